What follows belongs to an exercise in optimizing a design on an open flow for small area, a short achievable clock period and few clock cycles; a production flow would make more cautious choices. RTL that was checked went through simulation tests only; none was proved equivalent to the original. The runs stand in the order in which they began. Some may have run side by side, so a run need not build on the results above it, and the first need not be the original design. The series may have gaps, and a smaller design here may also do less where the tests do not look. Only the layout flow was run in run 1; the RTL was not checked for function there. Power figures rest on the tool's default switching activity, not on a simulated workload.

File: design.v
package core_pkg;
	localparam int xlen = 64;
	localparam int ilen = 32;
	localparam int reg_addr_w = 5;
	localparam logic [xlen-1:0] default_reset_pc = 64'h8000_0000;
	localparam logic [6:0] opcode_op_imm = 7'b0010011;
	localparam logic [6:0] opcode_op = 7'b0110011;
	localparam logic [6:0] opcode_lui = 7'b0110111;
	localparam logic [6:0] funct7_base = 7'b0000000;
	localparam logic [6:0] funct7_alt = 7'b0100000;
endpackage
module fetch_stage #(
	parameter logic [core_pkg::xlen-1:0] RESET_PC = core_pkg::default_reset_pc
) (
	input  logic clk,
	input  logic reset,
	output logic ireq_valid,
	output logic [core_pkg::xlen-1:0] ireq_addr,
	input  logic iresp_data_ok,
	input  logic [core_pkg::ilen-1:0] iresp_data,
	output logic [core_pkg::xlen-3:0] pc,
	input  logic stall,
	input  logic [31:1] rf_valid,
	input  logic c_wen,
	input  logic [core_pkg::reg_addr_w-1:0] c_rd,
	input  logic x_wen,
	input  logic [core_pkg::reg_addr_w-1:0] x_rd,
	input  logic d_wen,
	input  logic [core_pkg::reg_addr_w-1:0] d_rd,
	output logic f_valid,
	output logic [core_pkg::ilen-1:0] f_instr,
	output logic f_wen,
	output logic [31:1] f_sel1,
	output logic [31:1] f_sel2,
	output logic f_bp1,
	output logic f_bp2,
	output logic f_imm,
	output logic f_m1a,
	output logic f_m1b,
	output logic f_m2a,
	output logic f_m2b
);
	logic [core_pkg::xlen-3:0] pc_inc;
	logic s_valid;
	logic [core_pkg::ilen-1:0] s_instr;
	logic accept;
	logic adv;
	logic go;
	logic [core_pkg::ilen-1:0] n_instr;
	logic [core_pkg::reg_addr_w-1:0] n_rs1, n_rs2, f_rd;
	logic n_lui, n_op, n_use1, n_wen;
	logic n_bp1, n_bp2, n_m1a, n_m1b;
	logic [31:1] n_valid;
	assign ireq_valid = !s_valid;
	assign ireq_addr = {pc, 2'b00};
	assign accept = !s_valid && iresp_data_ok;
	assign adv = !(f_valid && stall);
	assign go = f_valid && !stall;
	incr #(.W(core_pkg::xlen-2)) pc_incr (.x(pc), .y(pc_inc));
	always_ff @(posedge clk) begin
		if (reset) pc <= RESET_PC[core_pkg::xlen-1:2];
		else if (accept) pc <= pc_inc;
	end
	always_ff @(posedge clk) begin
		if (reset) begin
			f_valid <= 1'b0;
			s_valid <= 1'b0;
		end else if (adv) begin
			f_valid <= s_valid || accept;
			s_valid <= 1'b0;
		end else begin
			s_valid <= s_valid || accept;
		end
	end
	assign n_instr = !adv ? f_instr : s_valid ? s_instr : iresp_data;
	assign n_rs1 = n_instr[19:15];
	assign n_rs2 = n_instr[24:20];
	assign n_lui = n_instr[6:0] == core_pkg::opcode_lui;
	assign n_op = n_instr[6:0] == core_pkg::opcode_op;
	assign n_use1 = !n_lui;
	assign f_rd = f_instr[11:7];
	decode_wen n_dec (.instr(n_instr), .wen(n_wen));
	assign n_m1a = go && f_wen && f_rd == n_rs1 && n_use1;
	assign n_m1b = go && f_wen && f_rd == n_rs2 && n_op;
	assign n_bp1 = x_wen && x_rd == n_rs1 && n_use1;
	assign n_bp2 = x_wen && x_rd == n_rs2 && n_op;
	for (genvar i = 1; i < 32; i++) begin : v
		assign n_valid[i] = rf_valid[i] || (c_wen && c_rd == i);
	end
	always_ff @(posedge clk) begin
		f_instr <= n_instr;
		if (!s_valid) s_instr <= iresp_data;
		for (int i = 1; i < 32; i++) begin
			f_sel1[i] <= n_rs1 == i && n_valid[i] && !n_bp1 && n_use1;
			f_sel2[i] <= n_rs2 == i && n_valid[i] && !n_bp2 && n_op;
		end
		f_bp1 <= n_bp1;
		f_bp2 <= n_bp2;
		f_imm <= !n_op;
		f_wen <= n_wen;
		f_m1a <= n_m1a;
		f_m1b <= n_m1b;
		f_m2a <= !n_m1a && d_wen && d_rd == n_rs1 && n_use1;
		f_m2b <= !n_m1b && d_wen && d_rd == n_rs2 && n_op;
	end
endmodule
module decode_wen (
	input  logic [core_pkg::ilen-1:0] instr,
	output logic wen
);
	logic [6:0] opcode;
	logic [2:0] funct3;
	logic [6:0] funct7;
	assign opcode = instr[6:0];
	assign funct3 = instr[14:12];
	assign funct7 = instr[31:25];
	assign wen = instr[11:7] != '0 && (
		(opcode == core_pkg::opcode_op_imm && funct3 == 3'b000)
		|| opcode == core_pkg::opcode_lui
		|| (opcode == core_pkg::opcode_op && funct7 == core_pkg::funct7_base
			&& (funct3 == 3'b000 || funct3 == 3'b111 || funct3 == 3'b110
				|| funct3 == 3'b100 || funct3 == 3'b010))
		|| (opcode == core_pkg::opcode_op && funct7 == core_pkg::funct7_alt && funct3 == 3'b000));
endmodule
module incr #(
	parameter int W = 62
) (
	input  logic [W-1:0] x,
	output logic [W-1:0] y
);
	localparam int L = $clog2(W);
	logic [W-1:0] c [0:L];
	assign c[0] = x;
	for (genvar l = 0; l < L; l++) begin : lvl
		for (genvar i = 0; i < W; i++) begin : bitp
			if (i >= (1 << l)) assign c[l+1][i] = c[l][i] & c[l][i-(1<<l)];
			else assign c[l+1][i] = c[l][i];
		end
	end
	assign y = x ^ {c[L][W-2:0], 1'b1};
endmodule
module decode (
	input  logic clk,
	input  logic reset,
	input  logic f_valid,
	input  logic [core_pkg::ilen-1:0] f_instr,
	input  logic f_wen,
	input  logic f_imm,
	input  logic f_m1a,
	input  logic f_m1b,
	input  logic f_m2a,
	input  logic f_m2b,
	output logic stall,
	input  logic [core_pkg::xlen-1:0] rf_rdata1,
	input  logic [core_pkg::xlen-1:0] rf_rdata2,
	input  logic [core_pkg::xlen/2-1:0] x1_res,
	input  logic [core_pkg::xlen-1:0] x2_res,
	output logic d_valid,
	output logic [core_pkg::ilen-1:0] d_instr,
	output logic d_wen,
	output logic d_sub,
	output logic d_sel_sum,
	output logic d_sel_and,
	output logic d_sel_or,
	output logic d_sel_xor,
	output logic d_sel_slt,
	output logic d_m1a,
	output logic d_m1b,
	output logic [core_pkg::xlen-1:0] d_a,
	output logic [core_pkg::xlen-1:0] d_b
);
	localparam int H = core_pkg::xlen / 2;
	logic [6:0] opcode;
	logic [2:0] funct3;
	logic [6:0] funct7;
	logic is_addi, is_lui, is_op, op_base, op_alt;
	logic is_add, is_sub, is_and, is_or, is_xor, is_slt;
	logic sub;
	logic go;
	logic [core_pkg::xlen-1:0] imm;
	logic [core_pkg::xlen-1:0] b_read;
	logic [core_pkg::xlen-1:0] a, b;
	assign opcode = f_instr[6:0];
	assign funct3 = f_instr[14:12];
	assign funct7 = f_instr[31:25];
	assign is_addi = opcode == core_pkg::opcode_op_imm && funct3 == 3'b000;
	assign is_lui = opcode == core_pkg::opcode_lui;
	assign is_op = opcode == core_pkg::opcode_op;
	assign op_base = is_op && funct7 == core_pkg::funct7_base;
	assign op_alt = is_op && funct7 == core_pkg::funct7_alt;
	assign is_add = op_base && funct3 == 3'b000;
	assign is_sub = op_alt && funct3 == 3'b000;
	assign is_and = op_base && funct3 == 3'b111;
	assign is_or = op_base && funct3 == 3'b110;
	assign is_xor = op_base && funct3 == 3'b100;
	assign is_slt = op_base && funct3 == 3'b010;
	assign sub = is_sub || is_slt;
	assign imm = is_lui ? {{(core_pkg::xlen-32){f_instr[31]}}, f_instr[31:12], 12'b0}
		: {{(core_pkg::xlen-12){f_instr[31]}}, f_instr[31:20]};
	assign stall = d_sel_slt && (f_m1a || f_m1b);
	assign go = f_valid && !stall;
	assign b_read = rf_rdata2 | ({core_pkg::xlen{f_imm}} & imm);
	assign a[H-1:0] = f_m1a ? x1_res : f_m2a ? x2_res[H-1:0] : rf_rdata1[H-1:0];
	assign a[2*H-1:H] = f_m2a ? x2_res[2*H-1:H] : rf_rdata1[2*H-1:H];
	assign b[H-1:0] = f_m1b ? x1_res : f_m2b ? x2_res[H-1:0] : b_read[H-1:0];
	assign b[2*H-1:H] = f_m2b ? x2_res[2*H-1:H] : b_read[2*H-1:H];
	always_ff @(posedge clk) begin
		if (reset) begin
			d_valid <= 1'b0;
			d_wen <= 1'b0;
		end else begin
			d_valid <= go;
			d_wen <= go && f_wen;
		end
	end
	always_ff @(posedge clk) begin
		d_instr <= f_instr;
		d_sub <= sub;
		d_sel_sum <= is_addi || is_lui || is_add || is_sub;
		d_sel_and <= is_and;
		d_sel_or <= is_or;
		d_sel_xor <= is_xor;
		d_sel_slt <= go && is_slt;
		d_m1a <= f_m1a;
		d_m1b <= f_m1b;
		d_a <= a;
		d_b <= b ^ {core_pkg::xlen{sub}};
	end
endmodule
module regfile (
	input  logic clk,
	input  logic reset,
	input  logic [31:1] sel1,
	input  logic [31:1] sel2,
	input  logic bp1,
	input  logic bp2,
	output logic [core_pkg::xlen-1:0] rdata1,
	output logic [core_pkg::xlen-1:0] rdata2,
	output logic [31:1] valid,
	input  logic wen,
	input  logic [core_pkg::reg_addr_w-1:0] waddr,
	input  logic [core_pkg::xlen-1:0] wdata
);
	logic [core_pkg::xlen-1:0] regs [1:31];
	logic [31:1] we;
	for (genvar i = 1; i < 32; i++) begin : r
		assign we[i] = wen && waddr == i;
		always_ff @(posedge clk) begin
			if (we[i]) regs[i] <= wdata;
		end
	end
	always_ff @(posedge clk) begin
		if (reset) valid <= '0;
		else valid <= valid | we;
	end
	always_comb begin
		rdata1 = {core_pkg::xlen{bp1}} & wdata;
		rdata2 = {core_pkg::xlen{bp2}} & wdata;
		for (int i = 1; i < 32; i++) begin
			rdata1 = rdata1 | ({core_pkg::xlen{sel1[i]}} & regs[i]);
			rdata2 = rdata2 | ({core_pkg::xlen{sel2[i]}} & regs[i]);
		end
	end
endmodule
module execute (
	input  logic clk,
	input  logic reset,
	input  logic d_valid,
	input  logic [core_pkg::ilen-1:0] d_instr,
	input  logic d_wen,
	input  logic d_sub,
	input  logic d_sel_sum,
	input  logic d_sel_and,
	input  logic d_sel_or,
	input  logic d_sel_xor,
	input  logic d_sel_slt,
	input  logic d_m1a,
	input  logic d_m1b,
	input  logic [core_pkg::xlen-1:0] d_a,
	input  logic [core_pkg::xlen-1:0] d_b,
	output logic x_valid,
	output logic x_wen,
	output logic [core_pkg::ilen-1:0] x_instr,
	output logic [core_pkg::xlen/2-1:0] x1_res,
	output logic [core_pkg::xlen-1:0] result
);
	localparam int H = core_pkg::xlen / 2;
	logic [H-1:0] sum_lo;
	logic cout_lo;
	logic x_sub, x_sel_sum, x_sel_and, x_sel_or, x_sel_xor, x_sel_slt;
	logic x_carry;
	logic [H-1:0] x_rlo;
	logic [H-1:0] x_a_hi, x_b_hi;
	logic [H-1:0] sum_hi, r_hi;
	logic lt;
	addc #(.W(H)) add_lo (.a(d_a[H-1:0]), .b(d_b[H-1:0]), .cin(d_sub), .s(sum_lo), .cout(cout_lo));
	assign x1_res = ({H{d_sel_sum}} & sum_lo)
		| ({H{d_sel_and}} & (d_a[H-1:0] & d_b[H-1:0]))
		| ({H{d_sel_or}} & (d_a[H-1:0] | d_b[H-1:0]))
		| ({H{d_sel_xor}} & (d_a[H-1:0] ^ d_b[H-1:0]));
	always_ff @(posedge clk) begin
		if (reset) begin
			x_valid <= 1'b0;
			x_wen <= 1'b0;
		end else begin
			x_valid <= d_valid;
			x_wen <= d_wen;
		end
	end
	always_ff @(posedge clk) begin
		x_instr <= d_instr;
		x_sub <= d_sub;
		x_sel_sum <= d_sel_sum;
		x_sel_and <= d_sel_and;
		x_sel_or <= d_sel_or;
		x_sel_xor <= d_sel_xor;
		x_sel_slt <= d_sel_slt;
		x_carry <= cout_lo;
		x_rlo <= x1_res;
		x_a_hi <= d_m1a ? r_hi : d_a[2*H-1:H];
		x_b_hi <= d_m1b ? (r_hi ^ {H{d_sub}}) : d_b[2*H-1:H];
	end
	addc #(.W(H)) add_hi (.a(x_a_hi), .b(x_b_hi), .cin(x_carry), .s(sum_hi), .cout());
	assign lt = (x_a_hi[H-1] == x_b_hi[H-1]) ? x_a_hi[H-1] : sum_hi[H-1];
	assign r_hi = ({H{x_sel_sum}} & sum_hi)
		| ({H{x_sel_and}} & (x_a_hi & x_b_hi))
		| ({H{x_sel_or}} & (x_a_hi | x_b_hi))
		| ({H{x_sel_xor}} & (x_a_hi ^ x_b_hi));
	assign result = {r_hi, x_sel_slt ? {{(H-1){1'b0}}, lt} : x_rlo};
endmodule
module addc #(
	parameter int W = 32
) (
	input  logic [W-1:0] a,
	input  logic [W-1:0] b,
	input  logic cin,
	output logic [W-1:0] s,
	output logic cout
);
	localparam int L = $clog2(W);
	logic [W-1:0] p0;
	logic [W-1:0] g [0:L];
	logic [W-1:0] p [0:L];
	assign p0 = a ^ b;
	assign p[0] = p0;
	assign g[0] = {a[W-1:1] & b[W-1:1], (a[0] & b[0]) | (p0[0] & cin)};
	for (genvar l = 0; l < L; l++) begin : lvl
		for (genvar i = 0; i < W; i++) begin : bitp
			if (i >= (1 << l)) begin : comb
				assign g[l+1][i] = g[l][i] | (p[l][i] & g[l][i-(1<<l)]);
				assign p[l+1][i] = p[l][i] & p[l][i-(1<<l)];
			end else begin : pass
				assign g[l+1][i] = g[l][i];
				assign p[l+1][i] = p[l][i];
			end
		end
	end
	assign s = p0 ^ {g[L][W-2:0], cin};
	assign cout = g[L][W-1];
endmodule
module writeback #(
	parameter logic [core_pkg::xlen-1:0] RESET_PC = core_pkg::default_reset_pc
) (
	input  logic clk,
	input  logic reset,
	input  logic [core_pkg::xlen-3:0] pc,
	input  logic x_valid,
	input  logic [core_pkg::ilen-1:0] x_instr,
	input  logic x_wen,
	input  logic [core_pkg::xlen-1:0] result,
	output logic commit_valid,
	output logic [core_pkg::xlen-1:0] commit_pc,
	output logic [core_pkg::ilen-1:0] commit_instr,
	output logic commit_wen,
	output logic [core_pkg::reg_addr_w-1:0] commit_wdest,
	output logic [core_pkg::xlen-1:0] commit_wdata
);
	logic [3:0] cpc_lo;
	logic [core_pkg::xlen-7:0] cpc_hi;
	always_ff @(posedge clk) begin
		if (reset) begin
			commit_valid <= 1'b0;
			commit_wen <= 1'b0;
			cpc_lo <= RESET_PC[5:2];
			cpc_hi <= RESET_PC[core_pkg::xlen-1:6];
		end else begin
			commit_valid <= x_valid;
			commit_wen <= x_wen;
			if (commit_valid) begin
				cpc_lo <= cpc_lo + 4'd1;
				if (cpc_lo == 4'hf) cpc_hi <= pc[core_pkg::xlen-3:4];
			end
		end
	end
	always_ff @(posedge clk) begin
		commit_instr <= x_instr;
		commit_wdata <= result;
	end
	assign commit_pc = {cpc_hi, cpc_lo, 2'b00};
	assign commit_wdest = commit_instr[11:7];
endmodule
module core #(
	parameter logic [core_pkg::xlen-1:0] RESET_PC = core_pkg::default_reset_pc
) (
	input  logic clk,
	input  logic reset,
	output logic ireq_valid,
	output logic [core_pkg::xlen-1:0] ireq_addr,
	input  logic iresp_data_ok,
	input  logic [core_pkg::ilen-1:0] iresp_data,
	output logic commit_valid,
	output logic [core_pkg::xlen-1:0] commit_pc,
	output logic [core_pkg::ilen-1:0] commit_instr,
	output logic commit_wen,
	output logic [core_pkg::reg_addr_w-1:0] commit_wdest,
	output logic [core_pkg::xlen-1:0] commit_wdata
);
	logic [core_pkg::xlen-3:0] pc;
	logic stall;
	logic f_valid;
	logic [core_pkg::ilen-1:0] f_instr;
	logic f_wen;
	logic [31:1] f_sel1, f_sel2;
	logic f_bp1, f_bp2, f_imm;
	logic f_m1a, f_m1b, f_m2a, f_m2b;
	logic d_valid;
	logic [core_pkg::ilen-1:0] d_instr;
	logic d_wen;
	logic d_sub, d_sel_sum, d_sel_and, d_sel_or, d_sel_xor, d_sel_slt;
	logic d_m1a, d_m1b;
	logic [core_pkg::xlen-1:0] d_a;
	logic [core_pkg::xlen-1:0] d_b;
	logic x_valid;
	logic x_wen;
	logic [core_pkg::ilen-1:0] x_instr;
	logic [core_pkg::xlen/2-1:0] x1_res;
	logic [31:1] rf_valid;
	logic [core_pkg::xlen-1:0] rf_rdata1;
	logic [core_pkg::xlen-1:0] rf_rdata2;
	logic [core_pkg::xlen-1:0] result;
	fetch_stage #(.RESET_PC(RESET_PC)) fetch_stage_i (
		.clk, .reset,
		.ireq_valid, .ireq_addr, .iresp_data_ok, .iresp_data, .pc,
		.stall, .rf_valid,
		.c_wen(commit_wen), .c_rd(commit_wdest),
		.x_wen, .x_rd(x_instr[11:7]),
		.d_wen, .d_rd(d_instr[11:7]),
		.f_valid, .f_instr, .f_wen, .f_sel1, .f_sel2, .f_bp1, .f_bp2, .f_imm,
		.f_m1a, .f_m1b, .f_m2a, .f_m2b
	);
	decode decode_i (
		.clk, .reset,
		.f_valid, .f_instr, .f_wen, .f_imm, .f_m1a, .f_m1b, .f_m2a, .f_m2b, .stall,
		.rf_rdata1, .rf_rdata2, .x1_res, .x2_res(result),
		.d_valid, .d_instr, .d_wen,
		.d_sub, .d_sel_sum, .d_sel_and, .d_sel_or, .d_sel_xor, .d_sel_slt,
		.d_m1a, .d_m1b, .d_a, .d_b
	);
	regfile regfile_i (
		.clk, .reset,
		.sel1(f_sel1), .sel2(f_sel2), .bp1(f_bp1), .bp2(f_bp2),
		.rdata1(rf_rdata1), .rdata2(rf_rdata2), .valid(rf_valid),
		.wen(commit_wen), .waddr(commit_wdest), .wdata(commit_wdata)
	);
	execute execute_i (
		.clk, .reset,
		.d_valid, .d_instr, .d_wen,
		.d_sub, .d_sel_sum, .d_sel_and, .d_sel_or, .d_sel_xor, .d_sel_slt,
		.d_m1a, .d_m1b, .d_a, .d_b,
		.x_valid, .x_wen, .x_instr, .x1_res, .result
	);
	writeback #(.RESET_PC(RESET_PC)) writeback_i (
		.clk, .reset, .pc,
		.x_valid, .x_instr, .x_wen, .result,
		.commit_valid, .commit_pc, .commit_instr,
		.commit_wen, .commit_wdest, .commit_wdata
	);
endmodule
File: run.sh
#!/bin/bash
# synth_recipe.tcl (not shown) runs the flow's synth.tcl, then flattens the netlist and writes it again
# the make line also repeats each setting of config.mk as NAME=value (left out here)
make -C /OpenROAD-flow-scripts/flow DESIGN_CONFIG=/design/flow/config.mk WORK_HOME=/design/flow/orfs CLKGATE_MAP_FILE= SYNTH_SCRIPT=/design/flow/synth_recipe.tcl finish
File: config.mk
export PLATFORM = sky130hd
export DESIGN_NAME = core
export DESIGN_NICKNAME = core
export VERILOG_FILES = /design/flow/design.v
export SDC_FILE = /design/flow/constraint.sdc
export NUM_CORES = 4
export LEC_CHECK = 0
export ABC_CLOCK_PERIOD_IN_PS = 2500
export CAP_MARGIN = 20
export CORE_MARGIN = 2
export CORE_UTILIZATION = 40
export CTS_BUF_LIST = sky130_fd_sc_hd__clkbuf_4 sky130_fd_sc_hd__clkbuf_8 sky130_fd_sc_hd__clkbuf_16
export CTS_CLUSTER_DIAMETER = 100
export CTS_CLUSTER_SIZE = 30
export SETUP_SLACK_MARGIN = 2.0
export SLEW_MARGIN = 20
File: constraint.sdc
create_clock -name core_clock -period 5.5 [get_ports {clk}]
set_input_delay 1.1000 -clock core_clock [delete_from_list [all_inputs] [get_ports {clk}]]
set_output_delay 1.1000 -clock core_clock [all_outputs]
set_load 0.01 [all_outputs]
==> run_results.csv, run 1 <==
group,metric,value,unit
route,drtIter0Drc,22843,
floorplan,initial_core_util,40.16,%
grt,grt_pass1_wl,708.2,mm
cells_and_area,layoutNonFillerInstCount,11957,
logic_synthesis,yosys_register_bits,2679,
setup_path,end_kind,"register",
route,wl_per_cell,44.68,um
logic_synthesis,yosysTopAreaCell,"edfxtp_1",
grt,grt_overflow,0,
setup_path,crit_required,6220,ps
setup_path,crit_path_cell_trace,"buf_4 -> buf_4 -> a221oi_1 -> nand4_1 -> nor3_1 -> a221oi_1 -> a21oi_1 -> xnor2_1",
power_and_ir_drop,p_per_area,270.2,nW/um^2
setup_path,crit_path_max_fanout,27,
route,dr_wl_met2,209.3,mm
grt,antenna_found_initial,33,
logic_synthesis,synth_ff_type,"edfxtp_1",
sta,relSlewSlack,10.54,%
floorplan,rows,192,
clock_tree,clkLatencyLatePin,880,ps
logic_synthesis,yosysWarningCount,11,
route,met1_length,176.6,mm
floorplan,die_w,527.7,um
clock_tree,cts_inserted_buffers,106,
route,wl_met3,98.61,mm
sta,worstMarginPinSlew,1332,ps
placed_design,numPortBuffers,262,
route,drt-total-wl,534.2,mm
cells_and_area,area_growth,11.51,%
route,drtPass1Iterations,22,
logic_synthesis,synth_seq_area_share,66.99,%
route,vias,91949,
flow_run,drv_cap,0,
clock_tree,clock-sinks,2679,
clock_tree,cts-root-buf,"clkbuf_16",
placed_design,hpwlAfterDp,283.7,mm
logic_synthesis,avgSynthCellArea,13.43,um^2
sta,finalHoldViolations,0,
route,ant_nets,0,
grt,track_usage,36.66,%
clock_tree,htreeDepth,3,
hold_path,holdCritPathClass,"reg2reg",
logic_synthesis,synthCells,8171,
floorplan,core-area,273100,um^2
floorplan,dieArea,278500,um^2
logic_synthesis,async_flop_share,0,%
sta,finalClockSkew,61.58,ps
floorplan,die_y,527.7,um
sta,tns,0,ps
route,via_per_inst,7.690,
setup_path,path_buf_inv,2,
run_status,status,"no timing/DRC/antenna violations",
cells_and_area,fin_nets,8420,
clock_tree,clockBufferDepth,3,
setup_path,slowest_delay,960,ps
sta,period_share,66.94,%
logic_synthesis,synth_edf_count,1984,
sta,fmax,0.2716,GHz
cells_and_area,final_core_util,44.79,%
route,drc_errors,0,
placed_design,dp_cells,11704,
setup_path,cp_data_arrival_time,4400,ps
logic_synthesis,netlist_top_cells_area,"edfxtp_1, dfxtp_1, a22oi_1",
route,top_layer,"met5",
sta,slew_violations,0,
clock_tree,cts_tree,"done",
clock_tree,hold_buffers,0,
cells_and_area,layout-drive-gt1-share,9.769,%
floorplan,pin_count,267,
logic_synthesis,synth_area,109700,um^2
sta,finalSetupViolations,0,
power_and_ir_drop,ir_worst_vdd,332.2,uV
setup_path,timing.setup.critical_path_class,"reg2reg",
clock_tree,clk_pin_slew_worst_paths,110,ps
setup_path,cp-start-kind,"register",
setup_path,crit_path_top_delay_cell,"nor3_1",
logic_synthesis,synth_cell_types,83,
grt,grt_max_degree,77,
setup_path,path_delay_family,"simple AND/OR/NAND/NOR gates",
placed_design,gp_congestion,0.9377,
power_and_ir_drop,p_leak,43.48,nW
sta,finalCriticalPeriod,3681,ps
sta,rsz0062_at_grt,"true",
logic_synthesis,synth_top_area_share,54.31,%
grt,grt_pass1_vias,83423,
cells in the mapped netlist (12+ instances only):
| cell | count |
|---|---|
| a22oi_1 | 817 |
| a211oi_1 | 31 |
| or3_1 | 37 |
| nor3_1 | 201 |
| and2_1 | 12 |
| a31oi_1 | 12 |
| o211ai_1 | 14 |
| a221oi_1 | 589 |
| a21o_1 | 59 |
| o21ai_0 | 110 |
| a21oi_1 | 361 |
| a222oi_1 | 75 |
| edfxtp_1 | 1984 |
| mux2i_1 | 26 |
| inv_1 | 255 |
| xor2_1 | 81 |
| dfxtp_1 | 695 |
| ha_1 | 130 |
| buf_1 | 205 |
| nor4_1 | 27 |
| nand2b_1 | 36 |
| a22o_1 | 546 |
| a32oi_1 | 32 |
| o21ai_1 | 15 |
| nor2_1 | 252 |
| and3_1 | 17 |
| clkbuf_1 | 401 |
| mux2_2 | 64 |
| nor2b_1 | 21 |
| nand2_1 | 317 |
| nand3_1 | 201 |
| nand4_1 | 265 |
| xnor2_1 | 108 |
registers in the layout, summed over array words and instances (netlist names), 4 cells and up:
signal	count
regfile_i.regs	1984
decode_i.d_a	64
decode_i.d_b	64
writeback_i.commit_wdata	64
fetch_stage_i.pc	62
writeback_i.cpc_hi	58
decode_i.d_instr	32
execute_i.x_a_hi	32
execute_i.x_b_hi	32
execute_i.x_instr	32
execute_i.x_rlo	32
fetch_stage_i.f_instr	32
fetch_stage_i.s_instr	32
writeback_i.commit_instr	32
fetch_stage_i.f_sel1	31
fetch_stage_i.f_sel2	31
regfile_i.valid	31
writeback_i.cpc_lo	4
layout by cell type (no fill, tap or decap), types with 110 or more instances in the layout:
master / netlist / layout
edfxtp_1: 1984 / 1984
a22oi_1: 817 / 817
dfxtp_1: 695 / 600
a221oi_1: 589 / 589
a22o_1: 546 / 546
a21oi_1: 361 / 349
nand2_1: 317 / 317
nand4_1: 265 / 265
buf_4: 10 / 264
clkdlybuf4s50_1: 0 / 258
inv_1: 255 / 255
nor2_1: 252 / 218
nand3_1: 201 / 200
nor3_1: 201 / 197
ha_1: 130 / 124
clkbuf_16: 0 / 110
logic make-up after synthesis:
group           count (synthesis)  synth area share, %
compound gates               2771                19.54
flops                        2679                66.99
simple gates                 1429                6.459
buf+inv                       878                3.045
xor+xnor                      189                1.509
fa+ha+maj                     134                1.556
mux                            90               0.8942
other cells                     1             0.003418
worst reg2reg max path, cell delays in order (launching register included):
cell and delay, ps:
dfxtp_4 680, buf_4 470, buf_4 360, a221oi_1 480, nand4_1 140, nor3_1 960
a221oi_1 170, a21oi_1 200, xnor2_1 80
timing repair:
item                       CTS  global route
setup buffers                9            18
pin swaps                    9            32
setup endpoints to repair  141           125
resized for setup           41            62
report_power, final:
group	internal, mW	leakage (nW)	switching, mW	total, mW
clock	4.24	1.81	6.62	10.9
combinational	0.214	14.0	0.350	0.564
sequential	21.5	27.6	0.0958	21.6
total	26.0	43.5	7.07	33.1
metrics by stage:
step | setup WS, ps | total power, mW | area [um^2] | hold slack [ps]
floorplan | 1355 | 22.40 | 109700 | 309.6
global placement | 1311 | 22.61 | 118000 | 310.1
detailed placement | 1305 | 22.63 | 118000 | 312.1
CTS | 1968 | 32.93 | 121800 | 336.2
global route | 1963 | 33.65 | 122300 | 341.4
finish | 1819 | 33.05 | 122300 | 335.7
final timing paths:
path,from,endpoint,slack (ps),cells after the start
hold / removal,decode_i.d_instr[28],execute_i.x_instr[28],340,0
setup / recovery,fetch_stage_i.f_sel2[1],decode_i.d_b[11],1820,8
hold reg to reg,decode_i.d_instr[28],execute_i.x_instr[28],340,0
setup reg to reg,fetch_stage_i.f_sel2[1],decode_i.d_b[11],1820,8
layout make-up:
cell class,instances,area [um^2]
clock buffer,165,3178
tap,3589,4491
multi-input combinational,4617,33560
sequential,2679,73800
inverter,256,960.9
timing repair buffer,591,5882
fill,24101,150800
antenna,25,62.56
clock inverter,35,386.6
routing by layer:
metal  vias up  track usage [%]
li1      33178                -
met5         -           0.4675
met2     11018            50.62
met1     44521            46.16
met3      3188            15.76
met4        44            24.87
==> run 2, diff against run 1 <==
--- a/design.v
+++ b/design.v
@@ -38,41 +38,55 @@
 	output logic f_m1a,
 	output logic f_m1b,
 	output logic f_m2a,
-	output logic f_m2b
+	output logic f_m2b,
+	output logic f_stall
 );
-	logic [core_pkg::xlen-3:0] pc_inc;
-	logic s_valid;
-	logic [core_pkg::ilen-1:0] s_instr;
+	logic [3:0] pc_lo;
+	logic [core_pkg::xlen-7:0] pc_hi;
+	logic [core_pkg::xlen-7:0] pc_hi_inc;
+	logic [core_pkg::xlen-7:0] pc_hi_p1;
+	logic hold;
 	logic accept;
+	logic n_valid_f;
+	logic n_stall;
 	logic adv;
 	logic go;
 	logic [core_pkg::ilen-1:0] n_instr;
 	logic [core_pkg::reg_addr_w-1:0] n_rs1, n_rs2, f_rd;
-	logic n_lui, n_op, n_use1, n_wen;
+	logic n_lui, n_op, n_use1, n_wen, n_slt;
+	logic f_slt;
 	logic n_bp1, n_bp2, n_m1a, n_m1b;
 	logic [31:1] n_valid;
-	assign ireq_valid = !s_valid;
+	assign ireq_valid = !hold;
 	assign ireq_addr = {pc, 2'b00};
-	assign accept = !s_valid && iresp_data_ok;
-	assign adv = !(f_valid && stall);
+	assign accept = !hold && iresp_data_ok;
+	assign adv = !hold;
 	assign go = f_valid && !stall;
-	incr #(.W(core_pkg::xlen-2)) pc_incr (.x(pc), .y(pc_inc));
+	assign pc = {pc_hi, pc_lo};
+	incr #(.W(core_pkg::xlen-6)) pc_incr (.x(pc_hi), .y(pc_hi_inc));
 	always_ff @(posedge clk) begin
-		if (reset) pc <= RESET_PC[core_pkg::xlen-1:2];
-		else if (accept) pc <= pc_inc;
+		if (reset) begin
+			pc_lo <= RESET_PC[5:2];
+			pc_hi <= RESET_PC[core_pkg::xlen-1:6];
+		end else if (accept) begin
+			pc_lo <= pc_lo + 4'd1;
+			if (pc_lo == 4'hf) pc_hi <= pc_hi_p1;
+		end
+	end
+	always_ff @(posedge clk) begin
+		pc_hi_p1 <= pc_hi_inc;
 	end
+	assign n_valid_f = adv ? accept : f_valid;
 	always_ff @(posedge clk) begin
 		if (reset) begin
 			f_valid <= 1'b0;
-			s_valid <= 1'b0;
-		end else if (adv) begin
-			f_valid <= s_valid || accept;
-			s_valid <= 1'b0;
+			hold <= 1'b0;
 		end else begin
-			s_valid <= s_valid || accept;
+			f_valid <= n_valid_f;
+			hold <= n_valid_f && n_stall;
 		end
 	end
-	assign n_instr = !adv ? f_instr : s_valid ? s_instr : iresp_data;
+	assign n_instr = adv ? iresp_data : f_instr;
 	assign n_rs1 = n_instr[19:15];
 	assign n_rs2 = n_instr[24:20];
 	assign n_lui = n_instr[6:0] == core_pkg::opcode_lui;
@@ -80,6 +94,8 @@
 	assign n_use1 = !n_lui;
 	assign f_rd = f_instr[11:7];
 	decode_wen n_dec (.instr(n_instr), .wen(n_wen));
+	assign n_stall = f_slt && (n_m1a || n_m1b);
+	assign n_slt = n_op && n_instr[31:25] == core_pkg::funct7_base && n_instr[14:12] == 3'b010;
 	assign n_m1a = go && f_wen && f_rd == n_rs1 && n_use1;
 	assign n_m1b = go && f_wen && f_rd == n_rs2 && n_op;
 	assign n_bp1 = x_wen && x_rd == n_rs1 && n_use1;
@@ -89,7 +105,6 @@
 	end
 	always_ff @(posedge clk) begin
 		f_instr <= n_instr;
-		if (!s_valid) s_instr <= iresp_data;
 		for (int i = 1; i < 32; i++) begin
 			f_sel1[i] <= n_rs1 == i && n_valid[i] && !n_bp1 && n_use1;
 			f_sel2[i] <= n_rs2 == i && n_valid[i] && !n_bp2 && n_op;
@@ -98,6 +113,8 @@
 		f_bp2 <= n_bp2;
 		f_imm <= !n_op;
 		f_wen <= n_wen;
+		f_slt <= n_slt;
+		f_stall <= n_stall;
 		f_m1a <= n_m1a;
 		f_m1b <= n_m1b;
 		f_m2a <= !n_m1a && d_wen && d_rd == n_rs1 && n_use1;
@@ -128,7 +145,7 @@
 	input  logic [W-1:0] x,
 	output logic [W-1:0] y
 );
-	localparam int L = $clog2(W);
+	localparam int L = W > 32 ? 6 : W > 16 ? 5 : W > 8 ? 4 : W > 4 ? 3 : W > 2 ? 2 : 1;
 	logic [W-1:0] c [0:L];
 	assign c[0] = x;
 	for (genvar l = 0; l < L; l++) begin : lvl
@@ -150,6 +167,7 @@
 	input  logic f_m1b,
 	input  logic f_m2a,
 	input  logic f_m2b,
+	input  logic f_stall,
 	output logic stall,
 	input  logic [core_pkg::xlen-1:0] rf_rdata1,
 	input  logic [core_pkg::xlen-1:0] rf_rdata2,
@@ -197,7 +215,7 @@
 	assign sub = is_sub || is_slt;
 	assign imm = is_lui ? {{(core_pkg::xlen-32){f_instr[31]}}, f_instr[31:12], 12'b0}
 		: {{(core_pkg::xlen-12){f_instr[31]}}, f_instr[31:20]};
-	assign stall = d_sel_slt && (f_m1a || f_m1b);
+	assign stall = f_stall;
 	assign go = f_valid && !stall;
 	assign b_read = rf_rdata2 | ({core_pkg::xlen{f_imm}} & imm);
 	assign a[H-1:0] = f_m1a ? x1_res : f_m2a ? x2_res[H-1:0] : rf_rdata1[H-1:0];
@@ -337,7 +355,7 @@
 	output logic [W-1:0] s,
 	output logic cout
 );
-	localparam int L = $clog2(W);
+	localparam int L = W > 32 ? 6 : W > 16 ? 5 : W > 8 ? 4 : W > 4 ? 3 : W > 2 ? 2 : 1;
 	logic [W-1:0] p0;
 	logic [W-1:0] g [0:L];
 	logic [W-1:0] p [0:L];
@@ -422,7 +440,7 @@
 	logic f_wen;
 	logic [31:1] f_sel1, f_sel2;
 	logic f_bp1, f_bp2, f_imm;
-	logic f_m1a, f_m1b, f_m2a, f_m2b;
+	logic f_m1a, f_m1b, f_m2a, f_m2b, f_stall;
 	logic d_valid;
 	logic [core_pkg::ilen-1:0] d_instr;
 	logic d_wen;
@@ -446,11 +464,11 @@
 		.x_wen, .x_rd(x_instr[11:7]),
 		.d_wen, .d_rd(d_instr[11:7]),
 		.f_valid, .f_instr, .f_wen, .f_sel1, .f_sel2, .f_bp1, .f_bp2, .f_imm,
-		.f_m1a, .f_m1b, .f_m2a, .f_m2b
+		.f_m1a, .f_m1b, .f_m2a, .f_m2b, .f_stall
 	);
 	decode decode_i (
 		.clk, .reset,
-		.f_valid, .f_instr, .f_wen, .f_imm, .f_m1a, .f_m1b, .f_m2a, .f_m2b, .stall,
+		.f_valid, .f_instr, .f_wen, .f_imm, .f_m1a, .f_m1b, .f_m2a, .f_m2b, .f_stall, .stall,
 		.rf_rdata1, .rf_rdata2, .x1_res, .x2_res(result),
 		.d_valid, .d_instr, .d_wen,
 		.d_sub, .d_sel_sum, .d_sel_and, .d_sel_or, .d_sel_xor, .d_sel_slt,
==> config.mk (replaced) <==
export PLATFORM = sky130hd
export DESIGN_NAME = core
export DESIGN_NICKNAME = core
export VERILOG_FILES = /design/flow/design.v
export SDC_FILE = /design/flow/constraint.sdc
export NUM_CORES = 4
export LEC_CHECK = 0
export CAP_MARGIN = 20
export CORE_MARGIN = 2
export CORE_UTILIZATION = 40
export CTS_CLUSTER_DIAMETER = 70
export CTS_CLUSTER_SIZE = 22
export SETUP_SLACK_MARGIN = 2.4
export SLEW_MARGIN = 20
==> run 2 against run 1 <==
Still clean. Power up 9.6%. Synthesized cell count rose by 1.4%. Count of clock-buffer cells in the layout up 56. First-iteration DRC count grew 0.40%. Final area is 3.1% higher. Critical path type unchanged.
==> run_results.csv, run 2 <==
group,metric,value,unit
grt,antenna_found_initial,33,
clock_tree,htreeDepth,4,
floorplan,pin_count,267,
setup_path,cp-start-kind,"register",
sta,finalHoldViolations,0,
sta,tns,0,ps
grt,track_usage,37.18,%
cells_and_area,largest_reg_flops,1984,
logic_synthesis,synth_area,110400,um^2
grt,grt_max_degree,79,
grt,grt_overflow,0,
setup_path,path_buf_inv,1,
sta,finalSetupViolations,0,
setup_path,end_kind,"register",
cells_and_area,final_common_cell,"edfxtp_1",
sta,fmax,0.3049,GHz
route,met1_length,177.1,mm
logic_synthesis,synth_seq_area_share,67.07,%
clock_tree,clk_pin_slew_worst_paths,90,ps
floorplan,die_w,529.4,um
logic_synthesis,yosysMostFrequentCell,"edfxtp_1",
clock_tree,cts_inserted_buffers,163,
clock_tree,clock-sinks,2707,
route,wl_met3,100.1,mm
route,drt-total-wl,543.4,mm
placed_design,dpl-instance-area,118900,um^2
setup_path,crit_path_max_fanout,25,
clock_tree,clockBufferDepth,3,
run_status,status,"no timing/DRC/antenna violations",
sta,slew_violations,0,
logic_synthesis,yosysWarningCount,11,
logic_synthesis,synth_ff_type,"edfxtp_1",
power_and_ir_drop,finalPower,36.22,mW
floorplan,die_y,529.4,um
floorplan,rows,192,
clock_tree,cts_tree,"done",
setup_path,timing.setup.critical_path_class,"reg2reg",
route,via_per_inst,7.592,
cells_and_area,final_cell_mix,"edfxtp_1, a22oi_1, dfxtp_1",
route,drtIter0Drc,22934,
sta,relSlewSlack,6.463,%
setup_path,crit_path_top_delay_cell,"nor3_1",
cells_and_area,area_growth,14.19,%
cells_and_area,final_core_util,46.00,%
logic_synthesis,synth_cell_types,80,
placed_design,numPortBuffers,262,
floorplan,core-area,274100,um^2
placed_design,gp_congestion,0.9869,
setup_path,cp_data_arrival_time,4010,ps
route,vias,93509,
logic_synthesis,yosysTopAreaCell,"edfxtp_1",
setup_path,slowest_delay,960,ps
sta,finalClockSkew,48.18,ps
setup_path,crit_path_cell_trace,"buf_4 -> a22o_1 -> a221oi_1 -> nand4_1 -> nor3_1 -> o31ai_1",
sta,finalCriticalPeriod,3280,ps
placed_design,hpwlAfterDp,285.9,mm
setup_path,r2r_setup_slack,2220,ps
route,drc_errors,0,
logic_synthesis,netlist_top_cells_area,"edfxtp_1, dfxtp_1, a22oi_1",
clock_tree,cts-root-buf,"clkbuf_16",
clock_tree,clkLatencyLatePin,900,ps
cells_and_area,regMostFlops,"regfile_i.regs",
setup_path,crit_required,6230,ps
hold_path,holdCritPathClass,"reg2reg",
sta,rsz0062_at_grt,"true",
logic_synthesis,yosys_register_bits,2707,
floorplan,dieArea,280300,um^2
logic_synthesis,async_flop_share,0,%
grt,grt_pass1_vias,85082,
logic_synthesis,avgSynthCellArea,13.32,um^2
setup_path,path_delay_family,"simple AND/OR/NAND/NOR gates",
sta,worstMarginPinSlew,1400,ps
floorplan,initial_core_util,40.28,%
route,top_layer,"met5",
logic_synthesis,synth_edf_count,1984,
route,dr_wl_met2,212.7,mm
logic_synthesis,synth_top_area_share,53.96,%
cells_and_area,fin_nets,8630,
power_and_ir_drop,p_per_area,287.2,nW/um^2
sta,period_share,59.63,%
logic_synthesis,synthCells,8288,
power_and_ir_drop,p_leak,44.85,nW
flow_run,drv_cap,0,
route,ant_nets,0,
route,wl_per_cell,44.12,um
cells_and_area,fin_area,126100,um^2
logic_synthesis,synth.cells.most_frequent,"edfxtp_1, a22oi_1, dfxtp_1",
power_and_ir_drop,ir_worst_vdd,247.9,uV
route,drtPass1Iterations,14,
cells_and_area,layout-drive-gt1-share,11.47,%
grt,grt_pass1_wl,719.8,mm
## run 2: cell types whose count changed after synthesis, moves of 18 or more
| cell | change |
|---|---|
| a221oi_1 | -26 |
| nand2_1 | +124 |
| xnor2_1 | +29 |
| a22oi_1 | +48 |
| or3_1 | -26 |
| nor2_1 | -28 |
| mux2_2 | -18 |
| dfxtp_1 | +28 |
| a22o_1 | -22 |
## run 2: timing repair
item	4_1_cts	5_1_grt
hold buffers	0	0
endpoints found under the setup margin	240	146
cloned	1	1
setup buffers	33	28
pin swaps	32	38
resized for setup	232	133
## run 2: metrics by stage
step,hold slack [ps],worst slack (ps),instances
global route,323.2,2155,12290
detailed placement,312.1,1558,11917
floorplan,309.6,1355,8291
finish,321.4,2220,12317
global placement,310.4,1502,11916
CTS,325.3,2177,12253
## run 2: kinds of logic (layout without fill, tap and decap cells)
group                    after synthesis  in the layout  synth area share (%)
XOR/XNOR                             203            203                 1.610
AO/OA/AOI/OAI                       2772           2772                 19.34
adder cells (fa/ha/maj)              135            135                 1.557
AND/OR/NAND/NOR                     1543           1543                 6.811
buffers and inverters                863           1169                 2.975
flip-flops                          2707           2707                 67.07
multiplexers                          64             64                0.6323
other                                  1             38              0.003396
## run 2: per-layer routing
metal / vias to the layer above / track usage [%]
li1: 33759 / -
met1: 45092 / 45.28
met2: 11142 / 51.41
met3: 3483 / 17.38
met4: 33 / 26.37
met5: - / 1.022
## run 2: layout make-up
type / instances / area, um^2
Multi-Input combinational cell: 4721 / 34160
Clock inverter: 81 / 887.1
Antenna cell: 34 / 85.08
Tap cell: 3686 / 4612
Clock buffer: 221 / 4579
Sequential cell: 2707 / 74410
Fill cell: 23928 / 148000
Timing Repair Buffer: 626 / 6444
Inverter: 241 / 904.6
## run 2: path summary, 6_finish.rpt
check / startpoint / to / cells after the start
worst max-delay path: fetch_stage_i.f_bp1 / decode_i.d_a[22] / 6
worst max register to register: fetch_stage_i.f_bp1 / decode_i.d_a[22] / 6
worst min register to register: decode_i.d_instr[14] / execute_i.x_instr[14] / 0
worst min-delay path: decode_i.d_instr[14] / execute_i.x_instr[14] / 0
## run 2: worst reg2reg max path: stages, from the launching register on
cell and delay [ps]:
dfxtp_4 600, buf_4 660, a22o_1 380, a221oi_1 260, nand4_1 140, nor3_1 960
o31ai_1 140
## run 2: power by group
group          internal, mW  total (mW)  switching (mW)  leakage [nW]
Clock                  6.37        13.8            7.44          2.65
Sequential             21.7        21.8          0.0907          27.8
Combinational         0.225       0.593           0.369          14.4
Total                  28.3        36.2            7.90          44.9
Testbench counts for the RTL of run 2, summed over its fixed seeds: cycles 43,120.
==> run 3, diff against run 2 <==
--- a/config.mk
+++ b/config.mk
@@ -7,7 +7,7 @@
 export LEC_CHECK = 0
 export CAP_MARGIN = 20
 export CORE_MARGIN = 2
-export CORE_UTILIZATION = 40
+export CORE_UTILIZATION = 55
 export CTS_CLUSTER_DIAMETER = 70
 export CTS_CLUSTER_SIZE = 22
 export SETUP_SLACK_MARGIN = 2.4
==> run 3 against run 2 <==
Synthesized cell count did not move. Synthesized area stayed put. Global-route usage rose by 14 points. Routed wire length decreased by 1.3%. Worst hold slack improved by 8.9 ps. Sequential cell count unchanged. Non-clock buffer count increased by 3. Worst setup slack lost 64 ps. Die area shrank 27%. Count of clock-buffer cells in the layout is 1 lower.
==> run_results.csv, run 3 <==
group,metric,value,unit
run_status,status,"no timing/DRC/antenna violations",
setup_path,crit_path_max_fanout,4,
placed_design,dpl-instance-area,117400,um^2
sta,period_share,60.79,%
setup_path,crit_path_cell_trace,"fa_2 -> a211oi_4 -> o31ai_4 -> buf_4 -> buf_6 -> a2111oi_4 -> o21ai_2 -> or4_4 -> a32oi_4 -> a31oi_4 -> xnor2_1 -> mux2_4",
placed_design,dp_cells,10880,
placed_design,hpwlAfterDp,278.0,mm
logic_synthesis,yosysTopAreaCell,"edfxtp_1",
logic_synthesis,netlist_top_cells_area,"edfxtp_1, dfxtp_1, a22oi_1",
grt,track_usage,51.01,%
placed_design,numPortBuffers,262,
floorplan,initial_core_util,55.30,%
clock_tree,cts_inserted_buffers,160,
route,vias,93008,
setup_path,startpoint,"execute_i.x_carry",
power_and_ir_drop,ir_worst_vdd,339.5,uV
setup_path,cp_data_arrival_time,4120,ps
grt,grt_pass1_vias,84773,
floorplan,core-area,199700,um^2
logic_synthesis,yosys_register_bits,2707,
setup_path,end_kind,"register",
logic_synthesis,synth_ff_type,"edfxtp_1",
sta,finalWorstSetupSlack,2156,ps
power_and_ir_drop,p_leak,44.79,nW
sta,slew_violations,0,
cells_and_area,fin_area,124900,um^2
sta,finalClockSkew,41.26,ps
cells_and_area,register_area,74420,um^2
floorplan,pin_count,267,
logic_synthesis,yosys.area_share.xor_xnor,1.610,%
floorplan,die_y,452.1,um
clock_tree,cts-root-buf,"clkbuf_16",
grt,antenna_found_initial,27,
sta,finalSetupViolations,0,
floorplan,rows,164,
hold_path,holdCritPathClass,"reg2reg",
cells_and_area,multi_input_area,34420,um^2
grt,grt_overflow,0,
cells_and_area,fillCellCount,15211,
route,drtPass1Iterations,12,
sta,finalCriticalPeriod,3344,ps
clock_tree,clk_pin_slew_worst_paths,90,ps
logic_synthesis,synth_edf_count,1984,
logic_synthesis,synth_simple_gate_area_share,6.811,%
clock_tree,clock-sinks,2707,
setup_path,timing.setup.critical_path_class,"reg2reg",
setup_path,rr_startpoint,"execute_i.x_carry",
logic_synthesis,avgSynthCellArea,13.32,um^2
cells_and_area,fin_nets,8630,
logic_synthesis,synth_adder_area_share,1.557,%
power_and_ir_drop,finalPower,35.87,mW
placed_design,gp_congestion,0.9838,
logic_synthesis,synth.cells.most_frequent,"edfxtp_1, a22oi_1, dfxtp_1",
sta,rsz0062_at_grt,"true",
cells_and_area,largest_reg_flops,1984,
floorplan,die_w,452.1,um
sta,worst_hold_slack,330.3,ps
cells_and_area,final_common_cell,"edfxtp_1",
logic_synthesis,synth_compound_area_share,19.34,%
logic_synthesis,synth.mux.area_fraction,0.6323,%
logic_synthesis,synth_top_area_share,53.96,%
logic_synthesis,synth_comb_area_leader,"compound AO/OA/AOI/OAI gates",
cells_and_area,final_core_util,62.54,%
sta,finalHoldViolations,0,
flow_run,drv_cap,0,
sta,tns,0,ps
cells_and_area,final_cell_mix,"edfxtp_1, a22oi_1, dfxtp_1",
hold_path,min_from,"decode_i.d_sel_slt",
sta,fmax,0.2991,GHz
clock_tree,htreeDepth,4,
route,drtIter0Drc,23520,
clock_tree,clkLatencyLatePin,900,ps
route,via_per_inst,8.251,
logic_synthesis,synth_area,110400,um^2
logic_synthesis,yosysWarningCount,11,
logic_synthesis,async_flop_share,0,%
clock_tree,clockBufferDepth,3,
clock_tree,cts_tree,"done",
route,drt-total-wl,536.5,mm
setup_path,cp-start-kind,"register",
logic_synthesis,synth_seq_area_share,67.07,%
logic_synthesis,synthCells,8288,
route,wl_per_cell,47.59,um
logic_synthesis,synth_cell_types,80,
cells_and_area,regMostFlops,"regfile_i.regs",
sta,relSlewSlack,17.49,%
clock_tree,hold_buffers,0,
setup_path,crit_path_top_delay_cell,"or4_4",
grt,grt_max_degree,93,
placed_design,dp_slack,1624,ps
route,ant_nets,0,
cells_and_area,layoutNonFillerInstCount,11273,
power_and_ir_drop,p_per_area,287.3,nW/um^2
setup_path,slowest_delay,440,ps
grt,grt_pass1_wl,715.2,mm
sta,worstMarginPinSlew,1238,ps
cells_and_area,area_growth,13.08,%
cells_and_area,layout-drive-gt1-share,11.82,%
floorplan,dieArea,204400,um^2
logic_synthesis,yosysMostFrequentCell,"edfxtp_1",
route,drc_errors,0,
setup_path,crit_required,6280,ps
run 3: worst paths after layout:
kind,end,slack [ps],depth (start not counted)
worst max-delay path,execute_i.x_b_hi[15],2160,12
worst min-delay path,execute_i.x_sel_slt,330,0
worst max register to register,execute_i.x_b_hi[15],2160,12
worst min register to register,execute_i.x_sel_slt,330,0
run 3: cells by family (layout without fill, tap and decap cells):
kind of cell | after synthesis | count (layout)
AOI/OAI and AO/OA | 2772 | 2772
buffers and inverters | 863 | 1164
xor gates and xnor gates | 203 | 203
adders and majority gates | 135 | 135
DFF | 2707 | 2707
and+or+nand+nor | 1543 | 1543
muxes | 64 | 64
other | 1 | 29
run 3: timing repair:
item / in CTS / in global routing
endpoints found under the setup margin: 254 / 151
gates resized for setup: 294 / 164
setup buffers: 41 / 28
gates cloned: 2 / 0
hold endpoints to repair: 0 / 0
pin swaps: 47 / 60
run 3: power breakdown:
part / switching [mW] / internal, mW / total, mW
clock: 7.33 / 6.14 / 13.5
sequential: 0.0893 / 21.7 / 21.8
combinational: 0.374 / 0.228 / 0.602
total: 7.79 / 28.1 / 35.9
run 3: final cells by class:
class	instances	area share [%]
repair buffers	629	5.168
clock inverters	74	0.6413
well taps	2656	2.662
flip-flops and latches	2707	59.60
clock buffers	220	3.579
diodes	25	0.05010
multi-input cells	4721	27.57
inverters	241	0.7265
run 3: worst max-delay path, delay by kind of cell (launching register included):
| family | cells | cell delay (ps) |
|---|---|---|
| xor gates and xnor gates | 1 | 200 |
| buffers and inverters | 2 | 270 |
| adders and majority gates | 1 | 390 |
| and+or+nand+nor | 1 | 440 |
| AOI/OAI and AO/OA | 6 | 1270 |
| DFF | 1 | 390 |
| muxes | 1 | 280 |
run 3: per-layer routing:
metal	wire (um)	global-route usage (%)	part of all wire, %
met2	213600	70.86	40
met1	173100	64.54	32
met4	52060	35.57	9.7
met3	97210	21.15	18
met5	485	0.4664	0.090
==> run 4, diff against run 3 <==
==> flow/run.sh (new file) <==
#!/bin/bash
# The standard layout, with plain buffers (buf_2) rather than the
# default delay cells on the input and output ports.
set -euo pipefail
export BUFFER_PORTS_ARGS="-buffer_cell sky130_fd_sc_hd__buf_2"
bash standard.sh > standard.log 2>&1
==> standard.sh (new file) <==
#!/bin/bash
# synth_recipe.tcl (not shown) runs the flow's synth.tcl, then flattens the netlist and writes it again
# the make line also repeats each setting of config.mk as NAME=value (left out here)
make -C /OpenROAD-flow-scripts/flow DESIGN_CONFIG=/design/flow/config.mk WORK_HOME=/design/flow/orfs CLKGATE_MAP_FILE= SYNTH_SCRIPT=/design/flow/synth_recipe.tcl "${@:-finish}"
removed: run.sh
==> run 4 against run 3 <==
Still clean. Worst setup slack got worse by 15 ps. Fmax decreased by 0.44%. Register-to-register slack about the same. Synthesized cell count unchanged. Clock skew increased by 1.0 ps. Critical path depth decreased by 1. Combinational power decreased by 8.5%. First-iteration DRC count decreased by 1.4%. Highest routed layer unchanged.
==> run_results.csv, run 4 <==
group,metric,value,unit
setup_path,cp-start-kind,"register",
flow_run,drv_cap,0,
placed_design,dp_cells,10892,
logic_synthesis,yosys_register_bits,2707,
logic_synthesis,synth_cell_types,80,
floorplan,dieArea,204400,um^2
cells_and_area,fillCellCount,15279,
logic_synthesis,synth_area,110400,um^2
grt,grt_overflow,0,
floorplan,die_y,452.1,um
placed_design,numPortBuffers,262,
sta,worstMarginPinSlew,1232,ps
power_and_ir_drop,clkPwrFrac,37.5,%
floorplan,initial_core_util,55.30,%
setup_path,crit_required,6290,ps
cells_and_area,largest_reg_flops,1984,
run_status,status,"no timing/DRC/antenna violations",
cells_and_area,area_growth,11.47,%
setup_path,crit_path_max_fanout,5,
placed_design,gp_congestion,0.9443,
clock_tree,clockBufferDepth,3,
grt,antenna_found_initial,32,
sta,slew_violations,0,
sta,tns,0,ps
power_and_ir_drop,p_leak,44.85,nW
route,drtPass1Iterations,21,
clock_tree,cts-root-buf,"clkbuf_16",
logic_synthesis,yosysMostFrequentCell,"edfxtp_1",
logic_synthesis,synth_ff_type,"edfxtp_1",
clock_tree,cts_inserted_buffers,158,
sta,rsz0062_at_grt,"true",
clock_tree,clk_pin_slew_worst_paths,90,ps
route,via_per_inst,8.256,
clock_tree,hold_buffers,0,
route,wl_per_cell,47.09,um
cells_and_area,final_cell_mix,"edfxtp_1, a22oi_1, dfxtp_1",
cells_and_area,fin_nets,8630,
power_and_ir_drop,power_frac_seq,60.9,%
cells_and_area,layout-drive-gt1-share,13.73,%
route,drc_errors,0,
floorplan,die_w,452.1,um
sta,fmax,0.2978,GHz
logic_synthesis,synth.cells.most_frequent,"edfxtp_1, a22oi_1, dfxtp_1",
logic_synthesis,synth_edf_count,1984,
sta,relSlewSlack,17.24,%
floorplan,rows,164,
logic_synthesis,synthCells,8288,
cells_and_area,regMostFlops,"regfile_i.regs",
logic_synthesis,avgSynthCellArea,13.32,um^2
clock_tree,cts_tree,"done",
setup_path,cp_data_arrival_time,4140,ps
grt,grt_pass1_vias,84594,
power_and_ir_drop,ir_worst_vdd,403.8,uV
clock_tree,clkLatencyLatePin,900,ps
sta,period_share,61.06,%
sta,finalSetupViolations,0,
power_and_ir_drop,p_int,28.14,mW
clock_tree,clock-sinks,2707,
cells_and_area,final_common_cell,"edfxtp_1",
logic_synthesis,netlist_top_cells_area,"edfxtp_1, dfxtp_1, a22oi_1",
hold_path,holdCritPathClass,"reg2reg",
floorplan,pin_count,267,
route,drtIter0Drc,23195,
route,drt-total-wl,531.2,mm
logic_synthesis,async_flop_share,0,%
setup_path,end_kind,"register",
sta,finalClockSkew,42.30,ps
sta,finalCriticalPeriod,3358,ps
power_and_ir_drop,p_sw,7.658,mW
logic_synthesis,yosysTopAreaCell,"edfxtp_1",
route,ant_nets,0,
floorplan,core-area,199700,um^2
logic_synthesis,yosysWarningCount,11,
grt,grt_max_degree,108,
setup_path,timing.setup.critical_path_class,"reg2reg",
grt,track_usage,50.21,%
sta,finalHoldViolations,0,
clock_tree,htreeDepth,4,
placed_design,hpwlAfterDp,274.2,mm
power_and_ir_drop,pwr-share-comb,1.5,%
power_and_ir_drop,p_per_area,290.8,nW/um^2
logic_synthesis,synth_top_area_share,53.96,%
grt,grt_pass1_wl,702.8,mm
logic_synthesis,synth_seq_area_share,67.07,%
route,vias,93128,
cells_and_area,layoutNonFillerInstCount,11280,
power_and_ir_drop,switching_share,21.39,%
## run 4: path summary, 6_finish.rpt
kind	slack, ps	from	cells after the start	end
setup / recovery	2140	execute_i.x_carry	11	execute_i.x_b_hi[31]
hold / removal	320	decode_i.d_sel_slt	0	execute_i.x_sel_slt
setup reg to reg	2140	execute_i.x_carry	11	execute_i.x_b_hi[31]
hold reg to reg	320	decode_i.d_sel_slt	0	execute_i.x_sel_slt
## run 4: kinds of logic after synthesis
group                      share of synthesized area, %
AOI/OAI and AO/OA                                 19.34
DFF                                               67.07
and+or+nand+nor                                   6.811
buffers and inverters                             2.975
xor gates and xnor gates                          1.610
adders and majority gates                         1.557
muxes                                            0.6323
other                                          0.003396
## run 4: final cells by class
| cell class | instances | area, um^2 | area share [%] |
|---|---|---|---|
| well taps | 2656 | 3323 | 2.700 |
| multi-input cells | 4721 | 34150 | 27.75 |
| clock buffers | 234 | 4652 | 3.780 |
| clock inverters | 54 | 591.8 | 0.4808 |
| repair buffers | 631 | 5021 | 4.079 |
| inverters | 241 | 904.6 | 0.7350 |
| flip-flops and latches | 2707 | 74350 | 60.40 |
| diodes | 36 | 90.09 | 0.07319 |
## run 4: repair_timing
item / CTS / global route
gates resized for setup: 98 / 93
setup endpoints to repair: 150 / 114
setup buffers: 27 / 34
hold endpoints to repair: 0 / 0
pin swaps: 26 / 41
## run 4: power by group through the flow
stage	sequential, mW	clock (mW)	combinational [mW]
floorplan	22.3	0	0.286
finish	21.8	13.4	0.551
global placement	22.3	0	0.500
detailed placement	22.3	0	0.509
global route	21.8	14.1	0.588
CTS	21.8	13.3	0.523
## run 4: worst max-delay path: stages, from the launching register on
cell,delay (ps)
dfxtp_4,390
fa_2,420
a211oi_4,270
o31ai_4,100
a2111o_1,450
o2111ai_4,250
buf_12,170
a211oi_4,90
or4_1,440
and4_4,230
xnor2_1,140
mux2_4,280
## run 4: through the flow
step	setup WS, ps	instance area (um^2)	util, %	total power, mW	hold slack (ps)
5_1_grt	2056	123000	61.60	36.46	328.4
3_5_place_dp	1419	116400	58.29	22.78	312.1
3_3_place_gp	1509	116300	58.25	22.77	310.8
4_1_cts	2125	122200	61.22	35.66	324.1
2_1_floorplan	1355	110500	-	22.60	309.6
6_report	2142	123100	61.65	35.79	316.3
## run 4: routing by layer
metal	up-vias	GRT usage [%]	part of all wire, %
met5	-	0.4431	0.095
met4	46	35.01	9.8
met3	3566	24.32	19
met2	11168	68.93	39
met1	44595	61.88	32
li1	33753	-	-
==> run 5, diff against run 4 <==
--- a/design.v
+++ b/design.v
@@ -359,9 +359,10 @@
 	logic [W-1:0] p0;
 	logic [W-1:0] g [0:L];
 	logic [W-1:0] p [0:L];
+	logic [W:0] c;
 	assign p0 = a ^ b;
 	assign p[0] = p0;
-	assign g[0] = {a[W-1:1] & b[W-1:1], (a[0] & b[0]) | (p0[0] & cin)};
+	assign g[0] = a & b;
 	for (genvar l = 0; l < L; l++) begin : lvl
 		for (genvar i = 0; i < W; i++) begin : bitp
 			if (i >= (1 << l)) begin : comb
@@ -373,8 +374,9 @@
 			end
 		end
 	end
-	assign s = p0 ^ {g[L][W-2:0], cin};
-	assign cout = g[L][W-1];
+	assign c = {g[L] | (p[L] & {W{cin}}), cin};
+	assign s = p0 ^ c[W-1:0];
+	assign cout = c[W];
 endmodule
 module writeback #(
 	parameter logic [core_pkg::xlen-1:0] RESET_PC = core_pkg::default_reset_pc
==> run.sh (new file) <==
#!/bin/bash
# synth_recipe.tcl (not shown) runs the flow's synth.tcl, then flattens the netlist and writes it again
# the make line also repeats each setting of config.mk as NAME=value (left out here)
make -C /OpenROAD-flow-scripts/flow DESIGN_CONFIG=/design/flow/config.mk WORK_HOME=/design/flow/orfs CLKGATE_MAP_FILE= SYNTH_SCRIPT=/design/flow/synth_recipe.tcl finish
removed: flow/run.sh
removed: standard.sh
==> run 5 against run 4 <==
Still clean on timing, DRC and antenna. Combinational power increased by 0.7%. First-iteration DRC count decreased by 1.3%. Synthesized cell count decreased by 1.6%. Power increased by 0.67%. Sequential power about the same. Sequential share of layout area decreased by 0.53 points. Fmax increased by 0.48%. Critical path depth decreased by 4. Worst hold slack improved by 5.5 ps. Largest power group unchanged. Highest routed layer unchanged.
==> run_results.csv, run 5 <==
group,metric,value,unit
cells_and_area,fin_area,124300,um^2
floorplan,rows,164,
setup_path,reg2reg_to,"decode_i.d_a[27]",
logic_synthesis,synth_area,109800,um^2
grt,grt_overflow,0,
grt,track_usage,50.91,%
floorplan,core-area,199000,um^2
cells_and_area,layout-drive-gt1-share,11.45,%
logic_synthesis,synth_ff_type,"edfxtp_1",
clock_tree,cts-root-buf,"clkbuf_16",
hold_path,min_path_cells,0,
setup_path,slowest_delay,1110,ps
flow_run,drv_cap,0,
sta,finalWorstSetupSlack,2158,ps
sta,slew_violations,0,
setup_path,r2r_setup_slack,2160,ps
setup_path,crit_required,6310,ps
grt,grt_pass1_vias,83841,
setup_path,end_kind,"register",
logic_synthesis,synth.cells.most_frequent,"edfxtp_1, a22oi_1, dfxtp_1",
grt,grt_max_degree,74,
grt,antenna_found_initial,40,
setup_path,cp_data_arrival_time,4150,ps
logic_synthesis,avgSynthCellArea,13.47,um^2
setup_path,crit_path_top_delay_cell,"dfxtp_4",
cells_and_area,fin_nets,8483,
sta,period_share,60.77,%
logic_synthesis,synth_seq_area_share,67.42,%
cells_and_area,final_cell_mix,"edfxtp_1, a22oi_1, dfxtp_1",
route,drtIter0Drc,22894,
cells_and_area,regMostFlops,"regfile_i.regs",
route,wl_per_cell,48.20,um
clock_tree,clock-sinks,2707,
route,ant_nets,0,
logic_synthesis,netlist_top_cells_area,"edfxtp_1, dfxtp_1, a22oi_1",
sta,finalCriticalPeriod,3342,ps
clock_tree,hold_buffers,0,
route,drc_errors,0,
clock_tree,cts_tree,"done",
cells_and_area,final_core_util,62.44,%
logic_synthesis,async_flop_share,0,%
sta,finalClockSkew,37.19,ps
route,drtPass1Iterations,15,
run_status,status,"no timing/DRC/antenna violations",
floorplan,die_y,450.9,um
placed_design,numPortBuffers,262,
sta,tns,0,ps
cells_and_area,largest_reg_flops,1984,
power_and_ir_drop,p_per_area,289.9,nW/um^2
route,drt-total-wl,536.3,mm
hold_path,worst_hold_path.endpoint,"writeback_i.commit_instr[15]",
floorplan,pin_count,267,
setup_path,crit_path_max_fanout,27,
setup_path,r2r_cells,7,
setup_path,rr_startpoint,"fetch_stage_i.f_bp1",
clock_tree,cts_inserted_buffers,158,
clock_tree,clk_pin_slew_worst_paths,90,ps
cells_and_area,area_growth,13.15,%
logic_synthesis,synth_top_area_share,54.24,%
route,via_per_inst,8.316,
placed_design,dpl-instance-area,116800,um^2
setup_path,path_delay_family,"flip-flops",
floorplan,dieArea,203300,um^2
sta,worstMarginPinSlew,1333,ps
clock_tree,htreeDepth,4,
power_and_ir_drop,p_leak,45.06,nW
route,vias,92527,
cells_and_area,final_common_cell,"edfxtp_1",
placed_design,dp_slack,1587,ps
setup_path,timing.setup.critical_path_class,"reg2reg",
hold_path,min_from,"execute_i.x_instr[15]",
sta,finalSetupViolations,0,
sta,finalHoldViolations,0,
sta,relSlewSlack,10.95,%
logic_synthesis,synth_cell_types,81,
setup_path,path_buf_inv,1,
clock_tree,clkLatencyLatePin,870,ps
logic_synthesis,synth_edf_count,1984,
placed_design,gp_congestion,0.9562,
logic_synthesis,yosys_register_bits,2707,
logic_synthesis,synthCells,8157,
logic_synthesis,yosysMostFrequentCell,"edfxtp_1",
clock_tree,clockBufferDepth,3,
setup_path,crit_path_cell_trace,"buf_4 -> a22o_1 -> a221oi_1 -> nand4_1 -> nor3_1 -> a221oi_1 -> a21o_1",
placed_design,hpwlAfterDp,269.2,mm
power_and_ir_drop,ir_worst_vdd,366.4,uV
logic_synthesis,yosysTopAreaCell,"edfxtp_1",
sta,fmax,0.2992,GHz
floorplan,initial_core_util,55.18,%
logic_synthesis,yosysWarningCount,11,
floorplan,die_w,450.9,um
setup_path,cp-start-kind,"register",
hold_path,holdCritPathClass,"reg2reg",
grt,grt_pass1_wl,708.7,mm
sta,rsz0062_at_grt,"true",
setup_path,cpMostUsedCell,"a221oi_1",
sta,worst_hold_slack,321.8,ps
-- run 5: cell types whose count changed in the layout (fill, tap and decap cells not counted), sizes merged, moves of 12 or more --
cell | previous run | this run
buf | 630 | 346
clkdlybuf4s50 | 0 | 209
a22oi | 865 | 818
dlygate4sd2 | 0 | 41
nand2 | 441 | 407
a221oi | 563 | 591
nor2 | 224 | 203
a22o | 524 | 543
a21o | 46 | 61
nand3 | 215 | 202
o221ai | 14 | 2
-- run 5: timing repair --
action | in CTS | in global routing
cloned | 1 | 2
endpoints found under the setup margin | 289 | 178
setup buffers | 45 | 27
gates resized for setup | 251 | 153
pin swaps | 49 | 54
-- run 5: area by class of cell --
| type | instances | area [um^2] |
|---|---|---|
| fill | 15101 | 74760 |
| tap | 2656 | 3323 |
| clock buffer | 226 | 4504 |
| inverter | 237 | 889.6 |
| multi-input combinational | 4601 | 33890 |
| timing repair buffer | 610 | 6347 |
| antenna | 29 | 72.57 |
| clock inverter | 61 | 838.3 |
| sequential | 2707 | 74420 |
-- run 5: power breakdown --
part	switching [mW]	total, mW	internal, mW
clock	7.22	13.7	6.47
combinational	0.327	0.555	0.228
sequential	0.0970	21.8	21.7
-- run 5: cells by family after synthesis --
kind of cell / after synthesis / synth area share, %
xor+xnor: 212 / 1.690
other cells: 1 / 0.003414
simple gates: 1430 / 6.346
buf+inv: 853 / 2.959
compound gates: 2756 / 19.40
fa+ha+maj: 133 / 1.529
flops: 2707 / 67.42
mux: 65 / 0.6493
-- run 5: metal layers --
| layer | up-vias | part of all wire, % | GRT usage (%) |
|---|---|---|---|
| met3 | 3292 | 19 | 22.64 |
| met2 | 11236 | 40 | 70.17 |
| met1 | 44739 | 32 | 63.92 |
| met5 | - | 0.049 | 0.2367 |
| li1 | 33238 | - | - |
| met4 | 22 | 9.3 | 35.39 |
-- run 5: worst max path at each step --
stage                                start                       end  slack, ps  cells past startpoint
CTS                    execute_i.x_b_hi[0]      execute_i.x_b_hi[30]       2240                     12
global route           execute_i.x_a_hi[0]      execute_i.x_b_hi[26]       2170                     14
finish                 fetch_stage_i.f_bp1          decode_i.d_a[27]       2160                      7
detailed placement           iresp_data[3]  fetch_stage_i.f_sel1[28]       1590                     10
floorplan           writeback_i.commit_wen  fetch_stage_i.f_sel2[25]       1360                      5
global placement             iresp_data[3]  fetch_stage_i.f_sel1[20]       1600                     10
-- run 5: per-stage QoR --
step	instances	power [mW]
detailed placement	10735	22.74
CTS	11068	35.85
global placement	10733	22.73
floorplan	8160	22.54
global route	11103	36.60
finish	11127	36.03
Testbench counts for the RTL of run 5, summed over its fixed seeds: cycles 43,120.
==> run 6, diff against run 5 <==
--- a/design.v
+++ b/design.v
@@ -56,7 +56,7 @@
 	logic n_lui, n_op, n_use1, n_wen, n_slt;
 	logic f_slt;
 	logic n_bp1, n_bp2, n_m1a, n_m1b;
-	logic [31:1] n_valid;
+	logic [31:1] n_ok;
 	assign ireq_valid = !hold;
 	assign ireq_addr = {pc, 2'b00};
 	assign accept = !hold && iresp_data_ok;
@@ -101,13 +101,13 @@
 	assign n_bp1 = x_wen && x_rd == n_rs1 && n_use1;
 	assign n_bp2 = x_wen && x_rd == n_rs2 && n_op;
 	for (genvar i = 1; i < 32; i++) begin : v
-		assign n_valid[i] = rf_valid[i] || (c_wen && c_rd == i);
+		assign n_ok[i] = (rf_valid[i] || (c_wen && c_rd == i)) && !(x_wen && x_rd == i);
 	end
 	always_ff @(posedge clk) begin
 		f_instr <= n_instr;
 		for (int i = 1; i < 32; i++) begin
-			f_sel1[i] <= n_rs1 == i && n_valid[i] && !n_bp1 && n_use1;
-			f_sel2[i] <= n_rs2 == i && n_valid[i] && !n_bp2 && n_op;
+			f_sel1[i] <= n_rs1 == i && n_ok[i] && n_use1;
+			f_sel2[i] <= n_rs2 == i && n_ok[i] && n_op;
 		end
 		f_bp1 <= n_bp1;
 		f_bp2 <= n_bp2;
==> flow/run.sh (new file) <==
#!/bin/bash
# The standard layout, with plain buffers (buf_2) rather than the
# default delay cells on the input and output ports.
set -euo pipefail
export BUFFER_PORTS_ARGS="-buffer_cell sky130_fd_sc_hd__buf_2"
bash standard.sh > standard.log 2>&1
==> standard.sh (new file) <==
#!/bin/bash
# synth_recipe.tcl (not shown) runs the flow's synth.tcl, then flattens the netlist and writes it again
# the make line also repeats each setting of config.mk as NAME=value (left out here)
make -C /OpenROAD-flow-scripts/flow DESIGN_CONFIG=/design/flow/config.mk WORK_HOME=/design/flow/orfs CLKGATE_MAP_FILE= SYNTH_SCRIPT=/design/flow/synth_recipe.tcl "${@:-finish}"
removed: run.sh
==> run 6 against run 5 <==
Global-route usage decreased by 0.61 points. Worst hold slack improved by 9.4 ps. Critical endpoint is now decode_i.d_b[9]. Register-to-register slack improved by 50 ps. Via count increased by 0.43%. Worst setup slack improved by 52 ps. Core utilization decreased by 0.72 points. First-iteration DRC count increased by 3.0%. Non-clock buffer count increased by 38. Critical path type unchanged.
==> run_results.csv, run 6 <==
group,metric,value,unit
setup_path,end_kind,"register",
floorplan,initial_core_util,55.20,%
placed_design,numPortBuffers,262,
route,drtIter0Drc,23575,
sta,relSlewSlack,11.36,%
grt,grt_max_degree,74,
sta,fmax,0.3039,GHz
grt,use_met1,63.25,%
logic_synthesis,synth_seq_area_share,67.26,%
cells_and_area,largest_reg_flops,1984,
logic_synthesis,netlist_top_cells_area,"edfxtp_1, dfxtp_1, a22oi_1",
floorplan,pin_count,267,
logic_synthesis,synth_area,110100,um^2
floorplan,die_w,451.4,um
logic_synthesis,async_flop_share,0,%
sta,finalHoldViolations,0,
route,via_per_inst,8.289,
logic_synthesis,synth_edf_count,1984,
logic_synthesis,synth_ff_type,"edfxtp_1",
floorplan,dieArea,203800,um^2
sta,worst_hold_slack,331.1,ps
grt,grt_overflow,0,
logic_synthesis,synth_top_area_share,54.11,%
cells_and_area,fillCellCount,15355,
grt,grt_pass1_wl,703.8,mm
logic_synthesis,synth_comb_area_leader,"compound AO/OA/AOI/OAI gates",
clock_tree,clk_pin_slew_worst_paths,90,ps
placed_design,hpwlAfterDp,282.5,mm
cells_and_area,regMostFlops,"regfile_i.regs",
sta,finalSetupViolations,0,
setup_path,startpoint,"fetch_stage_i.f_m2b",
logic_synthesis,yosys.area_share.xor_xnor,1.758,%
route,vias,92927,
setup_path,r2r_cells,8,
floorplan,core-area,199500,um^2
sta,rsz0062_at_grt,"true",
grt,grt_util_met3,23.63,%
cells_and_area,final_core_util,61.72,%
sta,finalClockSkew,44.14,ps
grt,track_usage,50.30,%
placed_design,gp_congestion,0.9790,
grt,antenna_found_initial,35,
floorplan,die_y,451.4,um
grt,grt_pass1_vias,83973,
setup_path,cp_data_arrival_time,4010,ps
route,drt-total-wl,531.2,mm
clock_tree,clock-sinks,2707,
logic_synthesis,synth.mux.area_fraction,0.6671,%
run_status,status,"no timing/DRC/antenna violations",
setup_path,crit_path_max_fanout,25,
cells_and_area,final_cell_mix,"edfxtp_1, a22oi_1, dfxtp_1",
logic_synthesis,synth_simple_gate_area_share,6.533,%
logic_synthesis,yosys_register_bits,2707,
floorplan,rows,164,
setup_path,crit_required,6220,ps
cells_and_area,final_common_cell,"edfxtp_1",
sta,tns,0,ps
route,ant_nets,0,
setup_path,crit_path_cell_trace,"buf_4 -> buf_4 -> a21oi_1 -> nand3_1 -> nor3_1 -> a221oi_1 -> a21oi_1 -> xnor2_1",
flow_run,drv_cap,0,
sta,worstMarginPinSlew,1326,ps
clock_tree,clkLatencyLatePin,880,ps
clock_tree,cts_tree,"done",
sta,period_share,59.83,%
cells_and_area,layout-drive-gt1-share,14.72,%
setup_path,crit_path_top_delay_cell,"dfxtp_4",
grt,grt_use_met2,68.93,%
logic_synthesis,yosysMostFrequentCell,"edfxtp_1",
cells_and_area,fin_area,123100,um^2
logic_synthesis,synth_adder_area_share,1.525,%
route,drtPass1Iterations,14,
placed_design,dpl-instance-area,115900,um^2
setup_path,rr_startpoint,"fetch_stage_i.f_m2b",
route,drc_errors,0,
logic_synthesis,synth_cell_types,86,
setup_path,cp-start-kind,"register",
clock_tree,cts_inserted_buffers,160,
grt,busiest_layer,"met2",
sta,finalCriticalPeriod,3291,ps
clock_tree,clockBufferDepth,3,
setup_path,slowest_delay,840,ps
setup_path,timing.setup.critical_path_class,"reg2reg",
logic_synthesis,synthCells,8191,
clock_tree,htreeDepth,4,
clock_tree,hold_buffers,0,
clock_tree,cts-root-buf,"clkbuf_16",
logic_synthesis,synth_compound_area_share,19.35,%
sta,slew_violations,0,
hold_path,min_path_cells,0,
route,wl_per_cell,47.38,um
hold_path,holdCritPathClass,"reg2reg",
logic_synthesis,yosysTopAreaCell,"edfxtp_1",
logic_synthesis,synth.cells.most_frequent,"edfxtp_1, a22oi_1, dfxtp_1",
hold_path,min_from,"decode_i.d_instr[13]",
cells_and_area,fin_nets,8554,
logic_synthesis,avgSynthCellArea,13.44,um^2
logic_synthesis,yosysWarningCount,11,
cells_and_area,area_growth,11.81,%
## run 6: cell types whose count changed after synthesis, sizes merged, moves of 7 or more
cell / before / now
o21ai: 100 / 87
nand2: 407 / 426
o22ai: 5 / 32
and3: 32 / 25
a22o: 543 / 555
a311oi: 6 / 14
xnor2: 146 / 154
nor2: 203 / 215
a21oi: 385 / 371
nor2b: 20 / 36
a22oi: 818 / 794
a221oi: 591 / 603
inv: 235 / 223
## run 6: layout make-up
| type | instances | area, um^2 | share of cell area [%] |
|---|---|---|---|
| antenna | 35 | 87.58 | 0.07115 |
| clock buffer | 236 | 4732 | 3.844 |
| clock inverter | 60 | 690.7 | 0.5610 |
| inverter | 224 | 840.8 | 0.6830 |
| multi-input combinational | 4645 | 34220 | 27.80 |
| sequential | 2707 | 74360 | 60.40 |
| tap | 2656 | 3323 | 2.699 |
| timing repair buffer | 648 | 4847 | 3.937 |
## run 6: cell families after synthesis
family / count (synthesis)
other: 1
and+or+nand+nor: 1473
muxes: 67
adders and majority gates: 133
buffers and inverters: 842
AOI/OAI and AO/OA: 2747
DFF: 2707
xor gates and xnor gates: 221
## run 6: through the flow
step / std cells / setup slack, ps
after floorplan: 8194 / 1308
after global placement: 10810 / 1895
after detailed placement: 10812 / 1879
after CTS: 11137 / 2315
after global routing: 11179 / 2161
final: 11211 / 2209
## run 6: repair_timing
| item | in CTS | in global routing |
|---|---|---|
| gates cloned | 0 | 0 |
| pin swaps | 46 | 62 |
| setup buffers | 29 | 36 |
| setup endpoints to repair | 122 | 160 |
| resized for setup | 107 | 118 |
## run 6: worst max-delay path, delay by kind of cell (launching register included)
kind | cells | cell delay [ps]
xor gates and xnor gates | 1 | 170
AOI/OAI and AO/OA | 3 | 760
and+or+nand+nor | 2 | 210
buffers and inverters | 2 | 1100
DFF | 1 | 840
## run 6: final timing paths
kind	end	slack [ps]
hold reg to reg	execute_i.x_instr[13]	330
hold / removal	execute_i.x_instr[13]	330
setup reg to reg	decode_i.d_b[9]	2210
setup / recovery	decode_i.d_b[9]	2210
## run 6: metal layers
layer	vias to the layer above	wire length (um)
li1	33494	-
met1	44583	171300
met2	11390	208600
met3	3422	100900
met4	38	49640
met5	-	822
Testbench counts for the RTL of run 6, summed over its fixed seeds: cycles 43,120.
Power of run 6 is not shown: the default activity estimate is doubtful for this run.
==> run 7, diff against run 6 <==
--- a/config.mk
+++ b/config.mk
@@ -7,8 +7,9 @@
 export LEC_CHECK = 0
 export CAP_MARGIN = 20
 export CORE_MARGIN = 2
-export CORE_UTILIZATION = 55
+export CORE_UTILIZATION = 40
 export CTS_CLUSTER_DIAMETER = 70
 export CTS_CLUSTER_SIZE = 22
 export SETUP_SLACK_MARGIN = 2.4
 export SLEW_MARGIN = 20
+export TNS_END_PERCENT = 20
==> run 7 against run 6 <==
Still clean. Worst setup slack worse by 280 ps. Core utilization down 17 points. Worst hold slack worse by 1.8 ps. First-iteration DRC count down 5.7%. Fmax down 7.9%. Synthesized cell count unchanged. Critical path type unchanged. Highest routed layer unchanged.
==> run_results.csv, run 7 <==
group,metric,value,unit
run_status,status,"no timing/DRC/antenna violations",
clock_tree,clock-sinks,2707,
grt,track_usage,37.10,%
logic_synthesis,synth_cell_types,86,
sta,slew_violations,0,
logic_synthesis,netlist_top_cells_area,"edfxtp_1, dfxtp_1, a22oi_1",
floorplan,dieArea,279500,um^2
clock_tree,clk_pin_slew_worst_paths,100,ps
clock_tree,cts_inserted_buffers,157,
grt,antenna_found_initial,26,
clock_tree,clockBufferDepth,3,
logic_synthesis,yosysMostFrequentCell,"edfxtp_1",
cells_and_area,area_growth,12.24,%
grt,grt_max_degree,89,
placed_design,numPortBuffers,262,
logic_synthesis,yosys_register_bits,2707,
cells_and_area,final_common_cell,"edfxtp_1",
route,via_per_inst,7.602,
route,drtPass1Iterations,12,
sta,worstMarginPinSlew,1430,ps
route,drc_errors,0,
logic_synthesis,synthCells,8191,
setup_path,crit_path_max_fanout,23,
sta,relSlewSlack,4.633,%
logic_synthesis,synth_edf_count,1984,
logic_synthesis,yosysTopAreaCell,"edfxtp_1",
cells_and_area,fillCellCount,24022,
logic_synthesis,yosysWarningCount,11,
clock_tree,cts-root-buf,"clkbuf_16",
route,wl_per_cell,44.74,um
floorplan,die_w,528.7,um
route,drtIter0Drc,22225,
logic_synthesis,avgSynthCellArea,13.44,um^2
floorplan,die_y,528.7,um
cells_and_area,regMostFlops,"regfile_i.regs",
grt,grt_overflow,0,
clock_tree,clkLatencyLatePin,920,ps
logic_synthesis,synth_top_area_share,54.11,%
logic_synthesis,synth_seq_area_share,67.26,%
setup_path,cp_data_arrival_time,4410,ps
placed_design,gp_congestion,0.9414,
sta,finalSetupViolations,0,
logic_synthesis,synth_ff_type,"edfxtp_1",
setup_path,timing.setup.critical_path_class,"reg2reg",
grt,grt_pass1_wl,717.3,mm
sta,tns,0,ps
cells_and_area,final_cell_mix,"edfxtp_1, a22oi_1, dfxtp_1",
route,drt-total-wl,540.1,mm
floorplan,core-area,273600,um^2
sta,finalHoldViolations,0,
cells_and_area,fin_nets,8510,
sta,finalCriticalPeriod,3571,ps
hold_path,holdCritPathClass,"reg2reg",
sta,rsz0062_at_grt,"true",
cells_and_area,layout-drive-gt1-share,13.85,%
cells_and_area,largest_reg_flops,1984,
clock_tree,htreeDepth,4,
logic_synthesis,synth.cells.most_frequent,"edfxtp_1, a22oi_1, dfxtp_1",
sta,fmax,0.2800,GHz
clock_tree,hold_buffers,0,
grt,grt_pass1_vias,84145,
clock_tree,cts_tree,"done",
flow_run,drv_cap,0,
setup_path,cp-start-kind,"register",
setup_path,crit_required,6340,ps
logic_synthesis,synth_area,110100,um^2
setup_path,end_kind,"register",
placed_design,hpwlAfterDp,280.5,mm
logic_synthesis,async_flop_share,0,%
floorplan,initial_core_util,40.24,%
route,vias,91781,
cells_and_area,final_core_util,45.16,%
floorplan,rows,192,
route,ant_nets,0,
floorplan,pin_count,267,
sta,period_share,64.93,%
sta,finalClockSkew,54.67,ps
run 7: cell counts after synthesis:
No cell type changed its count.
run 7: kinds of logic (layout without fill, tap and decap cells):
| logic type | Yosys count | after routing | share of synthesized area (%) |
|---|---|---|---|
| AO/OA/AOI/OAI | 2747 | 2747 | 19.35 |
| adder cells (fa/ha/maj) | 133 | 133 | 1.525 |
| other | 1 | 19 | 0.003406 |
| buffers and inverters | 842 | 1118 | 2.907 |
| multiplexers | 67 | 67 | 0.6671 |
| XOR/XNOR | 221 | 221 | 1.758 |
| flip-flops | 2707 | 2707 | 67.26 |
| AND/OR/NAND/NOR | 1473 | 1473 | 6.533 |
run 7: cell type report:
| class | count | area (um^2) | share of cell area, % |
|---|---|---|---|
| sequential | 2707 | 74370 | 60.18 |
| multi-input combinational | 4645 | 34020 | 27.53 |
| clock inverter | 64 | 835.8 | 0.6763 |
| antenna | 15 | 37.54 | 0.03037 |
| tap | 3589 | 4491 | 3.634 |
| inverter | 224 | 840.8 | 0.6804 |
| clock buffer | 223 | 4354 | 3.523 |
| timing repair buffer | 607 | 4623 | 3.741 |
run 7: worst paths after layout:
| check | slack [ps] | cells after the start | startpoint | to |
|---|---|---|---|---|
| min | 330 | 0 | execute_i.x_instr[5] | writeback_i.commit_instr[5] |
| max reg2reg | 1930 | 7 | fetch_stage_i.f_sel1[8] | decode_i.d_a[4] |
| max | 1930 | 7 | fetch_stage_i.f_sel1[8] | decode_i.d_a[4] |
| min reg2reg | 330 | 0 | execute_i.x_instr[5] | writeback_i.commit_instr[5] |
run 7: worst max-delay path, cell delays in order, from the launching register on:
cell	delay (ps)
dfxtp_4	880
buf_4	710
a22o_1	290
a221oi_1	60
nand4_1	130
nor3_1	60
a221oi_1	1150
a21o_1	190
run 7: routing by layer:
metal | track usage, % | routed length [um] | up-vias
met4 | 26.54 | 51720 | 40
met3 | 15.56 | 96590 | 3191
met2 | 52.20 | 214500 | 10783
li1 | - | - | 33369
met1 | 45.55 | 176800 | 44398
met5 | 0.5195 | 471 | -
run 7: repair_timing:
| action | CTS | global route |
|---|---|---|
| pin swaps | 44 | 38 |
| setup buffers | 30 | 24 |
| setup endpoints to repair | 207 | 190 |
| resized for setup | 103 | 95 |
run 7: metrics by stage:
step           area [um^2]  hold slack [ps]  setup slack, ps  cells
6_report            123600            329.4             1929  12074
5_1_grt             123500            336.3             1987  12062
4_1_cts             122800            331.6             2089  12031
3_5_place_dp        116900            312.1             1760  11714
3_3_place_gp        116900            310.3             1702  11712
2_1_floorplan       110100            309.6             1308   8194
Power of run 7 is not shown: the default activity estimate is doubtful for this run.
==> run 8, diff against run 7 <==
--- a/config.mk
+++ b/config.mk
@@ -7,9 +7,8 @@
 export LEC_CHECK = 0
 export CAP_MARGIN = 20
 export CORE_MARGIN = 2
-export CORE_UTILIZATION = 40
+export CORE_UTILIZATION = 55
 export CTS_CLUSTER_DIAMETER = 70
 export CTS_CLUSTER_SIZE = 22
-export SETUP_SLACK_MARGIN = 2.4
+export SETUP_SLACK_MARGIN = 2.6
 export SLEW_MARGIN = 20
-export TNS_END_PERCENT = 20
==> run 8 against run 7 <==
Register-to-register slack better by 210 ps. Via count rose by 2.1%. Count of clock-buffer cells in the layout up 5. Worst hold slack got worse by 1.4 ps. First-iteration DRC count up 7.1%. Critical path type unchanged. Clock skew shrank 8.5 ps.
==> run_results.csv, run 8 <==
group,metric,value,unit
run_status,status,"no timing/DRC/antenna violations",
clock_tree,cts_inserted_buffers,159,
logic_synthesis,synth.cells.most_frequent,"edfxtp_1, a22oi_1, dfxtp_1",
sta,finalHoldViolations,0,
logic_synthesis,async_flop_share,0,%
clock_tree,htreeDepth,4,
route,via_per_inst,8.317,
sta,tns,0,ps
setup_path,end_kind,"register",
flow_run,drv_cap,0,
floorplan,die_w,451.4,um
logic_synthesis,synth_edf_count,1984,
sta,slew_violations,0,
clock_tree,clockBufferDepth,3,
route,vias,93738,
hold_path,holdCritPathClass,"reg2reg",
cells_and_area,fin_area,124300,um^2
cells_and_area,final_common_cell,"edfxtp_1",
sta,worstMarginPinSlew,1195,ps
grt,track_usage,49.99,%
grt,grt_max_degree,67,
grt,grt_pass1_vias,83465,
logic_synthesis,synth_area,110100,um^2
floorplan,pin_count,267,
route,drtPass1Iterations,14,
floorplan,core-area,199500,um^2
logic_synthesis,synth_top_area_share,54.11,%
logic_synthesis,avgSynthCellArea,13.44,um^2
route,drc_errors,0,
route,drt-total-wl,532.9,mm
cells_and_area,area_growth,12.87,%
grt,grt_overflow,0,
placed_design,hpwlAfterDp,275.3,mm
clock_tree,clock-sinks,2707,
floorplan,die_y,451.4,um
sta,fmax,0.2979,GHz
cells_and_area,largest_reg_flops,1984,
clock_tree,cts_tree,"done",
sta,relSlewSlack,20.32,%
logic_synthesis,synth_ff_type,"edfxtp_1",
clock_tree,hold_buffers,0,
setup_path,crit_required,6280,ps
cells_and_area,layout-drive-gt1-share,15.89,%
logic_synthesis,netlist_top_cells_area,"edfxtp_1, dfxtp_1, a22oi_1",
floorplan,initial_core_util,55.20,%
grt,antenna_found_initial,33,
logic_synthesis,yosysMostFrequentCell,"edfxtp_1",
setup_path,timing.setup.critical_path_class,"reg2reg",
route,wl_per_cell,47.28,um
cells_and_area,regMostFlops,"regfile_i.regs",
clock_tree,cts-root-buf,"clkbuf_16",
logic_synthesis,synth_seq_area_share,67.26,%
cells_and_area,register_area,74390,um^2
route,ant_nets,0,
logic_synthesis,synthCells,8191,
floorplan,rows,164,
cells_and_area,fin_nets,8595,
sta,finalClockSkew,46.13,ps
placed_design,numPortBuffers,262,
sta,rsz0062_at_grt,"true",
placed_design,dpl-instance-area,116000,um^2
setup_path,cp_data_arrival_time,4140,ps
floorplan,dieArea,203800,um^2
logic_synthesis,yosysWarningCount,11,
placed_design,gp_congestion,0.9686,
clock_tree,clkLatencyLatePin,900,ps
logic_synthesis,synth_cell_types,86,
sta,period_share,61.03,%
placed_design,dp_cells,10787,
sta,finalCriticalPeriod,3356,ps
setup_path,cp-start-kind,"register",
grt,grt_pass1_wl,699.9,mm
setup_path,crit_path_max_fanout,4,
route,drtIter0Drc,23793,
logic_synthesis,yosys_register_bits,2707,
cells_and_area,final_cell_mix,"edfxtp_1, a22oi_1, dfxtp_1",
cells_and_area,fillCellCount,15202,
sta,finalSetupViolations,0,
cells_and_area,multi_input_area,34580,um^2
cells_and_area,layoutNonFillerInstCount,11271,
clock_tree,clk_pin_slew_worst_paths,90,ps
logic_synthesis,yosysTopAreaCell,"edfxtp_1",
run 8: cell count changes in the layout (fill, tap and decap cells not counted), moves of 8 or more:
cell,delta
a21oi_2,+18
a32oi_2,+8
inv_1,-12
dfxtp_4,+9
inv_2,+14
a21oi_1,-24
buf_6,+41
buf_12,+19
diode_2,+42
buf_4,+14
clkbuf_16,+8
a32oi_1,-8
ha_2,+11
dfxtp_2,-16
run 8: timing repair:
action | CTS | global route
hold endpoints to repair | 0 | 0
resized for setup | 185 | 165
setup endpoints to repair | 333 | 229
pin swaps | 76 | 97
setup buffers | 72 | 56
gates cloned | 1 | 2
run 8: worst max-delay path: stages, from the launching register on:
cell and delay (ps):
dfxtp_1 340, ha_4 190, or3_1 370, o32a_1 450, a221o_1 440, buf_6 160
o21ai_4 150, a21boi_2 90, o311a_1 290, o31a_1 340, xnor2_1 160, mux2_2 280
run 8: cell type report:
class,count,area share (%)
Tap cell,2656,2.674
Clock inverter,64,0.6071
Timing Repair Buffer,688,4.591
Multi-Input combinational cell,4647,27.83
Inverter,224,0.6766
Sequential cell,2707,59.86
Antenna cell,57,0.1148
Clock buffer,228,3.649
run 8: per-stage QoR:
stage / hold slack [ps] / worst slack [ps] / util (%)
4_1_cts: 330.8 / 2231 / 61.58
6_report: 328.0 / 2144 / 62.30
3_5_place_dp: 312.1 / 1855 / 58.15
2_1_floorplan: 309.6 / 2364 / -
3_3_place_gp: 309.8 / 1950 / 58.13
5_1_grt: 329.1 / 2103 / 62.24
run 8: worst paths after layout:
path	from	to	slack, ps	cells after the start
worst min-delay path	execute_i.x_instr[21]	writeback_i.commit_instr[21]	330	0
worst max register to register	execute_i.x_a_hi[21]	execute_i.x_b_hi[28]	2140	11
worst min register to register	execute_i.x_instr[21]	writeback_i.commit_instr[21]	330	0
worst max-delay path	execute_i.x_a_hi[21]	execute_i.x_b_hi[28]	2140	11
run 8: cells by family (layout without fill, tap and decap cells):
group | after synthesis | in the layout | synth area share [%]
xor gates and xnor gates | 221 | 221 | 1.758
DFF | 2707 | 2707 | 67.26
and+or+nand+nor | 1473 | 1474 | 6.533
other | 1 | 61 | 0.003406
adders and majority gates | 133 | 133 | 1.525
AOI/OAI and AO/OA | 2747 | 2748 | 19.35
buffers and inverters | 842 | 1204 | 2.907
muxes | 67 | 67 | 0.6671
run 8: metal layers:
layer	track usage (%)	routed length (um)	vias to the layer above
met1	63.69	173800	45279
li1	-	-	33618
met2	68.59	209400	11605
met5	0	814	-
met4	31.72	48030	36
met3	23.26	100800	3200
Power of run 8 is not shown: the default activity estimate is doubtful for this run.

-- port drivers added, routing unchanged --
The flow's constraints put no driver on any port. The routed layouts listed below were extracted and timed again, unchanged, in two steps.
Step 1, drivers: a clkbuf_16 drives clk and a buf_2 each remaining input, both assumed.
Step 2 times the ports against the registers' clock, not the clock port: input delays grow and output delays shrink by t, the midpoint of the rising clock arrivals with the driver on.
Slacks: no drivers / after step 1 / after step 2; pairs: no drivers / after step 1.
run	shift t [ns]	setup WS [ns]	worst hold slack (ns)	clock arrival spread, ns	slew at the worst register clock pin (ns)
run 1	0.949	1.819 / 1.819 / 1.530	0.336 / 0.336 / 0.336	0.064 / 0.064	0.12 / 0.12
run 2	0.984	2.220 / 2.220 / 1.794	0.321 / 0.321 / 0.321	0.049 / 0.050	0.10 / 0.10
run 3	0.970	2.156 / 2.156 / 1.866	0.330 / 0.330 / 0.330	0.051 / 0.051	0.10 / 0.10
run 4	0.969	2.142 / 2.142 / 2.113	0.316 / 0.316 / 0.316	0.046 / 0.046	0.10 / 0.10
run 5	0.941	2.158 / 2.158 / 1.738	0.322 / 0.322 / 0.322	0.049 / 0.049	0.10 / 0.10
run 6	0.964	2.209 / 2.209 / 2.039	0.331 / 0.331 / 0.331	0.047 / 0.047	0.10 / 0.10
run 7	0.989	1.929 / 1.929 / 1.929	0.329 / 0.329 / 0.329	0.067 / 0.067	0.10 / 0.10
run 8	0.961	2.144 / 2.144 / 2.144	0.328 / 0.328 / 0.328	0.047 / 0.046	0.10 / 0.10
After both steps setup and hold are still met in every run listed. The setup slack of run 2, which loses most, moves by 0.000 ns with the drivers and by -0.426 ns with both steps.
